Background: an optimization exercise with open tools, aiming at small area, a short achievable clock period and few clock cycles per item. Do not read the settings as production practice. Where RTL was checked, it was by simulation tests only, not by an equivalence proof against the original. The runs stand in the order in which they began. Some may have run side by side, so a run need not build on the results above it, and the first need not be the original design. The series may have gaps, and a smaller design here may also do less where the tests do not look. Function not checked in run 3: the RTL went through the layout flow alone. No activity file was given, so power comes from the tool's default toggle rates.

<file path="flow/run.sh">
#!/bin/bash
# synth_recipe.tcl (not shown) runs the flow's synth.tcl, then flattens the netlist and writes it again
# the make line also repeats each setting of config.mk as NAME=value (left out here)
make -C /OpenROAD-flow-scripts/flow DESIGN_CONFIG=/design/flow/config.mk WORK_HOME=/design/flow/orfs CLKGATE_MAP_FILE= SYNTH_SCRIPT=/design/flow/synth_recipe.tcl finish
</file>
<file path="flow/config.mk">
export PLATFORM = sky130hd
export DESIGN_NAME = scalar_kalman_filter
export DESIGN_NICKNAME = scalar_kalman_filter
export VERILOG_FILES = /design/flow/design.v
export SDC_FILE = /design/flow/constraint.sdc
export NUM_CORES = 4
export LEC_CHECK = 0
export CAP_MARGIN = 20
export CORE_MARGIN = 2
export CORE_UTILIZATION = 40
export SLEW_MARGIN = 20
</file>
<file path="flow/design.v">
`default_nettype none
package scf_pkg;
   localparam int CHANNELS    = 2;
   localparam int CHAN_W      = 1;
   localparam int STORE_IDX_W = (CHANNELS > 1) ? $clog2(CHANNELS) : 1;
   localparam int EST_W  = 40;    
   localparam int NOISE_W = 32;   
   localparam int COV_W  = 33;    
   localparam int PMID_W = 34;    
   localparam int DEN_W  = 35;
   localparam int REM_W  = 36;
   localparam int QUO_W  = 33;    
   localparam int DIFF_W = 41;
   localparam int PROD_W = 65;
   localparam int ACC_W  = 42;
   localparam int DELTA_W = 43;
   localparam int CSR_IDX_W  = 2;
   localparam int CSR_DATA_W = 32;
   localparam logic [CSR_IDX_W-1:0] CSR_PROCESS_NOISE     = 2'd0;
   localparam logic [CSR_IDX_W-1:0] CSR_MEASUREMENT_NOISE = 2'd1;
   localparam logic [NOISE_W-1:0] PROCESS_NOISE_RESET     = 32'd4294967;
   localparam logic [NOISE_W-1:0] MEASUREMENT_NOISE_RESET = 32'd214748365;
   localparam logic [QUO_W-1:0] GAIN_ONE = 33'h1_0000_0000;
endpackage
`default_nettype wire
`default_nettype none
module scalar_kalman_filter
(
   input  wire logic                   clock,
   input  wire logic                   reset,
   input  wire logic                   req_tvalid,
   output logic                        req_tready,
   input  wire logic [scf_pkg::EST_W-1:0]       req_tdata,    
   input  wire logic [scf_pkg::CHAN_W-1:0]      req_tuser,    
   output logic                        rsp_tvalid,
   input  wire logic                   rsp_tready,
   output logic [scf_pkg::EST_W-1:0]            rsp_tdata,    
   output logic [scf_pkg::CHAN_W-1:0]           rsp_tuser,    
   input  wire logic                   csr_valid,
   output logic                        csr_ready,
   input  wire logic [scf_pkg::CSR_IDX_W-1:0]   csr_index,
   input  wire logic [scf_pkg::CSR_DATA_W-1:0]  csr_data
);
   typedef enum logic [2:0] {
      S_IDLE, S_PRED, S_DEN, S_DIV, S_MUL, S_ACC, S_SIGN, S_FIN
   } state_type;
   localparam logic [5:0] DIV_LAST = 6'(scf_pkg::QUO_W - 1);
   state_type                 state_ff;
   logic [scf_pkg::CHAN_W-1:0]         chan_ff;
   logic [scf_pkg::STORE_IDX_W-1:0]    idx_ff;
   logic                      chan_ok_ff;
   logic [scf_pkg::EST_W-1:0]          meas_ff;
   logic [scf_pkg::EST_W-1:0]          est_ff;
   logic [scf_pkg::COV_W-1:0]          p_ff;
   logic [scf_pkg::PMID_W-1:0]         pmid_ff;
   logic [scf_pkg::DEN_W-1:0]          den_ff;
   logic [scf_pkg::DIFF_W-1:0]         diff_ff;
   logic                      neg_ff;
   logic [scf_pkg::DIFF_W-1:0]         mag_ff;
   logic [scf_pkg::REM_W-1:0]          rem_ff;
   logic [scf_pkg::QUO_W-1:0]          quo_ff;
   logic [5:0]                cnt_ff;
   logic [1:0]                mstep_ff;
   logic [scf_pkg::PROD_W-1:0]         prod_ff;
   logic [scf_pkg::ACC_W-1:0]          acc_ff;
   logic                      frac_ff;
   logic [scf_pkg::COV_W-1:0]          pnew_ff;
   logic [scf_pkg::DELTA_W-1:0]        delta_ff;
   logic [scf_pkg::NOISE_W-1:0]        q_ff;
   logic [scf_pkg::NOISE_W-1:0]        r_ff;
   logic [scf_pkg::EST_W-1:0]          est_store_ff [scf_pkg::CHANNELS];
   logic [scf_pkg::COV_W-1:0]          cov_store_ff [scf_pkg::CHANNELS];
   logic                      rsp_valid_ff;
   logic [scf_pkg::CHAN_W-1:0]         rsp_chan_ff;
   logic [scf_pkg::EST_W-1:0]          rsp_est_ff;
   logic [scf_pkg::STORE_IDX_W-1:0]    req_idx;
   logic                      req_chan_ok;
   logic [scf_pkg::QUO_W-1:0]          one_minus_gain;
   logic [scf_pkg::QUO_W-1:0]          mul_a;
   logic [scf_pkg::NOISE_W-1:0]        mul_b;
   logic [scf_pkg::PROD_W-1:0]         prod_in;
   logic [scf_pkg::REM_W-1:0]          div_trial;
   logic                      div_ge;
   logic [scf_pkg::REM_W-1:0]          rem_in;
   logic [scf_pkg::ACC_W-1:0]          acc_sum;
   logic [scf_pkg::DELTA_W-1:0]        nest_sum;
   logic [scf_pkg::EST_W-1:0]          nest_in;
   assign req_tready = (state_ff == S_IDLE);
   assign csr_ready  = 1'b1;
   assign rsp_tvalid = rsp_valid_ff;
   assign rsp_tdata  = rsp_est_ff;
   assign rsp_tuser  = rsp_chan_ff;
   assign req_idx     = scf_pkg::STORE_IDX_W'(req_tuser);
   assign req_chan_ok = (int'(req_tuser) < scf_pkg::CHANNELS);
   assign one_minus_gain = scf_pkg::GAIN_ONE - quo_ff;
   always_comb begin
      case (mstep_ff)
         2'd0: begin
            mul_a = one_minus_gain;
            mul_b = pmid_ff[31:0];
         end
         2'd1: begin
            mul_a = one_minus_gain;
            mul_b = {30'd0, pmid_ff[33:32]};
         end
         2'd2: begin
            mul_a = quo_ff;
            mul_b = mag_ff[31:0];
         end
         default: begin
            mul_a = quo_ff;
            mul_b = {23'd0, mag_ff[40:32]};
         end
      endcase
   end
   assign prod_in = {32'd0, mul_a} * {33'd0, mul_b};
   assign div_trial = (cnt_ff == 6'd0) ? rem_ff : {rem_ff[scf_pkg::REM_W-2:0], 1'b0};
   assign div_ge    = (div_trial >= {1'b0, den_ff});
   assign rem_in    = div_ge ? (div_trial - {1'b0, den_ff}) : div_trial;
   assign acc_sum  = {9'd0, acc_ff[32:0]} + prod_ff[scf_pkg::ACC_W-1:0];
   assign nest_sum = {{3{est_ff[scf_pkg::EST_W-1]}}, est_ff} + delta_ff;
   always_comb begin
      if (nest_sum[42:39] == 4'b0000 || nest_sum[42:39] == 4'b1111) begin
         nest_in = nest_sum[scf_pkg::EST_W-1:0];
      end else if (nest_sum[42]) begin
         nest_in = {1'b1, {(scf_pkg::EST_W-1){1'b0}}};
      end else begin
         nest_in = {1'b0, {(scf_pkg::EST_W-1){1'b1}}};
      end
   end
   always_ff @(posedge clock) begin
      if (reset) begin
         state_ff     <= S_IDLE;
         rsp_valid_ff <= 1'b0;
         q_ff         <= scf_pkg::PROCESS_NOISE_RESET;
         r_ff         <= scf_pkg::MEASUREMENT_NOISE_RESET;
         mstep_ff     <= 2'd0;
         cnt_ff       <= 6'd0;
         for (int i = 0; i < scf_pkg::CHANNELS; i++) begin
            est_store_ff[i] <= '0;
            cov_store_ff[i] <= '0;
         end
      end else begin
         if (csr_valid) begin
            case (csr_index)
               scf_pkg::CSR_PROCESS_NOISE:     q_ff <= csr_data;
               scf_pkg::CSR_MEASUREMENT_NOISE: r_ff <= csr_data;
               default: ;
            endcase
         end
         if (rsp_tready && state_ff != S_FIN) begin
            rsp_valid_ff <= 1'b0;
         end
         case (state_ff)
            S_IDLE: begin
               if (req_tvalid) begin
                  chan_ff    <= req_tuser;
                  idx_ff     <= req_idx;
                  chan_ok_ff <= req_chan_ok;
                  meas_ff    <= req_tdata;
                  if (req_chan_ok) begin
                     est_ff   <= est_store_ff[req_idx];
                     p_ff     <= cov_store_ff[req_idx];
                     state_ff <= S_PRED;
                  end else begin
                     state_ff <= S_FIN;
                  end
               end
            end
            S_PRED: begin
               pmid_ff  <= {1'b0, p_ff} + {2'd0, q_ff};
               diff_ff  <= {meas_ff[scf_pkg::EST_W-1], meas_ff} - {est_ff[scf_pkg::EST_W-1], est_ff};
               state_ff <= S_DEN;
            end
            S_DEN: begin
               den_ff   <= {1'b0, pmid_ff} + {3'd0, r_ff};
               neg_ff   <= diff_ff[scf_pkg::DIFF_W-1];
               mag_ff   <= diff_ff[scf_pkg::DIFF_W-1] ? (~diff_ff + 41'd1) : diff_ff;
               rem_ff   <= {2'd0, pmid_ff};
               quo_ff   <= '0;
               cnt_ff   <= 6'd0;
               state_ff <= S_DIV;
            end
            S_DIV: begin
               if (den_ff == '0) begin
                  quo_ff   <= '0;
                  mstep_ff <= 2'd0;
                  state_ff <= S_MUL;
               end else begin
                  quo_ff <= {quo_ff[scf_pkg::QUO_W-2:0], div_ge};
                  rem_ff <= rem_in;
                  cnt_ff <= cnt_ff + 6'd1;
                  if (cnt_ff == DIV_LAST) begin
                     mstep_ff <= 2'd0;
                     state_ff <= S_MUL;
                  end
               end
            end
            S_MUL: begin
               prod_ff  <= prod_in;
               state_ff <= S_ACC;
            end
            S_ACC: begin
               case (mstep_ff)
                  2'd0: acc_ff <= {9'd0, prod_ff[64:32]};
                  2'd1: begin
                     pnew_ff <= (acc_sum[scf_pkg::ACC_W-1:scf_pkg::COV_W] != '0) ? '1 : acc_sum[scf_pkg::COV_W-1:0];
                  end
                  2'd2: begin
                     frac_ff <= (prod_ff[31:0] != 32'd0);
                     acc_ff  <= {9'd0, prod_ff[64:32]};
                  end
                  default: acc_ff <= acc_sum;
               endcase
               mstep_ff <= mstep_ff + 2'd1;
               state_ff <= (mstep_ff == 2'd3) ? S_SIGN : S_MUL;
            end
            S_SIGN: begin
               delta_ff <= neg_ff ? (~{1'b0, acc_ff} + {42'd0, ~frac_ff}) : {1'b0, acc_ff};
               state_ff <= S_FIN;
            end
            S_FIN: begin
               if (!rsp_valid_ff || rsp_tready) begin
                  rsp_valid_ff <= 1'b1;
                  rsp_chan_ff  <= chan_ff;
                  if (chan_ok_ff) begin
                     rsp_est_ff           <= nest_in;
                     est_store_ff[idx_ff] <= nest_in;
                     cov_store_ff[idx_ff] <= pnew_ff;
                  end else begin
                     rsp_est_ff <= '0;
                  end
                  state_ff <= S_IDLE;
               end
            end
            default: state_ff <= S_IDLE;
         endcase
      end
   end
endmodule
`default_nettype wire
</file>
<file path="flow/constraint.sdc">
create_clock -name core_clock -period 12.0 [get_ports {clock}]
set_input_delay 2.4000 -clock core_clock [delete_from_list [all_inputs] [get_ports {clock}]]
set_output_delay 2.4000 -clock core_clock [all_outputs]
set_load 0.01 [all_outputs]
</file>
==> impl_metrics.tcl, run 1 <==
set metrics [dict create \
    gp_congestion 0.951 \
    max_stage_delay_ns 0.60 \
    wirelength_um 241000 \
    worstSetupPathType "reg2reg" \
    reg2reg_slack_ns 0.84 \
    postCtsSetupRepairBufs 0 \
    drv_slew 0 \
    numCtsBuffers 88 \
    syn_to_final_growth_pct 9.85 \
    synthTopCellsByArea "edfxtp_1 28%, fa_1 25%, ha_1 8.1%" \
    die_h_um 439 \
    synth-xor-area-share 0.0450 \
    grt_remaining_overflow 0 \
    synth_flop_cell "edfxtp_1" \
    setup_tns_ns 0 \
    ff2ff_path_depth 30 \
    io_pins 124 \
    finalCritPeriodShare 0.930 \
    fin_nets 9209 \
    grt_usage 0.252 \
    cpMostUsedCell "fa_1" \
    cts_buffer_depth 3 \
    io_buffers 122 \
    root_buffer "clkbuf_16" \
    synth_seq_cells 782 \
    initial_core_util 0.403 \
    async_flop_share 0 \
    syn_area_per_cell_um2 9.82 \
    drtIter0Drc 4757 \
    yosysTopAreaCell "edfxtp_1" \
    viasPerCell 5.51 \
    cts_tree "done" \
    r2r-end "prod_ff[64]" \
    end_kind "flop" \
    synth_comb_area_leader "adder cells" \
    htree_num_levels 3 \
    layout-drive-gt1-share 0.0630 \
    worstSkewPairLatency_ns 0.72 \
    critical_path.endpoint "prod_ff[64]" \
    synthAdderAreaFrac 0.327 \
    hp-class "reg2reg" \
    wl_per_cell_um 23.4 \
    synth_edf_count 706 \
    cp.required_ns 12.43 \
    cts.sinks 782 \
    finalSetupViolations 0 \
    critPathLaunchType "flop" \
    core_mm2 0.188 \
    fin_skew_ns 0.0576 \
    path_clk_slew_ns 0.06 \
    die_area_mm2 0.193 \
    synthMuxAreaShare 0.0197 \
    fmax_ghz 0.0896 \
    critPathSlowestCell "a21oi_2" \
    detail-route-antenna-nets 0 \
    startpoint "quo_ff[7]" \
    critPathMaxFanout 13 \
    syn-instance-count 7718 \
    final_area_mm2 0.0832 \
    yosys_warnings 1 \
    grt_pass1_wl_um 366000 \
    syn_nets 9219 \
    grt_max_degree 115 \
    first_pass_iters 5 \
    die_w_um 439 \
    max-slew-margin-rel 0.155 \
    synth_top_area_frac 0.280 \
    syn_area_mm2 0.0758 \
    synth_compound_area_frac 0.104 \
    status "finished clean" \
    vias 56600 \
    ys_types 83 \
    drc_errors 0 \
    first_global_vias 58000 \
    rsz0062_at_grt "false" \
    num_rows 159 \
    min_period_ns 11.16 \
    antenna_found_initial 8 \
    drv_cap 0 \
    worst_pin_slew_ns 1.26 \
    cp.arrival_ns 11.59 \
    synth-simple-area-share 0.135 \
    reg2reg_from "quo_ff[7]" \
    hpwl_um 192000 \
    hold_violations 0 \
    ys_seq_area_frac 0.300 \
    dpl_cell_area_mm2 0.0802 \
]
-- area by class of cell --
type / instances / area, um2
timing repair buffer: 250 / 2200
sequential: 782 / 22700
tap: 2495 / 3120
inverter: 1041 / 3910
clock inverter: 56 / 658
clock buffer: 104 / 2310
antenna: 6 / 15.0
fill: 17800 / 105000
multi-input combinational: 5545 / 48300
-- cells by family after synthesis --
logic type / after synthesis
mux: 135
xor+xnor: 389
flops: 782
fa+ha+maj: 1421
simple gates: 2337
compound gates: 1262
other cells: 1
buf+inv: 1391
-- metrics by stage --
stage	setup WS, ns	utilization	hold slack (ns)	std cells
finish	0.840	0.443	0.458	10300
global route	0.253	0.443	0.478	10300
CTS	0.518	0.442	0.462	10300
detailed placement	0.609	0.427	0.454	10100
global placement	0.642	0.426	0.450	10100
floorplan	0.721	-	0.424	7718
-- Yosys cell counts (14+ instances only) --
master / instances
a211oi_1: 37
a21o_1: 151
a21oi_1: 354
a22oi_1: 36
a31oi_1: 41
and2_1: 76
and3_1: 69
clkbuf_1: 342
dfxtp_1: 76
edfxtp_1: 706
fa_1: 932
ha_1: 489
inv_1: 1040
mux2_2: 112
mux2i_1: 22
nand2_1: 871
nand2b_1: 43
nand3_1: 70
nand3b_1: 30
nand4_1: 44
nor2_1: 860
nor2b_1: 47
nor3_1: 76
nor4_1: 37
o211ai_1: 24
o21a_1: 46
o21ai_0: 336
o21bai_1: 42
o31a_1: 14
o31ai_1: 37
o41ai_1: 17
or2_2: 30
or3_1: 35
or4_1: 19
xnor2_1: 271
xor2_1: 118
-- layer usage --
metal  track usage  vias up  share of wire
li1              -    25500              -
met1         0.352    28600           0.43
met2         0.390     2120           0.45
met3        0.0442      409          0.077
met4        0.0951        6          0.042
met5             0        -        0.00017
-- worst min path at each step --
stage | from | to | slack, ns | depth (start not counted)
after floorplan | idx_ff | rsp_chan_ff | 0.42 | 0
after global placement | r_ff[8] | r_ff[8] | 0.45 | 2
after detailed placement | r_ff[29] | r_ff[29] | 0.45 | 2
after CTS | r_ff[29] | r_ff[29] | 0.46 | 2
after global routing | r_ff[9] | r_ff[9] | 0.48 | 2
final | r_ff[29] | r_ff[29] | 0.46 | 2
-- flip-flops by register name, indices dropped and copies added, names as in the netlist, 36 cells and up --
signal,count
mag_ff,41
est_ff,40
rsp_est_ff,40
cov_store_ff,66
meas_ff,40
diff_ff,41
delta_ff,43
prod_ff,65
est_store_ff,80
acc_ff,42
rem_ff,36
-- worst max-delay path, delay by kind of cell, from the launching register on --
kind | cells | cell delay (ns)
buffers and inverters | 3 | 0.45
adders and majority gates | 9 | 4.38
DFF | 1 | 0.53
xor gates and xnor gates | 2 | 0.65
and+or+nand+nor | 9 | 2.20
AOI/OAI and AO/OA | 7 | 2.62
-- what timing repair did --
| item | in CTS | in global routing |
|---|---|---|
| endpoints found under the setup margin | 0 | 6 |
| hold buffers | 0 | 0 |
| resized for setup | 0 | 1 |
-- cells in the final DEF (no fill, tap or decap), types with 41 or more instances in the layout --
master and count:
clkbuf_16 89, inv_1 1040, fa_1 932, o21bai_1 42, clkdlybuf4s50_1 120, a21o_1 151, and2_1 76, nand3_1 68
dfxtp_1 76, nand2_1 871, xnor2_1 254, a31oi_1 41, and3_1 69, mux2_2 112, nand4_1 44, nor2b_1 46
ha_1 488, buf_4 127, nor3_1 68, xor2_1 109, a21oi_1 353, nand2b_1 41, nor2_1 849, o21ai_0 333
o21a_1 45, edfxtp_1 706
Testbench counts, summed over its fixed seeds: cycles 147,208, items 3,200.
Power of run 1 is not shown: default switching activity piles up to over one toggle a cycle in this logic, so the estimate is an artifact.
==> run 2, diff against run 1 <==
==> flow/design.v (replaced) <==
`default_nettype none
package scf_pkg;
   localparam int CHANNELS    = 2;
   localparam int CHAN_W      = 1;
   localparam int STORE_IDX_W = (CHANNELS > 1) ? $clog2(CHANNELS) : 1;
   localparam int EST_W  = 40;    
   localparam int NOISE_W = 32;   
   localparam int COV_W  = 33;    
   localparam int PMID_W = 34;    
   localparam int DEN_W  = 35;
   localparam int REM_W  = 36;
   localparam int QUO_W  = 33;    
   localparam int DIFF_W = 41;
   localparam int PROD_W = 65;
   localparam int ACC_W  = 42;
   localparam int DELTA_W = 43;
   localparam int CSR_IDX_W  = 2;
   localparam int CSR_DATA_W = 32;
   localparam logic [CSR_IDX_W-1:0] CSR_PROCESS_NOISE     = 2'd0;
   localparam logic [CSR_IDX_W-1:0] CSR_MEASUREMENT_NOISE = 2'd1;
   localparam logic [NOISE_W-1:0] PROCESS_NOISE_RESET     = 32'd4294967;
   localparam logic [NOISE_W-1:0] MEASUREMENT_NOISE_RESET = 32'd214748365;
   localparam logic [QUO_W-1:0] GAIN_ONE = 33'h1_0000_0000;
endpackage
`default_nettype wire
`default_nettype none
module scalar_kalman_filter
(
   input  wire logic                   clock,
   input  wire logic                   reset,
   input  wire logic                   req_tvalid,
   output logic                        req_tready,
   input  wire logic [scf_pkg::EST_W-1:0]       req_tdata,    
   input  wire logic [scf_pkg::CHAN_W-1:0]      req_tuser,    
   output logic                        rsp_tvalid,
   input  wire logic                   rsp_tready,
   output logic [scf_pkg::EST_W-1:0]            rsp_tdata,    
   output logic [scf_pkg::CHAN_W-1:0]           rsp_tuser,    
   input  wire logic                   csr_valid,
   output logic                        csr_ready,
   input  wire logic [scf_pkg::CSR_IDX_W-1:0]   csr_index,
   input  wire logic [scf_pkg::CSR_DATA_W-1:0]  csr_data
);
   localparam logic [1:0] E_IDLE = 2'd0, E_DIV = 2'd2, E_FIN = 2'd3;
   localparam logic [1:0] X_IDLE = 2'd0, X_MUL = 2'd1, X_SAT = 2'd2;
   function automatic logic [143:0] csa(input logic [71:0] a, input logic [71:0] b,
                                        input logic [71:0] c);
      logic [71:0] s, cy;
      s  = a ^ b ^ c;
      cy = (a & b) | (a & c) | (b & c);
      csa = {cy[70:0], 1'b0, s};
   endfunction
   logic [39:0] x0_ff, x1_ff;            
   logic [32:0] p0_ff, p1_ff;            
   logic [32:0] g0_ff, g1_ff;            
   logic        conv0_ff, conv1_ff;      
   logic [31:0] q_ff, r_ff;
   logic        h_valid_ff, h_ch_ff, h_gdone_ff;
   logic [39:0] h_z_ff;
   logic        xd_go_ff;                
   logic [1:0]  e_state_ff;
   logic [2:0]  e_cnt_ff;
   logic        e_rz_ff;                 
   logic [33:0] den_ff;
   logic [35:0] den3_ff;
   logic [33:0] rem_ff;
   logic [64:0] acc_ff;
   logic [3:0]  chunk_ff;
   logic        e_pmnz_ff;               
   logic [32:0] pold_ff;                 
   logic        chk_ff;                  
   logic        chk_ch_ff;
   logic [1:0]  x_state_ff;
   logic [1:0]  m_cnt_ff;
   logic        xch_ff;
   logic [40:0] d_ff;
   logic [31:0] mg_ff;
   logic        mprev_ff;
   logic        mtop_ff;
   logic [43:0] macc_ff;
   logic        rsp_valid_ff;
   logic        rsp_ch_ff;
   assign csr_ready  = 1'b1;
   assign rsp_tvalid = rsp_valid_ff;
   assign rsp_tdata  = rsp_ch_ff ? x1_ff : x0_ff;
   assign rsp_tuser  = rsp_ch_ff;
   assign req_tready = ~h_valid_ff | xd_go_ff;
   logic accept, xd, s_done, e_start, e_fin, e_abort, e_last;
   logic h_valid_n, h_ch_n, h_gdone_n;
   logic conv0_n, conv1_n, gready, gready_n;
   logic [1:0] x_state_n;
   logic rsp_valid_n;
   logic csr_noise;
   logic [32:0] p_sel, p_new;
   logic conv_new;
   assign accept    = req_tvalid & req_tready;
   assign xd        = xd_go_ff;
   assign s_done    = (x_state_ff == X_SAT) & (~rsp_valid_ff | rsp_tready);
   assign gready    = h_gdone_ff | (h_ch_ff ? conv1_ff : conv0_ff);
   assign e_start   = (e_state_ff == E_IDLE) & h_valid_ff & ~gready;
   assign e_abort   = (e_state_ff == E_DIV) & (e_cnt_ff == 3'd0) & gready;
   assign e_last    = (e_state_ff == E_DIV) & ~e_abort & (e_rz_ff | (e_cnt_ff == 3'd7));
   assign e_fin     = (e_state_ff == E_FIN);
   assign csr_noise = csr_valid & (csr_index == scf_pkg::CSR_PROCESS_NOISE ||
                                   csr_index == scf_pkg::CSR_MEASUREMENT_NOISE);
   assign p_sel     = h_ch_ff ? p1_ff : p0_ff;
   always_comb begin
      h_valid_n = accept ? 1'b1 : (xd ? 1'b0 : h_valid_ff);
      h_ch_n    = accept ? req_tuser[0] : h_ch_ff;
      h_gdone_n = accept ? 1'b0 : (e_last ? 1'b1 : h_gdone_ff);
      conv0_n   = conv0_ff;
      conv1_n   = conv1_ff;
      if (chk_ff) begin
         if (chk_ch_ff) conv1_n = conv_new;
         else           conv0_n = conv_new;
      end
      if (csr_noise) begin
         conv0_n = 1'b0;
         conv1_n = 1'b0;
      end
      gready_n = h_gdone_n | (h_ch_n ? conv1_n : conv0_n);
      x_state_n = x_state_ff;
      case (x_state_ff)
         X_IDLE:  if (xd) x_state_n = X_MUL;
         X_MUL:   if (m_cnt_ff == 2'd3) x_state_n = X_SAT;
         default: if (s_done) x_state_n = xd ? X_MUL : X_IDLE;
      endcase
      rsp_valid_n = s_done ? 1'b1 : (rsp_tready ? 1'b0 : rsp_valid_ff);
   end
   logic [143:0] c3a, c3b, c3c, c3d;
   logic [33:0]  pm_in, den_in;
   logic [35:0]  den3_in;
   assign c3a = csa({39'd0, p_sel}, {38'd0, p_sel, 1'b0}, {40'd0, q_ff});
   assign c3b = csa({39'd0, q_ff, 1'b0}, {40'd0, r_ff}, {39'd0, r_ff, 1'b0});
   assign c3c = csa(c3a[71:0], c3a[143:72], c3b[71:0]);
   assign c3d = csa(c3c[71:0], c3c[143:72], c3b[143:72]);
   assign den3_in = c3d[35:0] + c3d[107:72];
   assign pm_in   = {1'b0, p_sel} + {2'b00, q_ff};
   assign den_in  = {1'b0, p_sel} + {2'b00, q_ff} + {2'b00, r_ff};
   function automatic logic [35:0] div_step(input logic [33:0] rem,
                                             input logic [33:0] den,
                                             input logic [35:0] den3);
      logic [35:0] t;
      logic [36:0] t1, t2, t3;
      logic [1:0]  j;
      logic [33:0] rn;
      t  = {rem, 2'b00};
      t1 = {1'b0, t} - {3'b000, den};
      t2 = {1'b0, t} - {2'b00, den, 1'b0};
      t3 = {1'b0, t} - {1'b0, den3};
      if (!t3[36]) begin
         j = 2'd3; rn = t3[33:0];
      end else if (!t2[36]) begin
         j = 2'd2; rn = t2[33:0];
      end else if (!t1[36]) begin
         j = 2'd1; rn = t1[33:0];
      end else begin
         j = 2'd0; rn = t[33:0];
      end
      div_step = {j, rn};
   endfunction
   logic [35:0] st1, st2;
   logic [3:0]  chunk_new;
   assign st1       = div_step(rem_ff, den_ff, den3_ff);
   assign st2       = div_step(st1[33:0], den_ff, den3_ff);
   assign chunk_new = {st1[35:34], st2[35:34]};
   logic [143:0] ha, hb, hc, hd;
   logic [71:0]  hr0, hr1, hr2, hr3, hrem;
   logic [64:0]  acc_next;
   assign hr0  = chunk_ff[0] ? {40'd0, r_ff}       : 72'd0;
   assign hr1  = chunk_ff[1] ? {39'd0, r_ff, 1'b0} : 72'd0;
   assign hr2  = chunk_ff[2] ? {38'd0, r_ff, 2'b0} : 72'd0;
   assign hr3  = chunk_ff[3] ? {37'd0, r_ff, 3'b0} : 72'd0;
   assign hrem = e_fin ? {38'd0, rem_ff} : 72'd0;
   assign ha = csa(hr0, hr1, hr2);
   assign hb = csa(hr3, hrem, {3'd0, acc_ff, 4'b0000});
   assign hc = csa(ha[71:0], ha[143:72], hb[71:0]);
   assign hd = csa(hc[71:0], hc[143:72], hb[143:72]);
   assign acc_next = hd[64:0] + hd[136:72];
   assign p_new    = e_rz_ff ? 33'd0 : acc_next[64:32];
   assign conv_new = ((chk_ch_ff ? p1_ff : p0_ff) == pold_ff);
   logic [39:0] x_sel, x_xch, x_fwd, sat_est;
   assign x_sel = h_ch_ff ? x1_ff : x0_ff;
   assign x_xch = xch_ff ? x1_ff : x0_ff;
   always_comb begin
      if (macc_ff[43:39] == 5'b00000 || macc_ff[43:39] == 5'b11111)
         sat_est = macc_ff[39:0];
      else if (macc_ff[43])
         sat_est = {1'b1, 39'd0};
      else
         sat_est = {1'b0, {39{1'b1}}};
   end
   assign x_fwd = ((x_state_ff == X_SAT) && (xch_ff == h_ch_ff)) ? sat_est : x_sel;
   function automatic logic [51:0] booth_row(input logic [2:0] b, input logic [40:0] d);
      logic one, two;
      logic [51:0] m;
      one = b[1] ^ b[0];
      two = (b[2] & ~b[1] & ~b[0]) | (~b[2] & b[1] & b[0]);
      m   = two ? {{10{d[40]}}, d, 1'b0} : (one ? {{11{d[40]}}, d} : 52'd0);
      booth_row = b[2] ? ~m : m;
   endfunction
   logic [8:0]  mbits;
   logic [51:0] b0, b1, b2, b3;
   logic [71:0] r0, r1, r2, r3, rx, rt, rm;
   logic [143:0] ma, mb, mc, md, me;
   logic [51:0] msum;
   logic        last_pass;
   assign mbits     = {mg_ff[7:0], mprev_ff};
   assign last_pass = (m_cnt_ff == 2'd3);
   assign b0 = booth_row(mbits[2:0], d_ff);
   assign b1 = booth_row(mbits[4:2], d_ff);
   assign b2 = booth_row(mbits[6:4], d_ff);
   assign b3 = booth_row(mbits[8:6], d_ff);
   assign r0 = {20'd0, b0};
   assign r1 = {20'd0, b1[49:0], 1'b0, mbits[2]};
   assign r2 = {20'd0, b2[47:0], 1'b0, mbits[4], 2'b00};
   assign r3 = {20'd0, b3[45:0], 1'b0, mbits[6], 4'b0000};
   assign rx = {20'd0, (last_pass ? {{4{x_xch[39]}}, x_xch} : 44'd0), 1'b0, mbits[8], 6'd0};
   assign rt = {20'd0, ((last_pass && mtop_ff) ? {{3{d_ff[40]}}, d_ff} : 44'd0), 8'd0};
   assign rm = {20'd0, {8{macc_ff[43]}}, macc_ff};
   assign ma = csa(r0, r1, r2);
   assign mb = csa(r3, rx, rt);
   assign mc = csa(ma[71:0], ma[143:72], mb[71:0]);
   assign md = csa(mc[71:0], mc[143:72], mb[143:72]);
   assign me = csa(md[71:0], md[143:72], rm);
   assign msum = me[51:0] + me[123:72];
   always_ff @(posedge clock) begin
      if (reset) begin
         x0_ff        <= '0;
         x1_ff        <= '0;
         p0_ff        <= '0;
         p1_ff        <= '0;
         conv0_ff     <= 1'b0;
         conv1_ff     <= 1'b0;
         q_ff         <= scf_pkg::PROCESS_NOISE_RESET;
         r_ff         <= scf_pkg::MEASUREMENT_NOISE_RESET;
         h_valid_ff   <= 1'b0;
         h_gdone_ff   <= 1'b0;
         chk_ff       <= 1'b0;
         xd_go_ff     <= 1'b0;
         e_state_ff   <= E_IDLE;
         x_state_ff   <= X_IDLE;
         rsp_valid_ff <= 1'b0;
      end else begin
         if (csr_valid) begin
            case (csr_index)
               scf_pkg::CSR_PROCESS_NOISE:     q_ff <= csr_data;
               scf_pkg::CSR_MEASUREMENT_NOISE: r_ff <= csr_data;
               default: ;
            endcase
         end
         h_valid_ff   <= h_valid_n;
         h_gdone_ff   <= h_gdone_n;
         conv0_ff     <= conv0_n;
         conv1_ff     <= conv1_n;
         x_state_ff   <= x_state_n;
         rsp_valid_ff <= rsp_valid_n;
         xd_go_ff     <= h_valid_n & gready_n &
                         ((x_state_n == X_IDLE) | ((x_state_n == X_SAT) & ~rsp_valid_n));
         case (e_state_ff)
            E_IDLE: if (e_start) e_state_ff <= E_DIV;
            E_DIV:  if (e_abort) e_state_ff <= E_IDLE;
                    else if (e_last) e_state_ff <= E_FIN;
            default: e_state_ff <= E_IDLE;
         endcase
         if (e_fin) begin
            if (h_ch_ff) p1_ff <= p_new;
            else         p0_ff <= p_new;
         end
         chk_ff <= e_fin;
         if (s_done) begin
            if (xch_ff) x1_ff <= sat_est;
            else        x0_ff <= sat_est;
         end
      end
      if (accept) begin
         h_ch_ff <= req_tuser[0];
         h_z_ff  <= req_tdata;
      end
      if (e_start) begin
         rem_ff   <= pm_in;
         den_ff   <= den_in;
         den3_ff  <= den3_in;
         e_rz_ff  <= (r_ff == 32'd0);
         acc_ff   <= '0;
         chunk_ff <= 4'h0;
         e_cnt_ff <= 3'd0;
         e_pmnz_ff <= (pm_in != 34'd0);
         pold_ff  <= p_sel;
      end
      if (e_state_ff == E_DIV && !e_abort && !e_rz_ff) begin
         rem_ff   <= st2[33:0];
         chunk_ff <= chunk_new;
         acc_ff   <= acc_next;
         e_cnt_ff <= e_cnt_ff + 3'd1;
         if (h_ch_ff) g1_ff <= {((e_cnt_ff == 3'd0) ? 29'd0 : g1_ff[28:0]), chunk_new};
         else         g0_ff <= {((e_cnt_ff == 3'd0) ? 29'd0 : g0_ff[28:0]), chunk_new};
      end
      if (e_state_ff == E_DIV && !e_abort && e_rz_ff) begin
         if (h_ch_ff) g1_ff <= {e_pmnz_ff, 32'd0};
         else         g0_ff <= {e_pmnz_ff, 32'd0};
      end
      if (e_fin) chk_ch_ff <= h_ch_ff;
      if (xd) begin
         d_ff     <= {h_z_ff[39], h_z_ff} - {x_fwd[39], x_fwd};
         mg_ff    <= h_ch_ff ? g1_ff[31:0] : g0_ff[31:0];
         mtop_ff  <= h_ch_ff ? (g1_ff[32] | g1_ff[31]) : (g0_ff[32] | g0_ff[31]);
         mprev_ff <= 1'b0;
         macc_ff  <= '0;
         xch_ff   <= h_ch_ff;
         m_cnt_ff <= 2'd0;
      end else if (x_state_ff == X_MUL) begin
         macc_ff  <= msum[51:8];
         mg_ff    <= {8'd0, mg_ff[31:8]};
         mprev_ff <= mg_ff[7];
         m_cnt_ff <= m_cnt_ff + 2'd1;
      end
      if (s_done) rsp_ch_ff <= xch_ff;
   end
endmodule
`default_nettype wire
--- a/flow/config.mk
+++ b/flow/config.mk
@@ -9,3 +9,4 @@
 export CORE_MARGIN = 2
 export CORE_UTILIZATION = 40
+export SETUP_SLACK_MARGIN = 5
 export SLEW_MARGIN = 20
==> run 2 against run 1 <==
Net effect: still clean on timing, DRC and antenna; sequential share of layout area fell by 5.2 points; area after synthesis fell by 9.2%; critical path depth did not move; count of clock-buffer cells in the layout rose by 6; die area fell by 9.1%; wire length fell by 3.7%; final cell count rose by 2.2%; hold slack improved by 0.018 ns; maximum frequency rose by 62%.
==> impl_metrics.tcl, run 2 <==
set metrics [dict create \
    status "finished clean" \
    syn_to_final_growth_pct 12.1 \
    syn_area_per_cell_um2 8.41 \
    synth_top_area_frac 0.170 \
    first_pass_iters 8 \
    syn_nets 9186 \
    cp.required_ns 12.46 \
    numCtsBuffers 79 \
    p_sw_mw 7.10 \
    clockPowerShare 0.165 \
    grt_pass1_wl_um 342000 \
    fin_nets 9129 \
    cts.sinks 658 \
    p_leak_nw 32.7 \
    netSwitchingFraction 0.465 \
    combPwrFrac 0.640 \
    holdCritStartpoint "p1_ff[32]" \
    synthTopCellsByCount "865 x nand2_1, 757 x a21oi_1, 749 x inv_1" \
    mostFrequentLayoutCell "nand2_1" \
    drtIter0Drc 5043 \
    initial_core_util 0.402 \
    fmax_ghz 0.145 \
    hp-class "reg2reg" \
    p_seq_frac 0.194 \
    synth_edf_count 389 \
    synthTopCellsByArea "edfxtp_1 17%, fa_1 14%, ha_1 8.2%" \
    reg2reg_from "den_ff[3]" \
    gp_congestion 0.975 \
    cts_hold_buf 0 \
    hold_violations 0 \
    yosysMostFrequentCell "nand2_1" \
    yosysTopAreaCell "edfxtp_1" \
    ff2ff_path_depth 30 \
    critPathSlowestCell "o41a_1" \
    setup_tns_ns 0 \
    grt_max_degree 201 \
    finalCritPeriodShare 0.574 \
    vias 59800 \
    r2r-end "rem_ff[3]" \
    layout-drive-gt1-share 0.0823 \
    max_stage_delay_ns 0.50 \
    wirelength_um 232000 \
    end_kind "flop" \
    io_buffers 122 \
    syn-instance-count 8182 \
    async_flop_share 0 \
    drc_errors 0 \
    cts_buffer_depth 3 \
    io_pins 124 \
    die_area_mm2 0.175 \
    finalSetupViolations 0 \
    hpwl_um 171000 \
    viasPerCell 5.69 \
    root_buffer "clkbuf_16" \
    layout_common_cells "862 x nand2_1, 741 x inv_1, 732 x a21oi_1, 671 x nor2_1, 506 x o21ai_0" \
    worst_pin_slew_ns 1.06 \
    first_global_vias 56600 \
    ir_drop_mv 0.137 \
    wl_per_cell_um 22.1 \
    grt_remaining_overflow 0 \
    cp.arrival_ns 7.34 \
    reg2reg_slack_ns 5.11 \
    max-slew-margin-rel 0.287 \
    hold_end "p1_ff[32]" \
    register_area_mm2 0.0171 \
    internal_power_mw 8.16 \
    synth_flop_cell "edfxtp_1" \
    worstSetupPathType "reg2reg" \
    cts_tree "done" \
    worstSkewPairLatency_ns 0.69 \
    ys_types 94 \
    ys_seq_area_frac 0.248 \
    drv_cap 0 \
    rsz0062_at_grt "true" \
    multi_input_area_mm2 0.0479 \
    fin_util 0.450 \
    syn_area_mm2 0.0688 \
    critPathLaunchType "flop" \
    synth_seq_cells 658 \
    hold-path-cell-count 2 \
    core_mm2 0.171 \
    fillers 16700 \
    antenna_found_initial 6 \
    die_h_um 419 \
    path_clk_slew_ns 0.06 \
    num_rows 152 \
    yosys_warnings 1 \
    fin_skew_ns 0.0346 \
    min_period_ns 6.89 \
    p_per_area_mw_per_mm2 198 \
    die_w_um 419 \
    detail-route-antenna-nets 0 \
    htree_num_levels 3 \
    drv_slew 0 \
    critPathMaxFanout 16 \
    grt_usage 0.251 \
]
-- run 2: cell count changes after synthesis, sizes merged, moves of 107 or more --
cell / delta
a211oi: +107
a21oi: +404
dfxtp: +193
edfxtp: -317
fa: -461
inv: -291
maj3: +117
nor2: -177
o21ai: +208
-- run 2: power groups by stage --
stage,Clock (mW),Sequential [mW],Combinational (mW)
after floorplan,0,2.84,6.86
final,2.52,2.96,9.77
after CTS,2.56,2.98,9.19
after global placement,0,3.03,8.84
after global routing,2.64,2.98,10.8
after detailed placement,0,3.04,8.90
-- run 2: repair_timing --
item,in CTS,in global routing
setup buffers,16,104
cloned,4,21
endpoints found under the setup margin,106,122
pin swaps,9,50
gates resized for setup,99,148
-- run 2: how the worst max path moves through the flow --
stage             startpoint          end
6_report           den_ff[3]    rem_ff[3]
3_5_place_dp       den_ff[0]   rem_ff[30]
4_1_cts        e_state_ff[1]   acc_ff[54]
3_3_place_gp       den_ff[0]   rem_ff[30]
2_1_floorplan       mg_ff[5]  macc_ff[43]
5_1_grt            den_ff[1]   rem_ff[15]
-- run 2: layout make-up --
class / instances / area share
Antenna cell: 5 / 0.000162
Timing Repair Buffer: 355 / 0.0492
Sequential cell: 658 / 0.221
Multi-Input combinational cell: 6281 / 0.621
Inverter: 750 / 0.0366
Tap cell: 2310 / 0.0375
Clock inverter: 37 / 0.00501
Clock buffer: 110 / 0.0297
-- run 2: metrics by stage --
step	setup WS (ns)	hold WS, ns	cell area, um2	total power [mW]	instances
2_1_floorplan	5.28	0.424	68800	9.70	8182
3_3_place_gp	3.65	0.447	71900	11.9	10200
3_5_place_dp	3.62	0.460	71900	11.9	10200
4_1_cts	5.01	0.472	75300	14.7	10400
5_1_grt	4.91	0.494	77200	16.4	10500
6_report	5.11	0.475	77200	15.3	10500
-- run 2: cells by family after synthesis --
logic type	count (synthesis)	share of synthesized area
flops	658	0.248
compound gates	2296	0.206
buf+inv	1243	0.0684
fa+ha+maj	1041	0.236
xor+xnor	418	0.0532
other cells	1	0.0000545
mux	252	0.0390
simple gates	2273	0.149
-- run 2: critical path: cells and delay by family, from the launching register on --
family | cells | cell delay (ns)
flip-flops | 1 | 0.35
adder cells (fa/ha/maj) | 2 | 0.52
buffers and inverters | 4 | 0.78
AND/OR/NAND/NOR | 5 | 0.72
AO/OA/AOI/OAI | 18 | 3.90
multiplexers | 1 | 0.31
-- run 2: routing by layer --
layer  global-route usage  vias up  wire (um)
met4                0.119        0      12600
li1                     -    28300          -
met1                0.306    29000      93400
met3               0.0262      481      11600
met2                0.443     1990     114000
met5                    0        -          0
Testbench counts for the RTL of run 2, summed over its fixed seeds: cycles 24,966, items 3,200.
==> run 3, diff against run 2 <==
--- a/flow/design.v
+++ b/flow/design.v
@@ -71,4 +71,5 @@
    logic        chk_ff;                  
    logic        chk_ch_ff;
+   logic        e_ch_ff;                 
    logic [1:0]  x_state_ff;
    logic [1:0]  m_cnt_ff;
@@ -86,5 +87,5 @@
    assign rsp_tuser  = rsp_ch_ff;
    assign req_tready = ~h_valid_ff | xd_go_ff;
-   logic accept, xd, s_done, e_start, e_fin, e_abort, e_last;
+   logic accept, xd, s_done, e_start, e_fin, e_abort, e_last, e_gnext, g_bypass;
    logic h_valid_n, h_ch_n, h_gdone_n;
    logic conv0_n, conv1_n, gready, gready_n;
@@ -98,7 +99,10 @@
    assign s_done    = (x_state_ff == X_SAT) & (~rsp_valid_ff | rsp_tready);
    assign gready    = h_gdone_ff | (h_ch_ff ? conv1_ff : conv0_ff);
-   assign e_start   = (e_state_ff == E_IDLE) & h_valid_ff & ~gready;
+   assign e_start   = ((e_state_ff == E_IDLE) | ((e_state_ff == E_FIN) & (h_ch_ff != e_ch_ff))) &
+                      h_valid_ff & ~gready;
    assign e_abort   = (e_state_ff == E_DIV) & (e_cnt_ff == 3'd0) & gready;
    assign e_last    = (e_state_ff == E_DIV) & ~e_abort & (e_rz_ff | (e_cnt_ff == 3'd7));
+   assign e_gnext   = (e_state_ff == E_DIV) & ~e_abort & (e_rz_ff | (e_cnt_ff == 3'd6));
+   assign g_bypass  = (e_state_ff == E_DIV) & ~e_rz_ff & (e_cnt_ff == 3'd7);
    assign e_fin     = (e_state_ff == E_FIN);
    assign csr_noise = csr_valid & (csr_index == scf_pkg::CSR_PROCESS_NOISE ||
@@ -108,5 +112,5 @@
       h_valid_n = accept ? 1'b1 : (xd ? 1'b0 : h_valid_ff);
       h_ch_n    = accept ? req_tuser[0] : h_ch_ff;
-      h_gdone_n = accept ? 1'b0 : (e_last ? 1'b1 : h_gdone_ff);
+      h_gdone_n = accept ? 1'b0 : (e_gnext ? 1'b1 : h_gdone_ff);
       conv0_n   = conv0_ff;
       conv1_n   = conv1_ff;
@@ -206,4 +210,7 @@
    logic [51:0] msum;
    logic        last_pass;
+   logic [32:0] g_sel, g_eff;
+   assign g_sel     = h_ch_ff ? g1_ff : g0_ff;
+   assign g_eff     = g_bypass ? {g_sel[28:0], chunk_new} : g_sel;
    assign mbits     = {mg_ff[7:0], mprev_ff};
    assign last_pass = (m_cnt_ff == 2'd3);
@@ -262,8 +269,8 @@
             E_DIV:  if (e_abort) e_state_ff <= E_IDLE;
                     else if (e_last) e_state_ff <= E_FIN;
-            default: e_state_ff <= E_IDLE;
+            default: e_state_ff <= e_start ? E_DIV : E_IDLE;
          endcase
          if (e_fin) begin
-            if (h_ch_ff) p1_ff <= p_new;
+            if (e_ch_ff) p1_ff <= p_new;
             else         p0_ff <= p_new;
          end
@@ -287,6 +294,7 @@
          e_cnt_ff <= 3'd0;
          e_pmnz_ff <= (pm_in != 34'd0);
-         pold_ff  <= p_sel;
+         e_ch_ff  <= h_ch_ff;
       end
+      if (e_state_ff == E_DIV && e_cnt_ff == 3'd0) pold_ff <= e_ch_ff ? p1_ff : p0_ff;
       if (e_state_ff == E_DIV && !e_abort && !e_rz_ff) begin
          rem_ff   <= st2[33:0];
@@ -294,16 +302,16 @@
          acc_ff   <= acc_next;
          e_cnt_ff <= e_cnt_ff + 3'd1;
-         if (h_ch_ff) g1_ff <= {((e_cnt_ff == 3'd0) ? 29'd0 : g1_ff[28:0]), chunk_new};
+         if (e_ch_ff) g1_ff <= {((e_cnt_ff == 3'd0) ? 29'd0 : g1_ff[28:0]), chunk_new};
          else         g0_ff <= {((e_cnt_ff == 3'd0) ? 29'd0 : g0_ff[28:0]), chunk_new};
       end
       if (e_state_ff == E_DIV && !e_abort && e_rz_ff) begin
-         if (h_ch_ff) g1_ff <= {e_pmnz_ff, 32'd0};
+         if (e_ch_ff) g1_ff <= {e_pmnz_ff, 32'd0};
          else         g0_ff <= {e_pmnz_ff, 32'd0};
       end
-      if (e_fin) chk_ch_ff <= h_ch_ff;
+      if (e_fin) chk_ch_ff <= e_ch_ff;
       if (xd) begin
          d_ff     <= {h_z_ff[39], h_z_ff} - {x_fwd[39], x_fwd};
-         mg_ff    <= h_ch_ff ? g1_ff[31:0] : g0_ff[31:0];
-         mtop_ff  <= h_ch_ff ? (g1_ff[32] | g1_ff[31]) : (g0_ff[32] | g0_ff[31]);
+         mg_ff    <= g_eff[31:0];
+         mtop_ff  <= g_eff[32] | g_eff[31];
          mprev_ff <= 1'b0;
          macc_ff  <= '0;
--- a/flow/config.mk
+++ b/flow/config.mk
@@ -8,5 +8,5 @@
 export CAP_MARGIN = 20
 export CORE_MARGIN = 2
-export CORE_UTILIZATION = 40
+export CORE_UTILIZATION = 60
 export SETUP_SLACK_MARGIN = 5
 export SLEW_MARGIN = 20
==> run 3 against run 2 <==
Net effect: still clean on timing, DRC and antenna; clock power barely moved; critical path depth shrank 9; clock skew grew 0.025 ns; largest power group unchanged.
==> impl_metrics.tcl, run 3 <==
set metrics [dict create \
    status "finished clean" \
    reg2reg_slack_ns 5.16 \
    initial_core_util 0.607 \
    detail-route-antenna-nets 0 \
    layout-drive-gt1-share 0.0929 \
    syn_nets 8799 \
    cp_cell_sequence "ha_1, a21oi_1, o21ai_0, a2111oi_0, o21bai_1, o31ai_2, nand3_1, a31o_2, a21oi_1, xor2_1, o221ai_2, ha_1, nand3_1, or3_1, a211oi_2, o41ai_2, a31oi_1, or3_1, nor2_4, a221oi_1, o21ai_0" \
    async_flop_share 0 \
    drtIter0Drc 6804 \
    setup_tns_ns 0 \
    cts_tree "done" \
    ir_drop_mv 0.193 \
    hold-path-cell-count 2 \
    grt_max_degree 106 \
    met1_usage 0.575 \
    ff2ff_path_depth 21 \
    finalSetupViolations 0 \
    grt_usage 0.374 \
    drv_slew 0 \
    critPathSlowestCell "edfxtp_1" \
    cp.required_ns 12.39 \
    busiest_layer "met1" \
    yosysTopAreaCell "edfxtp_1" \
    crit_buf_inv 0 \
    root_buffer "clkbuf_16" \
    wirelength_um 227000 \
    worstSetupPathType "reg2reg" \
    stdcell_count 9258 \
    max_stage_delay_ns 0.51 \
    grt_remaining_overflow 0 \
    place_inst 9048 \
    numCtsBuffers 78 \
    hp-class "reg2reg" \
    layout_common_cells "739 x inv_1, 684 x a21oi_1, 626 x nand2_1, 567 x nor2_1, 471 x fa_1" \
    grt_pass1_wl_um 336000 \
    hpwl_um 167000 \
    synthTopCellsByArea "edfxtp_1 17%, fa_1 14%, ha_1 8.3%" \
    io_buffers 122 \
    cp.arrival_ns 7.23 \
    end_kind "flop" \
    antenna_found_initial 3 \
    hold_violations 0 \
    reg2reg_from "rem_ff[8]" \
    gp_congestion 1.00 \
    fin_nets 8696 \
    synthTopCellsByCount "757 x inv_1, 699 x a21oi_1, 633 x nand2_1" \
    p_leak_nw 31.6 \
    grt_use_met2 0.525 \
    fmax_ghz 0.146 \
    syn-instance-count 7794 \
    rsz0062_at_grt "true" \
    critPathMaxFanout 15 \
    critPathLaunchType "flop" \
    first_global_vias 55700 \
    viasPerCell 6.49 \
    drc_errors 0 \
    fillers 9436 \
    path_clk_slew_ns 0.06 \
    core_mm2 0.113 \
    finalCritPeriodShare 0.570 \
    max-slew-margin-rel 0.250 \
    ys_types 109 \
    holdCritStartpoint "p0_ff[24]" \
    fin_skew_ns 0.0599 \
    ys_seq_area_frac 0.249 \
    io_pins 124 \
    dpl_cell_area_mm2 0.0707 \
    yosys_warnings 1 \
    htree_num_levels 3 \
    die_h_um 342 \
    first_pass_iters 9 \
    fin_util 0.664 \
    cts.sinks 659 \
    worst_pin_slew_ns 1.12 \
    r2r-end "rem_ff[30]" \
    num_rows 123 \
    vias 60100 \
    wl_per_cell_um 24.5 \
    final_area_mm2 0.0750 \
    cts_buffer_depth 3 \
    mostFrequentLayoutCell "inv_1" \
    hold_ws_ns 0.473 \
    synth_edf_count 390 \
    cts_hold_buf 0 \
    synth_top_area_frac 0.171 \
    worstSkewPairLatency_ns 0.71 \
    syn_area_per_cell_um2 8.79 \
    die_area_mm2 0.117 \
    synth_flop_cell "edfxtp_1" \
    p_per_area_mw_per_mm2 214 \
    die_w_um 342 \
    cp_top_family "compound AO/OA/AOI/OAI gates" \
    yosysMostFrequentCell "inv_1" \
    use_met3 0.0905 \
    synth_seq_cells 659 \
    min_period_ns 6.84 \
    hold_end "p0_ff[24]" \
    drv_cap 0 \
    syn_area_mm2 0.0685 \
    syn_to_final_growth_pct 9.41 \
]
-- run 3: metrics by stage --
stage          setup slack (ns)  total power, mW
6_report                   5.16             16.1
5_1_grt                    4.98             17.2
4_1_cts                    5.00             15.5
3_5_place_dp               3.41             12.9
3_3_place_gp               3.45             12.8
2_1_floorplan              5.55             10.4
-- run 3: worst min-delay path, delay by kind of cell, from the launching register on --
kind            cells  cell delay (ns)
flops               1             0.32
compound gates      1             0.05
simple gates        1             0.05
-- run 3: kinds of logic after synthesis --
kind of cell | synth area share
xor gates and xnor gates | 0.0571
and+or+nand+nor | 0.137
adders and majority gates | 0.226
AOI/OAI and AO/OA | 0.211
DFF | 0.249
buffers and inverters | 0.0676
other | 0.0000547
muxes | 0.0512
-- run 3: cell type report --
type,instances,area (um2),area share
clock inverter,40,458,0.00611
multi-input combinational,5920,47600,0.634
clock buffer,106,2210,0.0295
inverter,758,2850,0.0380
timing repair buffer,274,2900,0.0387
sequential,659,17100,0.228
tap,1500,1880,0.0250
antenna,1,2.50,0.0000334
-- run 3: where the power goes --
| group | leakage (nW) | switching, mW | internal, mW | total [mW] |
|---|---|---|---|---|
| logic | 24.5 | 6.34 | 4.28 | 10.6 |
| clock network | 1.30 | 1.09 | 1.40 | 2.49 |
| registers | 5.86 | 0.301 | 2.67 | 2.97 |
| total | 31.6 | 7.72 | 8.35 | 16.1 |
-- run 3: worst max path at each step --
stage / to / slack (ns) / startpoint / cells after the start
2_1_floorplan: macc_ff[43] / 5.55 / mg_ff[0] / 28
3_3_place_gp: rem_ff[30] / 3.45 / den_ff[0] / 22
3_5_place_dp: rem_ff[7] / 3.41 / den_ff[0] / 24
4_1_cts: rem_ff[31] / 5.00 / rem_ff[1] / 23
5_1_grt: rem_ff[3] / 4.98 / rem_ff[10] / 26
6_report: rem_ff[30] / 5.16 / rem_ff[8] / 21
-- run 3: per-layer routing --
metal  vias up  wire [um]
met3       353      28600
met2      3142      92000
met4         6       5770
met5         -        169
li1      27300          -
met1     29300     100000
-- run 3: repair_timing --
| action | CTS | global route |
|---|---|---|
| setup buffers | 11 | 36 |
| resized for setup | 90 | 136 |
| pin swaps | 3 | 19 |
| endpoints found under the setup margin | 68 | 94 |
| gates cloned | 2 | 13 |
==> run 4, diff against run 3 <==
--- a/flow/design.v
+++ b/flow/design.v
@@ -132,14 +132,13 @@
       rsp_valid_n = s_done ? 1'b1 : (rsp_tready ? 1'b0 : rsp_valid_ff);
    end
-   logic [143:0] c3a, c3b, c3c, c3d;
+   logic [143:0] c3a, c3c, c3d;
    logic [33:0]  pm_in, den_in;
    logic [35:0]  den3_in;
-   assign c3a = csa({39'd0, p_sel}, {38'd0, p_sel, 1'b0}, {40'd0, q_ff});
-   assign c3b = csa({39'd0, q_ff, 1'b0}, {40'd0, r_ff}, {39'd0, r_ff, 1'b0});
-   assign c3c = csa(c3a[71:0], c3a[143:72], c3b[71:0]);
-   assign c3d = csa(c3c[71:0], c3c[143:72], c3b[143:72]);
+   assign c3a = csa({39'd0, p_sel}, {40'd0, q_ff}, {40'd0, r_ff});
+   assign c3c = csa(c3a[71:0], c3a[143:72], {c3a[70:0], 1'b0});
+   assign c3d = csa(c3c[71:0], c3c[143:72], {c3a[142:72], 1'b0});
    assign den3_in = c3d[35:0] + c3d[107:72];
    assign pm_in   = {1'b0, p_sel} + {2'b00, q_ff};
-   assign den_in  = {1'b0, p_sel} + {2'b00, q_ff} + {2'b00, r_ff};
+   assign den_in  = c3a[33:0] + c3a[105:72];
    function automatic logic [35:0] div_step(input logic [33:0] rem,
                                              input logic [33:0] den,
--- a/flow/config.mk
+++ b/flow/config.mk
@@ -8,5 +8,5 @@
 export CAP_MARGIN = 20
 export CORE_MARGIN = 2
-export CORE_UTILIZATION = 60
+export CORE_UTILIZATION = 40
 export SETUP_SLACK_MARGIN = 5
 export SLEW_MARGIN = 20
==> run 4 against run 3 <==
Net effect: hold slack gained 0.010 ns; combinational power grew 6%; maximum frequency down 0.71%; critical path depth increased by 8; via count fell by 2.0%; sequential power hardly changed; critical endpoint is now rem_ff[10]; largest power group unchanged.
==> impl_metrics.tcl, run 4 <==
set metrics [dict create \
    p_leak_nw 32.4 \
    syn_to_final_growth_pct 15.4 \
    max_stage_delay_ns 0.48 \
    drc_errors 0 \
    numCtsBuffers 81 \
    die_h_um 412 \
    die_area_mm2 0.170 \
    cts_tree "done" \
    status "finished clean" \
    critPathLaunchType "flop" \
    synth_flop_cell "edfxtp_1" \
    yosysMostFrequentCell "inv_1" \
    worst_pin_slew_ns 1.17 \
    initial_core_util 0.404 \
    ys_types 87 \
    vias 58900 \
    first_pass_iters 7 \
    max-slew-margin-rel 0.208 \
    crit_buf_inv 5 \
    synth_seq_cells 659 \
    hp-class "reg2reg" \
    grt_pass1_wl_um 352000 \
    finalCritPeriodShare 0.574 \
    grt_usage 0.271 \
    critPathSlowestCell "edfxtp_1" \
    synth_edf_count 390 \
    drv_cap 0 \
    rsz0062_at_grt "true" \
    io_buffers 122 \
    cp.required_ns 12.45 \
    gp_congestion 0.964 \
    synth_top_area_frac 0.176 \
    finalSetupViolations 0 \
    worstSkewPairLatency_ns 0.76 \
    syn_area_per_cell_um2 8.74 \
    cp_top_family "compound AO/OA/AOI/OAI gates" \
    grt_max_degree 81 \
    end_kind "flop" \
    cts.sinks 659 \
    hpwl_um 177000 \
    grt_remaining_overflow 0 \
    hold_violations 0 \
    io_pins 124 \
    syn_nets 8601 \
    syn-instance-count 7632 \
    wl_per_cell_um 24.4 \
    fillers 15800 \
    root_buffer "clkbuf_16" \
    async_flop_share 0 \
    hold_ws_ns 0.483 \
    yosys_warnings 1 \
    drv_slew 0 \
    cp.arrival_ns 7.34 \
    fin_util 0.466 \
    syn_area_mm2 0.0667 \
    wirelength_um 242000 \
    min_period_ns 6.88 \
    synthTopCellsByArea "edfxtp_1 18%, fa_1 13%, ha_1 8.4%" \
    cts_buffer_depth 3 \
    core_mm2 0.165 \
    fmax_ghz 0.145 \
    layout_common_cells "736 x inv_1, 675 x a21oi_1, 587 x nand2_1, 570 x nor2_1, 440 x fa_1" \
    p_per_area_mw_per_mm2 220 \
    setup_tns_ns 0 \
    viasPerCell 5.93 \
    antenna_found_initial 11 \
    fin_skew_ns 0.0759 \
    worstSetupPathType "reg2reg" \
    layout-drive-gt1-share 0.121 \
    ir_drop_mv 0.145 \
    htree_num_levels 3 \
    path_clk_slew_ns 0.07 \
    detail-route-antenna-nets 0 \
    ys_seq_area_frac 0.256 \
    first_global_vias 55600 \
    yosysTopAreaCell "edfxtp_1" \
    critPathMaxFanout 12 \
    die_w_um 412 \
    mostFrequentLayoutCell "inv_1" \
    synthTopCellsByCount "751 x inv_1, 704 x a21oi_1, 596 x nand2_1" \
    cpMostUsedCell "a21o_1" \
    drtIter0Drc 5499 \
    num_rows 149 \
    fin_nets 8635 \
]
-- run 4: cell count changes after synthesis, sizes merged, moves of 13 or more --
cell    before  now
nand3      111   95
nand2      634  596
xor2       168  185
nor2b      100   77
fa         471  441
o22ai      163  150
mux2       189  215
xnor2      272  232
o211ai      51   35
clkbuf     385  404
buf         73   54
-- run 4: timing repair --
item | CTS | global route
endpoints found under the setup margin | 119 | 123
hold buffers | 0 | 0
gates resized for setup | 219 | 225
setup buffers | 59 | 87
gates cloned | 14 | 31
endpoints found under the hold margin | 0 | 0
pin swaps | 32 | 73
-- run 4: report_power, final --
part | internal (mW) | switching [mW]
clock network | 1.60 | 1.13
logic | 4.65 | 6.59
registers | 2.67 | 0.288
-- run 4: worst paths after layout --
| check | start | to | cells past startpoint | slack, ns |
|---|---|---|---|---|
| worst max register to register | rem_ff[3] | rem_ff[10] | 29 | 5.12 |
| worst min register to register | rsp_valid_ff | rsp_valid_ff | 2 | 0.48 |
| worst min-delay path | rsp_valid_ff | rsp_valid_ff | 2 | 0.48 |
| worst max-delay path | rem_ff[3] | rem_ff[10] | 29 | 5.12 |
-- run 4: logic make-up (layout without fill, tap and decap cells) --
| logic type | count (synthesis) | count (layout) | share of synthesized area |
|---|---|---|---|
| buffers and inverters | 1209 | 1306 | 0.0683 |
| XOR/XNOR | 417 | 417 | 0.0547 |
| other | 1 | 7 | 0.0000562 |
| multiplexers | 319 | 319 | 0.0539 |
| AO/OA/AOI/OAI | 2211 | 2211 | 0.213 |
| adder cells (fa/ha/maj) | 928 | 928 | 0.222 |
| AND/OR/NAND/NOR | 1888 | 1894 | 0.131 |
| flip-flops | 659 | 659 | 0.256 |
-- run 4: through the flow --
stage	power [mW]	area, um2	std cells	setup slack [ns]
finish	16.9	77000	9930	5.12
global route	18.1	77000	9925	4.91
CTS	16.0	74600	9806	5.00
detailed placement	12.7	69900	9581	2.76
global placement	12.7	69800	9579	2.79
floorplan	10.1	66700	7632	5.16
-- run 4: area by class of cell --
type                    count  area [um2]  share of cell area
clock buffers             105        2270              0.0295
flip-flops and latches    659       17100               0.222
clock inverters            47         664             0.00863
inverters                 751        2840              0.0368
multi-input cells        5770       46800               0.608
well taps                2189        2740              0.0356
repair buffers            403        4520              0.0588
diodes                      6        15.0            0.000195
-- run 4: metal layers --
| metal | share of wire | track usage | vias up | routed length, um |
|---|---|---|---|---|
| met5 | 0.00013 | 0 | - | 32 |
| met4 | 0.051 | 0.113 | 4 | 12300 |
| li1 | - | - | 27100 | - |
| met2 | 0.45 | 0.439 | 2384 | 110000 |
| met1 | 0.43 | 0.361 | 28900 | 103000 |
| met3 | 0.070 | 0.0392 | 529 | 16900 |
-- run 4: worst register-to-register path: cells and delay by family, from the launching register on --
family	cells	cell delay, ns
buf+inv	5	0.87
simple gates	4	0.72
flops	1	0.48
compound gates	18	3.98
fa+ha+maj	2	0.53
Testbench counts for the RTL of run 4, summed over its fixed seeds: cycles 24,062, items 3,200.
==> run 5, diff against run 4 <==
--- a/flow/config.mk
+++ b/flow/config.mk
@@ -8,5 +8,5 @@
 export CAP_MARGIN = 20
 export CORE_MARGIN = 2
-export CORE_UTILIZATION = 40
+export CORE_UTILIZATION = 60
 export SETUP_SLACK_MARGIN = 5
 export SLEW_MARGIN = 20
==> run 5 against run 4 <==
Net effect: sequential share of layout area is 0.97 points higher; sequential cell count stayed put; register-to-register slack worse by 0.07 ns; critical path depth is 4 lower; combinational power is 6% lower; die area is 33% lower; hold slack worse by 0.0066 ns; power is 5.9% lower; clock skew is 0.041 ns lower; critical endpoint is now rem_ff[33]; largest power group unchanged.
==> impl_metrics.tcl, run 5 <==
set metrics [dict create \
    initial_core_util 0.604 \
    worstSkewPairLatency_ns 0.69 \
    ys_types 87 \
    die_w_um 337 \
    die_h_um 337 \
    synthTopCellsByCount "751 x inv_1, 704 x a21oi_1, 596 x nand2_1" \
    r2r-end "rem_ff[33]" \
    critPathLaunchType "flop" \
    htree_num_levels 3 \
    hold-path-cell-count 2 \
    grt_max_degree 93 \
    numCtsBuffers 78 \
    layout-drive-gt1-share 0.0950 \
    drtIter0Drc 6967 \
    syn_area_per_cell_um2 8.74 \
    stdcell_count 9089 \
    drv_slew 0 \
    max_stage_delay_ns 0.52 \
    syn_to_final_growth_pct 10.5 \
    ir_drop_mv 0.350 \
    cts.sinks 659 \
    critPathMaxFanout 48 \
    cpMostUsedCell "o21ai_2" \
    io_pins 124 \
    yosysTopAreaCell "edfxtp_1" \
    finalCritPeriodShare 0.580 \
    yosys_warnings 1 \
    reg2reg_slack_ns 5.04 \
    fin_nets 8502 \
    syn_area_mm2 0.0667 \
    max-slew-margin-rel 0.267 \
    die_area_mm2 0.114 \
    wl_per_cell_um 24.1 \
    synth_flop_cell "edfxtp_1" \
    drv_cap 0 \
    syn_nets 8601 \
    first_pass_iters 10 \
    p_leak_nw 31.3 \
    rsz0062_at_grt "true" \
    wirelength_um 219000 \
    drc_errors 0 \
    critPathSlowestCell "edfxtp_1" \
    grt_pass1_wl_um 324000 \
    root_buffer "clkbuf_16" \
    synth_edf_count 390 \
    hpwl_um 161000 \
    viasPerCell 6.43 \
    syn-instance-count 7632 \
    fmax_ghz 0.144 \
    hp-class "reg2reg" \
    finalSetupViolations 0 \
    ys_seq_area_frac 0.256 \
    synth_top_area_frac 0.176 \
    end_kind "flop" \
    fin_skew_ns 0.0348 \
    p_per_area_mw_per_mm2 216 \
    path_clk_slew_ns 0.06 \
    grt_usage 0.373 \
    layout_common_cells "740 x inv_1, 685 x a21oi_1, 587 x nand2_1, 572 x nor2_1, 441 x fa_1" \
    hold_ws_ns 0.477 \
    yosysMostFrequentCell "inv_1" \
    worst_pin_slew_ns 1.09 \
    holdCritStartpoint "q_ff[6]" \
    core_mm2 0.111 \
    grt_remaining_overflow 0 \
    antenna_found_initial 4 \
    ff2ff_path_depth 25 \
    num_rows 122 \
    status "finished clean" \
    detail-route-antenna-nets 0 \
    cp.required_ns 12.50 \
    setup_tns_ns 0 \
    io_buffers 122 \
    pre_cts_slack_ns 3.24 \
    worstSetupPathType "reg2reg" \
    cts_buffer_depth 3 \
    vias 58500 \
    place_inst 8868 \
    synth_seq_cells 659 \
    hold_violations 0 \
    setup_ws_ns 5.04 \
    synthTopCellsByArea "edfxtp_1 18%, fa_1 13%, ha_1 8.4%" \
    hold_end "q_ff[6]" \
    reg2reg_from "rem_ff[19]" \
    gp_congestion 0.978 \
    min_period_ns 6.96 \
    cp.arrival_ns 7.46 \
    cts_tree "done" \
    startpoint "rem_ff[19]" \
    async_flop_share 0 \
    first_global_vias 53700 \
    mostFrequentLayoutCell "inv_1" \
]
-- run 5: cell count changes in the layout (fill, tap and decap cells not counted), moves of 11 or more --
cell and delta:
buf_4 -94, clkbuf_1 +13, clkbuf_16 -17, ha_1 +22, ha_4 -12, o21ai_0 +12
o21ai_1 -11
-- run 5: final cells by class --
class | instances | area, um2
repair buffers | 277 | 3090
diodes | 3 | 7.51
flip-flops and latches | 659 | 17100
clock buffers | 112 | 2190
multi-input cells | 5766 | 46300
well taps | 1488 | 1860
inverters | 751 | 2830
fillers | 9252 | 36800
clock inverters | 33 | 359
-- run 5: worst max path at each step --
stage / to / slack (ns) / cells past startpoint
after floorplan: rem_ff[10] / 5.16 / 32
after CTS: rem_ff[33] / 4.78 / 26
after global placement: rem_ff[33] / 3.43 / 26
final: rem_ff[33] / 5.04 / 25
after global routing: rem_ff[33] / 4.91 / 25
after detailed placement: rem_ff[33] / 3.24 / 26
-- run 5: cells by family after synthesis --
family / Yosys count / share of synthesized area
multiplexers: 319 / 0.0539
AO/OA/AOI/OAI: 2211 / 0.213
flip-flops: 659 / 0.256
other: 1 / 0.0000562
AND/OR/NAND/NOR: 1888 / 0.131
XOR/XNOR: 417 / 0.0547
buffers and inverters: 1209 / 0.0683
adder cells (fa/ha/maj): 928 / 0.222
-- run 5: critical path: cells and delay by family (launching register included) --
family	cells	cell delay, ns
DFF	1	0.52
AOI/OAI and AO/OA	18	3.98
buffers and inverters	1	0.29
and+or+nand+nor	3	0.97
xor gates and xnor gates	1	0.16
adders and majority gates	2	0.81
-- run 5: report_power, final --
part           internal (mW)  switching (mW)
clock                   1.37            1.05
sequential              2.67           0.303
combinational           4.33            6.20
-- run 5: per-stage QoR --
step	instance area, um2	total power, mW	utilization
2_1_floorplan	66700	10.1	-
3_3_place_gp	68900	12.3	0.623
3_5_place_dp	68900	12.4	0.624
4_1_cts	72500	15.1	0.656
5_1_grt	73800	17.0	0.667
6_report	73800	15.9	0.667
-- run 5: layer usage --
layer | part of all wire | up-vias | global-route usage
met5 | 0 | - | 0
met1 | 0.44 | 28300 | 0.569
met3 | 0.14 | 323 | 0.114
met2 | 0.39 | 3054 | 0.506
met4 | 0.028 | 0 | 0.0959
li1 | - | 26700 | -
-- run 5: timing repair --
action	in CTS	in global routing
gates resized for setup	160	148
gates cloned	10	12
setup buffers	19	32
setup endpoints to repair	126	132
pin swaps	11	32
hold buffers	0	0
==> run 6, diff against run 5 <==
--- a/flow/config.mk
+++ b/flow/config.mk
@@ -9,4 +9,6 @@
 export CORE_MARGIN = 2
 export CORE_UTILIZATION = 60
+export CTS_BUF_LIST = sky130_fd_sc_hd__clkbuf_4 sky130_fd_sc_hd__clkbuf_8
+export CTS_CLUSTER_SIZE = 30
 export SETUP_SLACK_MARGIN = 5
 export SLEW_MARGIN = 20
==> run 6 against run 5 <==
Net effect: still clean; sequential share of layout area barely moved; global-route usage hardly changed; core utilization down 0.14 points; wire length hardly changed; synthesized cell count is the same; cell area is 0.21% lower; via count grew 0.77%; final cell count is 0.86% higher; clock power about the same; critical path type unchanged; largest cell class unchanged.
==> impl_metrics.tcl, run 6 <==
set metrics [dict create \
    multi_input_area_mm2 0.0462 \
    ys_seq_area_frac 0.256 \
    syn-instance-count 7632 \
    mostFrequentLayoutCell "inv_1" \
    fmax_ghz 0.144 \
    ir_drop_mv 0.349 \
    synth_seq_cells 659 \
    syn_area_per_cell_um2 8.74 \
    core_mm2 0.111 \
    die_w_um 337 \
    ys_types 87 \
    io_buffers 122 \
    initial_core_util 0.604 \
    reg2reg_slack_ns 5.04 \
    cts.sinks 659 \
    finalCritPeriodShare 0.580 \
    yosysTopAreaCell "edfxtp_1" \
    cp.required_ns 12.55 \
    drv_slew 0 \
    cts_buffer_depth 3 \
    worst_pin_slew_ns 1.12 \
    r2r-end "rem_ff[33]" \
    worstSetupPathType "reg2reg" \
    worstSkewPairLatency_ns 0.84 \
    status "finished clean" \
    hold-path-cell-count 2 \
    io_pins 124 \
    hpwl_um 161000 \
    reg2reg_from "rem_ff[3]" \
    synth_flop_cell "edfxtp_1" \
    wl_per_cell_um 23.9 \
    hp-class "reg2reg" \
    register_area_mm2 0.0171 \
    p_per_area_mw_per_mm2 215 \
    first_pass_iters 7 \
    yosysMostFrequentCell "inv_1" \
    synthTopCellsByArea "edfxtp_1 18%, fa_1 13%, ha_1 8.4%" \
    critPathMaxFanout 38 \
    viasPerCell 6.43 \
    path_clk_slew_ns 0.06 \
    layout-drive-gt1-share 0.104 \
    first_global_vias 54000 \
    pre_cts_slack_ns 3.24 \
    gp_congestion 0.978 \
    cp.arrival_ns 7.51 \
    fin_skew_ns 0.0634 \
    fin_util 0.666 \
    drv_cap 0 \
    critPathLaunchType "flop" \
    htree_num_levels 3 \
    wirelength_um 219000 \
    grt_pass1_wl_um 324000 \
    drtIter0Drc 7001 \
    rsz0062_at_grt "true" \
    synth_edf_count 390 \
    holdCritStartpoint "macc_ff[6]" \
    syn_to_final_growth_pct 10.3 \
    syn_nets 8601 \
    vias 58900 \
    setup_tns_ns 0 \
    die_area_mm2 0.114 \
    drc_errors 0 \
    stdcell_count 9167 \
    numCtsBuffers 118 \
    async_flop_share 0 \
    hold_violations 0 \
    root_buffer "clkbuf_8" \
    synth_top_area_frac 0.176 \
    num_rows 122 \
    p_leak_nw 31.4 \
    syn_area_mm2 0.0667 \
    grt_remaining_overflow 0 \
    synthTopCellsByCount "751 x inv_1, 704 x a21oi_1, 596 x nand2_1" \
    finalSetupViolations 0 \
    fin_total_pwr_mw 15.9 \
    end_kind "flop" \
    antenna_found_initial 7 \
    layout_common_cells "741 x inv_1, 688 x a21oi_1, 587 x nand2_1, 570 x nor2_1, 441 x fa_1" \
    cts_tree "done" \
    die_h_um 337 \
    ff2ff_path_depth 25 \
    fillers 9330 \
    grt_usage 0.373 \
    max-slew-margin-rel 0.248 \
    place_inst 8868 \
    grt_max_degree 93 \
    detail-route-antenna-nets 0 \
    yosys_warnings 1 \
    min_period_ns 6.96 \
    hold_end "macc_ff[6]" \
    fin_nets 8538 \
    setup_ws_ns 5.04 \
]
-- run 6: worst max-delay path: stages (launching register included) --
cell and delay [ns]:
edfxtp_1 0.56, ha_4 0.31, a21o_1 0.20, or3_1 0.31
o22a_2 0.27, a221o_1 0.38, o2111a_1 0.31, o2111ai_4 0.26
o21ai_2 0.10, buf_8 0.19, a211oi_1 0.20, a21oi_1 0.08
mux2_2 0.36, ha_1 0.39, a21o_1 0.19, a221o_1 0.33
a41o_1 0.28, a31oi_4 0.25, o31ai_2 0.12, o22a_1 0.26
a21oi_4 0.19, buf_4 0.14, nand2b_4 0.15, nor3_4 0.50
a222oi_1 0.17, a21boi_1 0.18
-- run 6: layout make-up --
class                   count  share of cell area
well taps                1488              0.0253
repair buffers            270              0.0401
clock inverters            52             0.00678
diodes                      4            0.000136
clock buffers             174              0.0291
multi-input cells        5769               0.628
inverters                 751              0.0384
flip-flops and latches    659               0.232
-- run 6: per-layer routing --
layer  track usage  part of all wire  vias to the layer above
met4        0.0874             0.026                        2
li1              -                 -                    26900
met1         0.571              0.44                    28500
met5             0          0.000032                        -
met3         0.113              0.13                      356
met2         0.509              0.40                     3136
-- run 6: worst max path at each step --
stage	startpoint	endpoint	slack, ns	cells past startpoint
after floorplan	den_ff[0]	rem_ff[10]	5.16	32
after global placement	den_ff[0]	rem_ff[33]	3.43	26
after detailed placement	den_ff[0]	rem_ff[33]	3.24	26
final	rem_ff[3]	rem_ff[33]	5.04	25
after CTS	rem_ff[19]	rem_ff[33]	4.83	25
after global routing	rem_ff[19]	rem_ff[33]	4.87	25
-- run 6: power by group --
part,total (mW),leakage (nW),switching [mW],internal (mW)
logic,10.5,24.2,6.20,4.29
registers,2.97,5.87,0.303,2.67
clock network,2.40,1.39,1.08,1.31
total,15.9,31.4,7.58,8.27
-- run 6: repair_timing --
item                       in CTS  in global routing
setup endpoints to repair     123                118
hold buffers                    0                  0
gates resized for setup       158                127
pin swaps                      11                 23
cloned                          9                 11
setup buffers                  20                 29
hold endpoints to repair        0                  0
-- run 6: per-stage QoR --
stage	hold slack [ns]	instance area, um2
2_1_floorplan	0.424	66700
3_3_place_gp	0.446	68900
3_5_place_dp	0.470	68900
4_1_cts	0.478	72600
5_1_grt	0.499	73600
6_report	0.477	73600
-- run 6: cells by family (layout without fill, tap and decap cells) --
kind of cell / Yosys count / in the layout / synth area share
compound gates: 2211 / 2211 / 0.213
simple gates: 1888 / 1893 / 0.131
buf+inv: 1209 / 1247 / 0.0683
fa+ha+maj: 928 / 928 / 0.222
flops: 659 / 659 / 0.256
xor+xnor: 417 / 417 / 0.0547
mux: 319 / 319 / 0.0539
other cells: 1 / 5 / 0.0000562
==> run 7, diff against run 6 <==
--- a/flow/design.v
+++ b/flow/design.v
@@ -284,12 +284,12 @@
          h_z_ff  <= req_tdata;
       end
+      rem_ff   <= e_start ? pm_in : st2[33:0];
+      chunk_ff <= e_start ? 4'h0 : chunk_new;
+      acc_ff   <= e_start ? 65'd0 : acc_next;
+      e_cnt_ff <= e_start ? 3'd0 : e_cnt_ff + 3'd1;
       if (e_start) begin
-         rem_ff   <= pm_in;
          den_ff   <= den_in;
          den3_ff  <= den3_in;
          e_rz_ff  <= (r_ff == 32'd0);
-         acc_ff   <= '0;
-         chunk_ff <= 4'h0;
-         e_cnt_ff <= 3'd0;
          e_pmnz_ff <= (pm_in != 34'd0);
          e_ch_ff  <= h_ch_ff;
@@ -297,8 +297,4 @@
       if (e_state_ff == E_DIV && e_cnt_ff == 3'd0) pold_ff <= e_ch_ff ? p1_ff : p0_ff;
       if (e_state_ff == E_DIV && !e_abort && !e_rz_ff) begin
-         rem_ff   <= st2[33:0];
-         chunk_ff <= chunk_new;
-         acc_ff   <= acc_next;
-         e_cnt_ff <= e_cnt_ff + 3'd1;
          if (e_ch_ff) g1_ff <= {((e_cnt_ff == 3'd0) ? 29'd0 : g1_ff[28:0]), chunk_new};
          else         g0_ff <= {((e_cnt_ff == 3'd0) ? 29'd0 : g0_ff[28:0]), chunk_new};
@@ -309,17 +305,14 @@
       end
       if (e_fin) chk_ch_ff <= e_ch_ff;
+      mg_ff    <= xd ? g_eff[31:0] : {8'd0, mg_ff[31:8]};
+      mprev_ff <= xd ? 1'b0 : mg_ff[7];
+      m_cnt_ff <= xd ? 2'd0 : m_cnt_ff + 2'd1;
       if (xd) begin
          d_ff     <= {h_z_ff[39], h_z_ff} - {x_fwd[39], x_fwd};
-         mg_ff    <= g_eff[31:0];
          mtop_ff  <= g_eff[32] | g_eff[31];
-         mprev_ff <= 1'b0;
          macc_ff  <= '0;
          xch_ff   <= h_ch_ff;
-         m_cnt_ff <= 2'd0;
       end else if (x_state_ff == X_MUL) begin
          macc_ff  <= msum[51:8];
-         mg_ff    <= {8'd0, mg_ff[31:8]};
-         mprev_ff <= mg_ff[7];
-         m_cnt_ff <= m_cnt_ff + 2'd1;
       end
       if (s_done) rsp_ch_ff <= xch_ff;
--- a/flow/config.mk
+++ b/flow/config.mk
@@ -9,6 +9,4 @@
 export CORE_MARGIN = 2
 export CORE_UTILIZATION = 60
-export CTS_BUF_LIST = sky130_fd_sc_hd__clkbuf_4 sky130_fd_sc_hd__clkbuf_8
-export CTS_CLUSTER_SIZE = 30
 export SETUP_SLACK_MARGIN = 5
 export SLEW_MARGIN = 20
==> run 7 against run 6 <==
Net effect: still clean; area after synthesis down 0.38%; hold slack worse by 0.041 ns; final cell count up 0.60%; wire length down 0.45%; setup slack better by 0.16 ns; maximum frequency up 2.4%; die area down 0.37%; synthesized cell count up 1.7%; clock skew down 0.019 ns.
==> impl_metrics.tcl, run 7 <==
set metrics [dict create \
    worstSetupPathType "reg2reg" \
    max-slew-margin-rel 0.240 \
    cp.arrival_ns 7.22 \
    finalSetupViolations 0 \
    fillers 9286 \
    wirelength_um 218000 \
    wl_per_cell_um 23.7 \
    yosysMostFrequentCell "inv_1" \
    syn_area_per_cell_um2 8.57 \
    startpoint "h_ch_ff" \
    root_buffer "clkbuf_16" \
    end_kind "flop" \
    gp_congestion 0.942 \
    mostFrequentLayoutCell "inv_1" \
    syn_area_mm2 0.0665 \
    numCtsBuffers 77 \
    cts.sinks 659 \
    io_pins 124 \
    synth_edf_count 256 \
    syn-instance-count 7761 \
    initial_core_util 0.603 \
    hold_violations 0 \
    cts_buffer_depth 3 \
    fin_skew_ns 0.0440 \
    die_h_um 337 \
    ys_seq_area_frac 0.237 \
    worstSkewPairLatency_ns 0.70 \
    multi_input_area_mm2 0.0468 \
    max_stage_delay_ns 0.74 \
    hold_ws_ns 0.435 \
    reg2reg_from "h_ch_ff" \
    first_global_vias 54800 \
    synthTopCellsByCount "753 x inv_1, 691 x nand2_1, 686 x a21oi_1" \
    synthTopCellsByArea "fa_1 13%, dfxtp_1 12%, edfxtp_1 12%" \
    drtIter0Drc 6468 \
    htree_num_levels 3 \
    grt_usage 0.377 \
    grt_remaining_overflow 0 \
    r2r-end "den3_ff[33]" \
    die_w_um 337 \
    fin_nets 8637 \
    min_period_ns 6.80 \
    synth_top_area_frac 0.133 \
    synth_seq_cells 659 \
    yosysTopAreaCell "fa_1" \
    grt_pass1_wl_um 330000 \
    drc_errors 0 \
    vias 59000 \
    register_area_mm2 0.0158 \
    critPathLaunchType "flop" \
    cpMostUsedCell "fa_1" \
    hpwl_um 164000 \
    core_mm2 0.110 \
    critPathMaxFanout 44 \
    layout_common_cells "742 x inv_1, 687 x nand2_1, 668 x a21oi_1, 528 x nor2_1" \
    cp.required_ns 12.42 \
    async_flop_share 0 \
    worst_pin_slew_ns 1.14 \
    status "finished clean" \
    setup_tns_ns 0 \
    rsz0062_at_grt "true" \
    layout-drive-gt1-share 0.0876 \
    synth_flop_cell "dfxtp_1" \
    drv_cap 0 \
    io_buffers 122 \
    viasPerCell 6.40 \
    critPathSlowestCell "mux2i_1" \
    yosys_warnings 1 \
    cts_tree "done" \
    cp_cell_sequence "buf_8, mux2i_1, fa_1, inv_1, fa_1, fa_1, ha_1, inv_1, fa_1, nor2b_1, o21ai_0, a21oi_1, o21bai_1, a31oi_1, a21oi_1, a211oi_1, o21ai_0, a211oi_1, o31ai_1, nand2b_1, a211oi_1, nor2_1" \
    grt_max_degree 122 \
    reg2reg_slack_ns 5.20 \
    first_pass_iters 8 \
    syn_nets 8730 \
    syn_to_final_growth_pct 9.72 \
    critical_path.endpoint "den3_ff[33]" \
    ys_types 103 \
    path_clk_slew_ns 0.06 \
    finalCritPeriodShare 0.567 \
    num_rows 122 \
    antenna_found_initial 7 \
    fmax_ghz 0.147 \
    detail-route-antenna-nets 0 \
    ff2ff_path_depth 22 \
    die_area_mm2 0.113 \
    hp-class "reg2reg" \
    drv_slew 0 \
    cts_hold_buf 0 \
]
[run 7: cell types whose count changed in the layout (fill, tap and decap cells not counted), sizes merged, moves of 24 or more]
cell    before  now
buf        134  158
a211oi     141  211
a21o       190  163
nor2b       77  155
edfxtp     390  256
o21ai      357  314
maj3        39   78
nand2      597  691
nor2       586  542
dfxtp      269  403
clkbuf     182  113
o311a       19   60
a22oi      101   48
[run 7: cell families (layout without fill, tap and decap cells)]
group / Yosys count / count (layout) / synth area share
xor+xnor: 418 / 418 / 0.0551
flops: 659 / 659 / 0.237
simple gates: 2022 / 2022 / 0.142
mux: 315 / 315 / 0.0540
compound gates: 2165 / 2165 / 0.214
buf+inv: 1214 / 1183 / 0.0691
fa+ha+maj: 967 / 967 / 0.229
other cells: 1 / 5 / 0.0000564
[run 7: how the worst min path moves through the flow]
stage	startpoint	slack, ns	cells after the start	endpoint
CTS	m_cnt_ff[0]	0.44	1	m_cnt_ff[0]
global placement	m_cnt_ff[0]	0.41	1	m_cnt_ff[0]
finish	m_cnt_ff[0]	0.44	1	m_cnt_ff[0]
floorplan	m_cnt_ff[0]	0.40	1	m_cnt_ff[0]
global route	m_cnt_ff[0]	0.46	1	m_cnt_ff[0]
detailed placement	m_cnt_ff[0]	0.42	1	m_cnt_ff[0]
[run 7: layer usage]
layer | wire length, um | track usage | vias up
met4 | 5520 | 0.0952 | 2
li1 | - | - | 27100
met1 | 98800 | 0.572 | 28800
met2 | 90000 | 0.541 | 2811
met5 | 13 | 0 | -
met3 | 24000 | 0.0810 | 277
[run 7: worst max-delay path, delay by kind of cell (launching register included)]
kind	cells	cell delay, ns
AO/OA/AOI/OAI	10	2.48
multiplexers	1	0.74
adder cells (fa/ha/maj)	5	1.83
AND/OR/NAND/NOR	3	0.22
buffers and inverters	3	0.67
flip-flops	1	0.55
[run 7: layout make-up]
| type | instances | area share |
|---|---|---|
| sequential | 659 | 0.217 |
| tap | 1488 | 0.0255 |
| clock buffer | 106 | 0.0302 |
| inverter | 755 | 0.0393 |
| clock inverter | 35 | 0.00688 |
| antenna | 4 | 0.000137 |
| multi-input combinational | 5888 | 0.641 |
| timing repair buffer | 287 | 0.0404 |
[run 7: what timing repair did]
action,4_1_cts,5_1_grt
pin swaps,6,12
cloned,1,6
setup buffers,17,61
resized for setup,90,111
endpoints found under the setup margin,80,113
hold endpoints to repair,0,0
[run 7: through the flow]
stage / setup WS, ns / cells / instance area [um2] / util
after floorplan: 5.30 / 7761 / 66500 / -
after global placement: 3.60 / 8992 / 68600 / 0.622
after detailed placement: 3.50 / 8992 / 68600 / 0.622
after CTS: 5.03 / 9151 / 71800 / 0.652
after global routing: 4.94 / 9221 / 72900 / 0.662
final: 5.20 / 9222 / 72900 / 0.662
Testbench counts for the RTL of run 7, summed over its fixed seeds: cycles 24,062, items 3,200.
Power of run 7 is not shown: the default activity estimate is doubtful for this run.
==> run 8, diff against run 7 <==
--- a/flow/config.mk
+++ b/flow/config.mk
@@ -9,4 +9,6 @@
 export CORE_MARGIN = 2
 export CORE_UTILIZATION = 60
+export CTS_BUF_LIST = sky130_fd_sc_hd__clkbuf_4 sky130_fd_sc_hd__clkbuf_8
+export CTS_CLUSTER_SIZE = 30
 export SETUP_SLACK_MARGIN = 5
 export SLEW_MARGIN = 20
==> run 8 against run 7 <==
Net effect: still clean; global-route usage shrank 0.057 points; cell area is essentially flat; setup slack lost 0.011 ns; critical path type unchanged; area after synthesis is the same; critical endpoint is now rem_ff[33].
==> impl_metrics.tcl, run 8 <==
set metrics [dict create \
    status "finished clean" \
    fillers 9304 \
    vias 59100 \
    ys_types 103 \
    cts_tree "done" \
    end_kind "flop" \
    hold_violations 0 \
    critPathSlowestCell "dfxtp_1" \
    io_pins 124 \
    syn_area_mm2 0.0665 \
    grt_remaining_overflow 0 \
    drv_cap 0 \
    critPathMaxFanout 45 \
    fin_skew_ns 0.0544 \
    finalCritPeriodShare 0.568 \
    synthTopCellsByArea "fa_1 13%, dfxtp_1 12%, edfxtp_1 12%" \
    yosysTopAreaCell "fa_1" \
    io_buffers 122 \
    synth-xor-area-share 0.0551 \
    wl_met2_um 90000 \
    gp_congestion 0.942 \
    synth-simple-area-share 0.142 \
    reg2reg_slack_ns 5.19 \
    min_period_ns 6.81 \
    synth_seq_cells 659 \
    synth_top_area_frac 0.133 \
    grt_pass1_wl_um 330000 \
    synth_compound_area_frac 0.214 \
    finalSetupViolations 0 \
    highest_layer "met4" \
    drv_slew 0 \
    first_global_vias 55000 \
    synthTopCellsByCount "753 x inv_1, 691 x nand2_1, 686 x a21oi_1" \
    synthAdderAreaFrac 0.229 \
    antenna_found_initial 9 \
    met3WireLength_um 25300 \
    syn_to_final_growth_pct 9.82 \
    wl_per_cell_um 23.5 \
    layout_common_cells "745 x inv_1, 687 x nand2_1, 671 x a21oi_1, 527 x nor2_1, 445 x ha_1" \
    wirelength_um 219000 \
    synth_flop_cell "dfxtp_1" \
    cts_buffer_depth 3 \
    worst_pin_slew_ns 1.14 \
    path_clk_slew_ns 0.07 \
    mostFrequentLayoutCell "inv_1" \
    yosys_warnings 1 \
    max_stage_delay_ns 0.51 \
    cp.arrival_ns 7.52 \
    hpwl_um 164000 \
    rsz0062_at_grt "true" \
    hold_ws_ns 0.432 \
    crit_buf_inv 4 \
    synthMuxAreaShare 0.0540 \
    max-slew-margin-rel 0.239 \
    syn-instance-count 7761 \
    wl_met1_um 97600 \
    setup_tns_ns 0 \
    fmax_ghz 0.147 \
    grt_usage 0.376 \
    async_flop_share 0 \
    critPathLaunchType "flop" \
    drc_errors 0 \
    viasPerCell 6.35 \
    layout-drive-gt1-share 0.0986 \
    num_rows 122 \
    ys_seq_area_frac 0.237 \
    numCtsBuffers 117 \
    worstSetupPathType "reg2reg" \
    yosysMostFrequentCell "inv_1" \
    hp-class "reg2reg" \
    cts.sinks 659 \
    syn_nets 8730 \
    detail-route-antenna-nets 0 \
    grt_max_degree 122 \
    initial_core_util 0.603 \
    synth_comb_area_leader "adder cells" \
    die_area_mm2 0.113 \
    fin_nets 8687 \
    core_mm2 0.110 \
    first_pass_iters 9 \
    syn_area_per_cell_um2 8.57 \
    synth_edf_count 256 \
    drtIter0Drc 6426 \
    die_h_um 337 \
    fin_util 0.662 \
    die_w_um 337 \
    root_buffer "clkbuf_8" \
    worstSkewPairLatency_ns 0.83 \
    htree_num_levels 3 \
    cp_top_family "compound AO/OA/AOI/OAI gates" \
    cp.required_ns 12.71 \
]
==> run 8: cell types whose count changed in the layout (fill, tap and decap cells not counted), sizes merged, moves of 3 or more <==
cell / delta
clkinv: +5
buf: +10
diode: +3
clkbuf: +75
==> run 8: stage by stage <==
step	instances	cell area (um2)	worst slack [ns]
4_1_cts	9228	71800	5.00
3_5_place_dp	8992	68600	3.50
6_report	9316	73000	5.19
3_3_place_gp	8992	68600	3.60
2_1_floorplan	7761	66500	5.30
5_1_grt	9314	73000	4.87
==> run 8: logic make-up (layout without fill, tap and decap cells) <==
logic type | after synthesis | count (layout)
XOR/XNOR | 418 | 418
adder cells (fa/ha/maj) | 967 | 967
flip-flops | 659 | 659
other | 1 | 8
multiplexers | 315 | 315
AO/OA/AOI/OAI | 2165 | 2165
AND/OR/NAND/NOR | 2022 | 2022
buffers and inverters | 1214 | 1274
==> run 8: worst paths after layout <==
path | start | to | cells past startpoint
setup / recovery | rem_ff[3] | rem_ff[33] | 29
hold / removal | m_cnt_ff[0] | m_cnt_ff[0] | 1
setup reg to reg | rem_ff[3] | rem_ff[33] | 29
hold reg to reg | m_cnt_ff[0] | m_cnt_ff[0] | 1
==> run 8: worst reg2reg max path, delay by kind of cell, from the launching register on <==
family	cells	cell delay (ns)
AOI/OAI and AO/OA	19	4.05
and+or+nand+nor	4	0.79
buffers and inverters	4	0.77
adders and majority gates	2	0.61
DFF	1	0.51
==> run 8: cell type report <==
class	count	area, um2	share of cell area
tap	1488	1860	0.0255
multi-input combinational	5888	46700	0.639
inverter	755	2870	0.0392
clock buffer	181	2240	0.0307
antenna	7	17.5	0.000240
sequential	659	15800	0.216
clock inverter	41	489	0.00670
timing repair buffer	297	3070	0.0420
==> run 8: what timing repair did <==
action / in CTS / in global routing
pin swaps: 5 / 13
setup buffers: 13 / 76
resized for setup: 88 / 102
gates cloned: 1 / 5
hold buffers: 0 / 0
endpoints found under the setup margin: 82 / 118
==> run 8: layer usage <==
metal | track usage | up-vias
met5 | 0 | -
met4 | 0.0950 | 0
met3 | 0.0802 | 330
met2 | 0.541 | 2859
met1 | 0.571 | 28700
li1 | - | 27200
Power of run 8 is not shown: the default activity estimate is doubtful for this run.
==> run 9, diff against run 8 <==
--- a/flow/config.mk
+++ b/flow/config.mk
@@ -9,6 +9,5 @@
 export CORE_MARGIN = 2
 export CORE_UTILIZATION = 60
-export CTS_BUF_LIST = sky130_fd_sc_hd__clkbuf_4 sky130_fd_sc_hd__clkbuf_8
-export CTS_CLUSTER_SIZE = 30
+export PLACE_DENSITY = 0.75
 export SETUP_SLACK_MARGIN = 5
 export SLEW_MARGIN = 20
==> run 9 against run 8 <==
Net effect: clock skew rose by 0.0058 ns; synthesized cell count did not move; sequential share of layout area barely moved; maximum frequency barely moved; via count fell by 0.21%; core utilization barely moved; area after synthesis did not move; setup slack got worse by 0.0012 ns; sequential cell count did not move; critical endpoint is now macc_ff[41]; highest routed layer unchanged.
==> impl_metrics.tcl, run 9 <==
set metrics [dict create \
    max_stage_delay_ns 0.56 \
    fin_skew_ns 0.0602 \
    cts.sinks 659 \
    hp-class "reg2reg" \
    critPathLaunchType "flop" \
    min_period_ns 6.81 \
    worstSkewPairLatency_ns 0.69 \
    ys_seq_area_frac 0.237 \
    worst_pin_slew_ns 1.21 \
    drv_slew 0 \
    syn_nets 8730 \
    cp.arrival_ns 7.34 \
    io_buffers 122 \
    r2r-end "macc_ff[41]" \
    synth_flop_cell "dfxtp_1" \
    cpMostUsedCell "fa_1" \
    drv_cap 0 \
    htree_num_levels 3 \
    fmax_ghz 0.147 \
    synthTopCellsByArea "fa_1 13%, dfxtp_1 12%, edfxtp_1 12%" \
    cts_buffer_depth 3 \
    reg2reg_from "mg_ff[3]" \
    syn_area_per_cell_um2 8.57 \
    status "finished clean" \
    cts_tree "done" \
    synth_seq_cells 659 \
    path_clk_slew_ns 0.06 \
    max-slew-margin-rel 0.190 \
    syn_area_mm2 0.0665 \
    end_kind "flop" \
    grt_use_met2 0.505 \
    syn-instance-count 7761 \
    yosysMostFrequentCell "inv_1" \
    core_mm2 0.110 \
    busiest_layer "met1" \
    async_flop_share 0 \
    cp_top_family "compound AO/OA/AOI/OAI gates" \
    holdCritStartpoint "mg_ff[26]" \
    fin_nets 8633 \
    ys_types 103 \
    worstSetupPathType "reg2reg" \
    wl_per_cell_um 23.1 \
    hold-path-cell-count 1 \
    use_met3 0.0814 \
    ff2ff_path_depth 25 \
    grt_pass1_wl_um 319000 \
    yosys_warnings 1 \
    first_pass_iters 12 \
    grt_max_degree 105 \
    syn_to_final_growth_pct 9.75 \
    root_buffer "clkbuf_16" \
    layout_common_cells "740 x inv_1, 686 x nand2_1, 670 x a21oi_1, 527 x nor2_1, 442 x ha_1" \
    wirelength_um 213000 \
    cts_hold_buf 0 \
    grt_usage 0.363 \
    num_antenna_cells 0 \
    synth_top_area_frac 0.133 \
    layout-drive-gt1-share 0.0871 \
    first_global_vias 54100 \
    num_rows 122 \
    critPathSlowestCell "dfxtp_4" \
    die_area_mm2 0.113 \
    synth_edf_count 256 \
    cp.required_ns 12.53 \
    rsz0062_at_grt "true" \
    crit_buf_inv 5 \
    detail-route-antenna-nets 0 \
    hpwl_um 159000 \
    viasPerCell 6.40 \
    yosysTopAreaCell "fa_1" \
    drtIter0Drc 7202 \
    met1_usage 0.543 \
    die_h_um 337 \
    critPathMaxFanout 51 \
    io_pins 124 \
    antenna_found_initial 1 \
    finalSetupViolations 0 \
    reg2reg_slack_ns 5.19 \
    mostFrequentLayoutCell "inv_1" \
    drc_errors 0 \
    synthTopCellsByCount "753 x inv_1, 691 x nand2_1, 686 x a21oi_1" \
    gp_congestion 0.967 \
    finalCritPeriodShare 0.568 \
    initial_core_util 0.603 \
    vias 59000 \
    hold_end "mg_ff[18]" \
    numCtsBuffers 77 \
    grt_remaining_overflow 0 \
    setup_tns_ns 0 \
    die_w_um 337 \
    hold_violations 0 \
]
run 9: stage by stage:
stage / hold WS (ns) / instance area [um2] / setup slack (ns) / instances / util
after CTS: 0.457 / 71900 / 5.01 / 9162 / 0.652
final: 0.455 / 73000 / 5.19 / 9217 / 0.662
after detailed placement: 0.439 / 68500 / 3.34 / 8984 / 0.621
after floorplan: 0.399 / 66500 / 5.30 / 7761 / -
after global placement: 0.412 / 68500 / 3.50 / 8984 / 0.621
after global routing: 0.467 / 73000 / 4.87 / 9217 / 0.662
run 9: worst max path at each step:
stage | from | end | slack [ns] | cells past startpoint
global route | den_ff[2] | rem_ff[26] | 4.87 | 31
global placement | den_ff[0] | rem_ff[25] | 3.50 | 27
finish | mg_ff[3] | macc_ff[41] | 5.19 | 25
detailed placement | den_ff[0] | rem_ff[25] | 3.34 | 27
floorplan | mg_ff[3] | macc_ff[39] | 5.30 | 25
CTS | h_ch_ff | d_ff[39] | 5.01 | 19
run 9: layout make-up:
class	count	area, um2
clock buffer	114	2160
clock inverter	30	457
fill	9064	37200
inverter	755	2860
multi-input combinational	5890	46700
sequential	659	15800
tap	1488	1860
timing repair buffer	281	3100
run 9: kinds of logic after synthesis:
kind of cell    synth area share
mux                       0.0540
xor+xnor                  0.0551
other cells            0.0000564
fa+ha+maj                  0.229
simple gates               0.142
flops                      0.237
buf+inv                   0.0691
compound gates             0.214
run 9: layer usage:
| metal | wire length, um | vias up | share of wire |
|---|---|---|---|
| li1 | - | 27100 | - |
| met1 | 92100 | 28500 | 0.43 |
| met5 | 0 | - | 0 |
| met3 | 25500 | 338 | 0.12 |
| met4 | 8620 | 0 | 0.041 |
| met2 | 86300 | 3098 | 0.41 |
run 9: timing repair:
item	4_1_cts	5_1_grt
setup buffers	30	44
gates cloned	4	11
resized for setup	103	107
setup endpoints to repair	83	103
pin swaps	9	18
Power of run 9 is not shown: the default activity estimate is doubtful for this run.

-- afterwards: timing with drivers on the ports --
No port has a modelled driver above. Below, the same layouts with a new extraction and two added sets of constraints.
Step 1 assumes that a clkbuf_16 drives the clock port and a buf_2 every other input.
Step 2 moves the port delays by t, midway between the first and last clock arrival at a register: inputs arrive t later, outputs are due t later. That takes back most of the time a late clock gives input paths.
Three values: ideal, step 1, step 2; two values: the first two.
| run | t (ns) | setup WS [ns] | worst register clock-pin slew, ns |
|---|---|---|---|
| run 1 | 0.768 | 0.840 / 0.840 / 0.840 | 0.07 / 0.07 |
| run 2 | 0.752 | 5.112 / 5.112 / 5.112 | 0.07 / 0.07 |
| run 3 | 0.763 | 5.165 / 5.165 / 5.165 | 0.07 / 0.07 |
| run 4 | 0.797 | 5.115 / 5.115 / 5.115 | 0.07 / 0.07 |
| run 5 | 0.748 | 5.041 / 5.041 / 5.041 | 0.07 / 0.07 |
| run 6 | 0.887 | 5.040 / 5.040 / 5.040 | 0.08 / 0.08 |
| run 7 | 0.756 | 5.201 / 5.201 / 5.201 | 0.07 / 0.07 |
| run 8 | 0.883 | 5.189 / 5.189 / 5.189 | 0.07 / 0.07 |
| run 9 | 0.738 | 5.188 / 5.188 / 5.188 | 0.07 / 0.07 |
After both steps setup and hold are still met in every run listed.
